What follows belongs to an exercise in optimizing a design on an open flow for small area; a production flow would make more cautious choices.
RTL that was checked went through simulation tests only; none was proved equivalent to the original.
The runs stand in the order in which they began. Some may have run side by side, so a run need not build on the results above it, and the first need not be the original design.
Not every run is shown, and edits may drop behaviour that the tests do not exercise.
For run 2, only the layout was checked, not whether the RTL still works.
No activity file was given, so power comes from the tool's default toggle rates.

--- design/flow/design.v ---
`default_nettype none
module branch_predictor #(
    parameter int         IDX_W    = 5,
    parameter logic [1:0] CNT_INIT = 2'b01
) (
    input  logic                clk,
    input  logic                rstn,
    input  logic [31:0]         pc_IF,
    output logic                predict_IF,
    output logic [31:0]         pred_target_IF,
    input  logic                record_we,
    input  logic [IDX_W-1:0]    record_pc,
    input  logic [29-IDX_W:0]   record_tag,
    input  logic                record_data,
    input  logic [31:0]         record_target
);
    localparam int DEPTH = 1 << IDX_W;
    localparam int TAG_W = 30 - IDX_W;
    logic             valid  [DEPTH];
    logic [TAG_W-1:0] tag    [DEPTH];
    logic [1:0]       cnt    [DEPTH];
    logic [31:0]      target [DEPTH];
    logic [IDX_W-1:0] lookup_idx;
    logic [TAG_W-1:0] lookup_tag;
    logic             lookup_hit;
    logic             unused_pc_bits;
    logic             upd_hit;
    logic [1:0]       upd_cnt;
    logic [1:0]       cnt_inc;
    logic [1:0]       cnt_dec;
    assign lookup_idx     = pc_IF[IDX_W+1:2];
    assign lookup_tag     = pc_IF[31:IDX_W+2];
    assign unused_pc_bits = ^pc_IF[1:0];
    assign lookup_hit     = valid[lookup_idx] && (tag[lookup_idx] == lookup_tag);
    assign predict_IF     = lookup_hit && cnt[lookup_idx][1];
    assign pred_target_IF = predict_IF ? target[lookup_idx] : 32'h0;
    assign upd_hit = valid[record_pc] && (tag[record_pc] == record_tag);
    assign upd_cnt = cnt[record_pc];
    assign cnt_inc = (upd_cnt == 2'b11) ? 2'b11 : upd_cnt + 2'b01;
    assign cnt_dec = (upd_cnt == 2'b00) ? 2'b00 : upd_cnt - 2'b01;
    always_ff @(posedge clk or negedge rstn) begin
        if (!rstn) begin
            for (int i = 0; i < DEPTH; i++) begin
                valid[i]  <= 1'b0;
                tag[i]    <= '0;
                cnt[i]    <= CNT_INIT;
                target[i] <= '0;
            end
        end else if (record_we) begin
            if (upd_hit) begin
                if (record_data) begin
                    cnt[record_pc]    <= cnt_inc;
                    target[record_pc] <= record_target;
                end else begin
                    cnt[record_pc]    <= cnt_dec;
                end
            end else if (record_data) begin
                valid[record_pc]  <= 1'b1;
                tag[record_pc]    <= record_tag;
                cnt[record_pc]    <= 2'b10;
                target[record_pc] <= record_target;
            end
        end
    end
endmodule
`default_nettype wire
--- design/flow/run.sh ---
#!/bin/bash
# synth_recipe.tcl (not shown) runs the flow's synth.tcl, then flattens the netlist and writes it again
# the make line also repeats each setting of config.mk as NAME=value (left out here)
make -C /OpenROAD-flow-scripts/flow DESIGN_CONFIG=/design/flow/config.mk WORK_HOME=/design/flow/orfs CLKGATE_MAP_FILE= SYNTH_SCRIPT=/design/flow/synth_recipe.tcl finish
--- design/flow/config.mk ---
export PLATFORM = sky130hd
export DESIGN_NAME = branch_predictor
export DESIGN_NICKNAME = branch_predictor
export VERILOG_FILES = /design/flow/design.v
export SDC_FILE = /design/flow/constraint.sdc
export NUM_CORES = 4
export LEC_CHECK = 0
export CAP_MARGIN = 20
export CORE_MARGIN = 2
export CORE_UTILIZATION = 40
export SETUP_SLACK_MARGIN = 0.5
export SLEW_MARGIN = 20
--- design/flow/constraint.sdc ---
create_clock -name core_clock -period 8.0 [get_ports {clk}]
set_input_delay 1.6000 -clock core_clock [delete_from_list [all_inputs] [get_ports {clk}]]
set_output_delay 1.6000 -clock core_clock [all_outputs]
set_load 0.01 [all_outputs]
==> flow_summary.yaml, run 1 <==
synth:
  synth_edf_count: 0
  synthMuxAreaShare: 0.1748
  synth_top_area_frac: 0.4921
  synth-seq-cells: 1920
  synthTopCellsByArea: "dfrtp_1, mux2_4, nand2_1, mux2_2, a22oi_1"
  synth.largest_area_cell: "dfrtp_1"
  synth_compound_area_frac: 0.1131
  synth_xor_area_frac: 0.002645
  syn_nets: 9101
  synthesis.area_um2: 96020
  synth-simple-area-share: 0.1671
  yosysWarningCount: 5
  synth_cell_types: 91
  synthCells: 9003
  synth_flop_cell: "dfrtp_1"
  seq_area_frac_synth: 0.5008
  synthAdderAreaFrac: 0
  async_reset_ff_frac: 1.000
  synth_comb_area_leader: "multiplexers"
  syn_area_per_cell_um2: 10.67
drt:
  drt_iter0_drc: 15430
  viasPerCell: 6.879
  ant_nets: 0
  vias: 87220
  avgRoutedWirePerCell_um: 42.42
  finalWirelength_um: 537800
  drtPass1Iterations: 9
  drc_errors: 0
global_routing:
  grt_pass1_wl_um: 722300
  antenna_found_initial: 56
  grt_max_degree: 178
  gr-total-overflow: 0
  grt_pass1_vias: 83220
  grt_use_total: 0.4294
clocking:
  clkSinkCount: 1920
  clkSlewWorstSetupHoldPaths_ps: 60
  hold_buffers: 0
  cts-htree-levels: 4
  cts_buffers: 209
  clockRootBuffer: "clkbuf_16"
  clock_latency_ps: 940
  cts_max_path_buffers: 3
  tritoncts: "done"
floorplanning:
  die_h_um: 493.9
  rows: 179
  core-area_um2: 238300
  die_w_um: 493.9
  start_util: 0.4029
  dieArea_um2: 244000
  pin_count: 131
sta:
  period_share: 0.9540
  fin_tns_setup_ps: 0
  relSlewSlack: 0.1253
  period_minus_slack_ps: 7632
  hold_violations: 0
  setup_ws_ps: 367.7
  max_freq_mhz: 131.0
  finalSetupViolCount: 0
  tightest_slew_ps: 1309
  maxSlewViolCount: 0
  rsz0062_at_grt: "yes"
  clock_skew_ps: 105.0
critical_path:
  cp-start-kind: "primary input"
  cp_cell_sequence: "buf_2 > buf_12 > buf_4 > nor3b_4 > and2_4 > buf_4 > a22oi_1 > nand4_1 > o32a_1 > xnor2_1 > nand4_1 > buf_4 > nor3_1 > buf_4 > nand4_1 > buf_4 > buf_12 > nor3_2 > buf_4 > clkbuf_2"
  path_common_cell: "buf_4"
  timing.rr.end: "tag[1][16]$_DFFE_PN0P_"
  critPathMaxFanout: 18
  worst_ep_arrival_time_ps: 6030
  required_ps: 6400
  critPathKind: "primary input to output port"
  rrSetupSlack_ps: 2660
  reg2reg_depth: 13
  max_stage_delay_ps: 580
  worst_path_max_delay_cell: "nor3b_4"
  timing.rr.start: "tag[0][1]$_DFFE_PN0P_"
  end_kind: "output port"
pwr:
  power_frac_seq: 0.465
  cellLeakagePower_nw: 53.86
  pwr_density_cell_nw_per_um2: 227.8
  switchingPower_w: 0.007514
  p_clk_frac: 0.404
  power.internal_w: 0.01850
  sw_frac_of_total: 0.2889
  vdd_ir_drop_max_mv: 0.2037
  power_frac_comb: 0.131
placed_design:
  pre_cts_ws_ps: -371.6
  place_hpwl_um: 335900
  place_congestion: 1.062
  port_buffers: 128
cells_and_area:
  drive_above_1_share: 0.2914
  final_util: 0.4792
  layout_common_cells: "nand2_1, dfrtp_1, mux2_2"
  area_growth_pct: 18.92
  fin_nets: 9396
  final_common_cell: "nand2_1"
  num-fill-cells: 21670
hold_path:
  min_path_type: "flip-flop to flip-flop"
  min_to: "target[28][29]$_DFFE_PN0P_"
  hp-start: "target[28][29]$_DFFE_PN0P_"
  hold_depth: 2
status:
  status: "complete, no violations"
run:
  cap_viol_max_count: 0
-- metal layers --
layer / track usage / part of all wire / vias to the layer above
met3: 0.1342 / 0.13 / 2302
met5: 0 / 0.00048 / -
met4: 0.3076 / 0.091 / 38
met2: 0.6033 / 0.41 / 7828
li1: - / - / 32890
met1: 0.5575 / 0.37 / 44160
-- stage by stage --
step / hold slack (ps) / cell area, um2 / power [W] / cells
after CTS: 477.5 / 113800 / 0.02583 / 12630
after global placement: 459.5 / 105600 / 0.01529 / 12200
final: 475.9 / 114200 / 0.02601 / 12680
after floorplan: 446.1 / 96020 / 0.01365 / 9003
after detailed placement: 462.6 / 105600 / 0.01540 / 12200
after global routing: 492.0 / 114100 / 0.02665 / 12650
-- kinds of logic (layout without fill, tap and decap cells) --
family | Yosys count | count (layout)
DFF | 1920 | 1920
AOI/OAI and AO/OA | 1387 | 1387
and+or+nand+nor | 3480 | 3481
xor gates and xnor gates | 29 | 29
buffers and inverters | 877 | 1351
other | 0 | 34
muxes | 1310 | 1310
-- timing repair --
action | CTS | global route
pin swaps | 16 | 25
setup buffers | 31 | 14
resized for setup | 140 | 122
cloned | 3 | 3
endpoints found under the hold margin | 0 | 0
endpoints found under the setup margin | 33 | 33
-- sequential cells by signal, summed over array words and instances, names as in the netlist --
signal,cells
target,1024
tag,800
cnt,64
valid,32
-- synth_stat cells, types with 79 or more instances --
master and number:
a2111oi_0 102, a22oi_1 647, mux2_4 566, nor2_1 171, nand2_1 2008, dfrtp_1 1888, and3_1 299, a22o_1 94
a221oi_1 79, nand4_1 216, mux2_2 664, nand3_1 340, a21oi_1 114, clkbuf_1 634, nor3_1 135
-- critical path, delay by kind of cell --
family,cells,cell delay (ps)
AOI/OAI and AO/OA,2,420
buffers and inverters,10,1810
xor gates and xnor gates,1,150
and+or+nand+nor,7,1910
-- power by group through the flow --
stage / registers [W] / logic, W / clock network, W
after global routing: 0.0122 / 0.00356 / 0.0109
final: 0.0121 / 0.00342 / 0.0105
after floorplan: 0.0117 / 0.00194 / 0
after CTS: 0.0120 / 0.00328 / 0.0105
after detailed placement: 0.0122 / 0.00324 / 0
after global placement: 0.0121 / 0.00317 / 0
-- how the worst max path moves through the flow --
stage | from | to
after floorplan | pc_IF[5] | pred_target_IF[24]
after detailed placement | pc_IF[2] | pred_target_IF[20]
final | pc_IF[4] | pred_target_IF[20]
after global routing | pc_IF[5] | pred_target_IF[20]
after global placement | pc_IF[2] | pred_target_IF[27]
after CTS | pc_IF[5] | pred_target_IF[18]
-- final cells by class --
type | instances | area (um2) | share of cell area
sequential | 1920 | 48090 | 0.4211
multi-input combinational | 6207 | 45180 | 0.3957
timing repair buffer | 921 | 9281 | 0.08128
clock buffer | 301 | 6076 | 0.05321
tap | 3167 | 3963 | 0.03470
clock inverter | 90 | 1366 | 0.01197
inverter | 39 | 146.4 | 0.001282
antenna | 34 | 85.08 | 0.0007451
==> run 2: changes to the inputs <==
==> design/flow/design.v (replaced) <==
`default_nettype none
module branch_predictor (
    input  logic                clk,
    input  logic                rstn,
    input  logic [31:0]         pc_IF,
    output logic                predict_IF,
    output logic [31:0]         pred_target_IF,
    input  logic                record_we,
    input  logic [4:0]          record_pc,
    input  logic [24:0]         record_tag,
    input  logic                record_data,
    input  logic [31:0]         record_target
);
    localparam int DEPTH = 32;
    logic [DEPTH-1:0] c1, c0, t0;
    logic [24:0]      tag [DEPTH];
    logic [31:1]      th  [DEPTH];
    logic [DEPTH-1:0] lsel, rsel;
    logic             l_c1;
    logic [24:0]      l_tag;
    logic [31:0]      l_tgt;
    logic             r_c1, r_c0, r_t0;
    logic [24:0]      r_tag;
    always_comb begin
        l_c1 = 1'b0; l_tag = '0; l_tgt = '0;
        r_c1 = 1'b0; r_c0 = 1'b0; r_t0 = 1'b0; r_tag = '0;
        for (int i = 0; i < DEPTH; i++) begin
            lsel[i] = (pc_IF[6:2] == i[4:0]);
            rsel[i] = (record_pc == i[4:0]);
            l_c1  = l_c1  | (lsel[i] & c1[i]);
            l_tag = l_tag | ({25{lsel[i]}} & tag[i]);
            l_tgt = l_tgt | ({32{lsel[i]}} & {th[i], t0[i]});
            r_c1  = r_c1  | (rsel[i] & c1[i]);
            r_c0  = r_c0  | (rsel[i] & c0[i]);
            r_t0  = r_t0  | (rsel[i] & t0[i]);
            r_tag = r_tag | ({25{rsel[i]}} & tag[i]);
        end
    end
    logic lhit;
    assign lhit           = l_c1 && (l_tag == pc_IF[31:7]);
    assign predict_IF     = lhit;
    assign pred_target_IF = lhit ? l_tgt : 32'h0;
    logic r_hit;
    logic n_c1, n_c0, n_t0;
    assign r_hit = (r_c1 | r_t0) && (r_tag == record_tag);
    always_comb begin
        n_c1 = r_c1; n_c0 = r_c0; n_t0 = r_t0;
        if (record_data) begin
            if (r_hit) begin
                n_c1 = r_c1 | r_c0;
                n_c0 = r_c1 | ~r_c0;
            end else begin
                n_c1 = 1'b1;
                n_c0 = 1'b0;
            end
            n_t0 = n_c1 ? record_target[0] : 1'b1;
        end else if (r_hit) begin
            n_c1 = r_c1 & r_c0;
            n_c0 = r_c1 & ~r_c0;
            n_t0 = n_c1 ? r_t0 : 1'b1;
        end
    end
    always_ff @(posedge clk or negedge rstn) begin
        if (!rstn) begin
            c1 <= '0;
            t0 <= '0;
        end else if (record_we) begin
            c1[record_pc] <= n_c1;
            t0[record_pc] <= n_t0;
        end
    end
    always_ff @(posedge clk) begin
        if (record_we) begin
            c0[record_pc] <= n_c0;
            if (record_data) begin
                tag[record_pc] <= record_tag;
                th[record_pc]  <= record_target[31:1];
            end
        end
    end
endmodule
`default_nettype wire
==> flow_summary.yaml, run 2 <==
drt:
  viasPerCell: 7.194
  vias: 60110
  drt_iter0_drc: 12550
  ant_nets: 0
  finalWirelength_um: 383300
  drtPass1Iterations: 7
  avgRoutedWirePerCell_um: 45.88
  drc_errors: 0
synth:
  synth-seq-cells: 1888
  synthTopCellsByCount: "edfxtp_1, a22oi_1, nand2_1, clkbuf_1, nand4_1"
  synthCells: 5033
  synthTopCellsByArea: "edfxtp_1, a22oi_1, dfrtp_1, mux2_2, nand2_1"
  synth_top_area_frac: 0.7116
  synthesis.area_um2: 76970
  yosysWarningCount: 1
  synth.most_common_cell: "edfxtp_1"
  synth_cell_types: 75
  syn_area_per_cell_um2: 15.29
  async_reset_ff_frac: 0.03390
  synth_edf_count: 1824
  synth_flop_cell: "edfxtp_1"
  synth.largest_area_cell: "edfxtp_1"
  seq_area_frac_synth: 0.7324
  syn_nets: 5138
cells_and_area:
  layout_common_cells: "edfxtp_1, a22oi_1, buf_4"
  final_area_um2: 94830
  num-fill-cells: 16220
  reg_top3: "th: 992 flops, tag: 800 flops"
  final_common_cell: "edfxtp_1"
  largest_reg_flops: 992
  area_growth_pct: 23.20
  fin_nets: 5757
  regMostFlops: "th"
  drive_above_1_share: 0.2313
  fin_cells: 8355
clocking:
  clock_latency_ps: 900
  cts_buffers: 197
  cts_max_path_buffers: 3
  clkSlewWorstSetupHoldPaths_ps: 60
  tritoncts: "done"
  hold_buffers: 0
  clockRootBuffer: "clkbuf_16"
  cts-htree-levels: 4
  clkSinkCount: 1888
floorplanning:
  start_util: 0.4014
  rows: 161
  pin_count: 131
  core-area_um2: 191800
  dieArea_um2: 195900
  die_w_um: 442.7
  die_h_um: 442.7
placed_design:
  place_hpwl_um: 229400
  place_area_um2: 86010
  dp.cells: 7885
  place_congestion: 1.016
  port_buffers: 128
sta:
  maxSlewViolCount: 0
  tightest_slew_ps: 1360
  max_freq_mhz: 127.7
  period_share: 0.9791
  finalSetupViolCount: 0
  relSlewSlack: 0.09234
  fin_tns_setup_ps: 0
  hold_violations: 0
  period_minus_slack_ps: 7833
  clock_skew_ps: 78.21
  rsz0062_at_grt: "yes"
critical_path:
  rrSetupSlack_ps: 3190
  end_kind: "output port"
  timing.rr.end: "c0[31]$_DFFE_PP_"
  timing.rr.start: "tag[12][23]$_DFFE_PP_"
  worst_ep_arrival_time_ps: 6230
  reg2reg_depth: 11
  required_ps: 6400
  critPathKind: "primary input to output port"
  cp-start-kind: "primary input"
  critPathMaxFanout: 8
hold_path:
  min_path_type: "flip-flop to flip-flop"
  hp-start: "t0[0]$_DFFE_PN0P_"
  hold_depth: 2
  min_to: "t0[0]$_DFFE_PN0P_"
global_routing:
  grt_pass1_wl_um: 501700
  gr-total-overflow: 0
  grt_use_total: 0.3788
  grt_pass1_vias: 55570
  antenna_found_initial: 29
  grt_max_degree: 65
pwr:
  pwr_density_cell_nw_per_um2: 232.4
  vdd_ir_drop_max_mv: 0.2253
  cellLeakagePower_nw: 31.45
status:
  status: "complete, no violations"
run:
  cap_viol_max_count: 0
## run 2: changes by cell type in the layout (fill, tap and decap cells not counted), sizes merged, moves of 87 or more
| cell | before | now |
|---|---|---|
| edfxtp | 0 | 1824 |
| nor3 | 135 | 48 |
| nand3 | 340 | 71 |
| mux2 | 1233 | 108 |
| buf | 828 | 703 |
| a22oi | 647 | 1018 |
| o21ai | 61 | 175 |
| and3 | 299 | 128 |
| nand2 | 2008 | 292 |
| dfrtp | 1888 | 64 |
## run 2: cell families after synthesis
family	synth area share
XOR/XNOR	0.004893
AND/OR/NAND/NOR	0.07296
buffers and inverters	0.02115
AO/OA/AOI/OAI	0.1473
multiplexers	0.01996
adder cells (fa/ha/maj)	0.001268
flip-flops	0.7324
## run 2: layout make-up
cell class | count | area [um2] | share of cell area
clock buffer | 242 | 5130 | 0.05410
timing repair buffer | 789 | 8175 | 0.08621
clock inverter | 115 | 1230 | 0.01297
tap | 2526 | 3161 | 0.03333
inverter | 14 | 52.55 | 0.0005542
antenna | 19 | 47.55 | 0.0005014
multi-input combinational | 2762 | 20660 | 0.2178
sequential | 1888 | 56370 | 0.5945
## run 2: power breakdown
group          switching, W  internal, W
sequential         0.000184       0.0110
combinational       0.00111     0.000518
clock               0.00408      0.00513
total               0.00537       0.0167
## run 2: how the worst max path moves through the flow
| stage | from | endpoint | cells past startpoint |
|---|---|---|---|
| final | pc_IF[5] | pred_target_IF[23] | 22 |
| after global routing | pc_IF[3] | pred_target_IF[23] | 21 |
| after CTS | pc_IF[5] | pred_target_IF[29] | 19 |
| after detailed placement | pc_IF[6] | pred_target_IF[28] | 17 |
| after global placement | pc_IF[6] | pred_target_IF[28] | 17 |
| after floorplan | record_pc[0] | tag[0][0]$_DFFE_PP_ | 7 |
## run 2: what timing repair did
action | in CTS | in global routing
setup buffers | 52 | 27
gates cloned | 8 | 6
pin swaps | 30 | 50
gates resized for setup | 251 | 199
setup endpoints to repair | 33 | 33
## run 2: through the flow
step | power (W) | utilization | hold slack, ps | setup WS (ps)
after floorplan | 0.01191 | - | 471.2 | -804.3
after global placement | 0.01284 | 0.4485 | 516.4 | -823.6
after detailed placement | 0.01286 | 0.4485 | 522.7 | -837.9
after CTS | 0.02193 | 0.4896 | 535.1 | 199.6
after global routing | 0.02242 | 0.4943 | 591.7 | 185.3
final | 0.02203 | 0.4945 | 536.8 | 167.4
## run 2: per-layer routing
| layer | track usage | vias to the layer above | part of all wire | wire (um) |
|---|---|---|---|---|
| li1 | - | 22210 | - | - |
| met1 | 0.5069 | 30620 | 0.36 | 138400 |
| met2 | 0.5445 | 5865 | 0.42 | 160400 |
| met3 | 0.1105 | 1377 | 0.14 | 54800 |
| met4 | 0.2304 | 30 | 0.077 | 29500 |
| met5 | 0 | - | 0.00057 | 218 |
## run 2: worst max-delay path, cell delays in order
cell     delay, ps
buf_12         120
buf_12         140
buf_4          140
or3_4          370
buf_6          140
nor2_4         340
buf_4          280
a22oi_2         80
nand4_1        170
nor4_4          90
buf_4          170
xor2_1         150
nand4_1        140
or4_4          610
buf_6          170
or4_4          620
buf_12         190
buf_16         130
buf_12         130
buf_8          120
a21oi_4        160
buf_6          130
==> run 3: changes to the inputs <==
--- a/design/flow/design.v
+++ b/design/flow/design.v
@@ -1,4 +1,39 @@
 `default_nettype none
+module bp_a222oi (input wire a1, a2, b1, b2, c1, c2, output wire y);
+    assign y = ~((a1 & a2) | (b1 & b2) | (c1 & c2));
+endmodule
+module bp_a22oi (input wire a1, a2, b1, b2, output wire y);
+    assign y = ~((a1 & a2) | (b1 & b2));
+endmodule
+module bp_nand4 (input wire a, b, c, d, output wire y);
+    assign y = ~(a & b & c & d);
+endmodule
+module bp_nand3 (input wire a, b, c, output wire y);
+    assign y = ~(a & b & c);
+endmodule
+module bp_nor3 (input wire a, b, c, output wire y);
+    assign y = ~(a | b | c);
+endmodule
+module bp_rd32 (
+    input  wire [31:0] sel,
+    input  wire [31:0] d,
+    output wire        yn
+);
+    wire [10:0] z;    
+    wire [2:0]  o;    
+    genvar j;
+    generate
+        for (j = 0; j < 10; j++) begin : g_tri
+            bp_a222oi u (.a1(sel[3*j]), .a2(d[3*j]), .b1(sel[3*j+1]), .b2(d[3*j+1]),
+                         .c1(sel[3*j+2]), .c2(d[3*j+2]), .y(z[j]));
+        end
+    endgenerate
+    bp_a22oi u_last (.a1(sel[30]), .a2(d[30]), .b1(sel[31]), .b2(d[31]), .y(z[10]));
+    bp_nand4 u_o0 (.a(z[0]), .b(z[1]), .c(z[2]), .d(z[3]), .y(o[0]));
+    bp_nand4 u_o1 (.a(z[4]), .b(z[5]), .c(z[6]), .d(z[7]), .y(o[1]));
+    bp_nand3 u_o2 (.a(z[8]), .b(z[9]), .c(z[10]), .y(o[2]));
+    bp_nor3  u_out (.a(o[0]), .b(o[1]), .c(o[2]), .y(yn));
+endmodule
 module branch_predictor (
     input  logic                clk,
     input  logic                rstn,
@@ -16,33 +51,49 @@
     logic [24:0]      tag [DEPTH];
     logic [31:1]      th  [DEPTH];
     logic [DEPTH-1:0] lsel, rsel;
-    logic             l_c1;
-    logic [24:0]      l_tag;
-    logic [31:0]      l_tgt;
-    logic             r_c1, r_c0, r_t0;
-    logic [24:0]      r_tag;
     always_comb begin
-        l_c1 = 1'b0; l_tag = '0; l_tgt = '0;
-        r_c1 = 1'b0; r_c0 = 1'b0; r_t0 = 1'b0; r_tag = '0;
         for (int i = 0; i < DEPTH; i++) begin
             lsel[i] = (pc_IF[6:2] == i[4:0]);
-            rsel[i] = (record_pc == i[4:0]);
-            l_c1  = l_c1  | (lsel[i] & c1[i]);
-            l_tag = l_tag | ({25{lsel[i]}} & tag[i]);
-            l_tgt = l_tgt | ({32{lsel[i]}} & {th[i], t0[i]});
-            r_c1  = r_c1  | (rsel[i] & c1[i]);
-            r_c0  = r_c0  | (rsel[i] & c0[i]);
-            r_t0  = r_t0  | (rsel[i] & t0[i]);
-            r_tag = r_tag | ({25{rsel[i]}} & tag[i]);
+            rsel[i] = (record_pc  == i[4:0]);
         end
     end
+    logic [DEPTH-1:0] tag_b [25];
+    logic [DEPTH-1:0] tgt_b [32];
+    always_comb begin
+        for (int i = 0; i < DEPTH; i++) begin
+            for (int b = 0; b < 25; b++) tag_b[b][i] = tag[i][b];
+            tgt_b[0][i] = t0[i];
+            for (int b = 1; b < 32; b++) tgt_b[b][i] = th[i][b];
+        end
+    end
+    logic        l_c1n;
+    logic [24:0] l_tagn, r_tagn;
+    logic [31:0] l_tgtn;
+    logic        r_c1n, r_c0n, r_t0n;
+    bp_rd32 u_l_c1 (.sel(lsel), .d(c1), .yn(l_c1n));
+    bp_rd32 u_r_c1 (.sel(rsel), .d(c1), .yn(r_c1n));
+    bp_rd32 u_r_c0 (.sel(rsel), .d(c0), .yn(r_c0n));
+    bp_rd32 u_r_t0 (.sel(rsel), .d(t0), .yn(r_t0n));
+    genvar g;
+    generate
+        for (g = 0; g < 25; g++) begin : g_tag
+            bp_rd32 u_l (.sel(lsel), .d(tag_b[g]), .yn(l_tagn[g]));
+            bp_rd32 u_r (.sel(rsel), .d(tag_b[g]), .yn(r_tagn[g]));
+        end
+        for (g = 0; g < 32; g++) begin : g_tgt
+            bp_rd32 u_l (.sel(lsel), .d(tgt_b[g]), .yn(l_tgtn[g]));
+        end
+    endgenerate
     logic lhit;
-    assign lhit           = l_c1 && (l_tag == pc_IF[31:7]);
+    assign lhit           = ~l_c1n && (~l_tagn == pc_IF[31:7]);
     assign predict_IF     = lhit;
-    assign pred_target_IF = lhit ? l_tgt : 32'h0;
-    logic r_hit;
+    assign pred_target_IF = lhit ? ~l_tgtn : 32'h0;
+    logic r_c1, r_c0, r_t0, r_hit;
     logic n_c1, n_c0, n_t0;
-    assign r_hit = (r_c1 | r_t0) && (r_tag == record_tag);
+    assign r_c1  = ~r_c1n;
+    assign r_c0  = ~r_c0n;
+    assign r_t0  = ~r_t0n;
+    assign r_hit = (r_c1 | r_t0) && (~r_tagn == record_tag);
     always_comb begin
         n_c1 = r_c1; n_c0 = r_c0; n_t0 = r_t0;
         if (record_data) begin
==> design/flow/flow/run.sh (new file) <==
#!/bin/bash
# The standard layout (standard.sh), with these ORFS variables changed:
#  - ABC_LOAD_IN_FF: synthesis sizes gates for a 2 fF load instead of 5 fF;
#  - CTS_ARGS: large sink clusters, clkbuf_4/clkbuf_8 only, no dummy loads;
#  - BUFFER_PORTS_ARGS: every port still gets a buffer, a plain buf_2.
# The whole make output goes to standard_flow.log; ORFS's per-step logs are under orfs/logs.
set -euo pipefail
bash standard.sh \
  ABC_LOAD_IN_FF=2 \
  "CTS_ARGS=-sink_clustering_enable -repair_clock_nets -dont_use_dummy_load -sink_clustering_size 14 -sink_clustering_max_diameter 60 -buf_list {sky130_fd_sc_hd__clkbuf_4 sky130_fd_sc_hd__clkbuf_8}" \
  "BUFFER_PORTS_ARGS=-buffer_cell sky130_fd_sc_hd__buf_2" \
  finish > standard_flow.log 2>&1
==> design/flow/standard.sh (new file) <==
#!/bin/bash
# synth_recipe.tcl (not shown) runs the flow's synth.tcl, then flattens the netlist and writes it again
# the make line also repeats each setting of config.mk as NAME=value (left out here)
make -C /OpenROAD-flow-scripts/flow DESIGN_CONFIG=/design/flow/config.mk WORK_HOME=/design/flow/orfs CLKGATE_MAP_FILE= SYNTH_SCRIPT=/design/flow/synth_recipe.tcl "${@:-finish}"
==> design/flow/config.mk (replaced) <==
export PLATFORM = sky130hd
export DESIGN_NAME = branch_predictor
export DESIGN_NICKNAME = branch_predictor
export VERILOG_FILES = /design/flow/design.v
export SDC_FILE = /design/flow/constraint.sdc
export NUM_CORES = 4
export LEC_CHECK = 0
export CAP_MARGIN = 10
export CORE_MARGIN = 2
export CORE_UTILIZATION = 55
export SETUP_SLACK_MARGIN = 0.3
export SLEW_MARGIN = 10
export SYNTH_HIERARCHICAL = 1
export SYNTH_MINIMUM_KEEP_SIZE = 0
removed: design/flow/run.sh
==> flow_summary.yaml, run 3 <==
clocking:
  cts_buffers: 162
  clkSinkCount: 1888
  tritoncts: "done"
  cts_max_path_buffers: 3
  cts-htree-levels: 4
  clkSlewWorstSetupHoldPaths_ps: 90
  clockRootBuffer: "clkbuf_8"
  clock_latency_ps: 950
synth:
  synth.most_common_cell: "edfxtp_1"
  synthCells: 3822
  synth-seq-cells: 1888
  synth_top_area_frac: 0.7702
  synthTopCellsByArea: "edfxtp_1, a222oi_1, dfrtp_1, nand4_1, a22oi_1"
  syn_nets: 3927
  seq_area_frac_synth: 0.7928
  synth.largest_area_cell: "edfxtp_1"
  synth_edf_count: 1824
  yosysWarningCount: 11
  synthesis.area_um2: 71110
  synthTopCellsByCount: "edfxtp_1, a222oi_1, nand4_1, nor2_1, nand3_1"
  synth_flop_cell: "edfxtp_1"
  syn_area_per_cell_um2: 18.61
  synth_cell_types: 51
  async_reset_ff_frac: 0.03390
drt:
  drc_errors: 0
  viasPerCell: 8.079
  ant_nets: 0
  finalWirelength_um: 259200
  drt_iter0_drc: 12120
  avgRoutedWirePerCell_um: 42.95
  vias: 48760
  drtPass1Iterations: 14
critical_path:
  critPathMaxFanout: 33
  worst_ep_arrival_time_ps: 6110
  crit_start: "pc_IF[3]"
  cp-start-kind: "primary input"
  timing.rr.start: "tag[6][24]$_DFFE_PP_"
  reg2reg_depth: 9
  cp-endpoint: "pred_target_IF[24]"
  rrSetupSlack_ps: 3720
  timing.rr.end: "c0[1]$_DFFE_PP_"
  required_ps: 6400
  critPathKind: "primary input to output port"
  end_kind: "output port"
cells_and_area:
  final_common_cell: "edfxtp_1"
  drive_above_1_share: 0.1492
  reg_top3: "th: 992 flops, tag: 800 flops"
  layout_common_cells: "edfxtp_1, a222oi_1, buf_4"
  fin_nets: 4403
  fin_cells: 6035
  regMostFlops: "th"
  area_growth_pct: 10.75
  largest_reg_flops: 992
sta:
  period_share: 0.9643
  relSlewSlack: 0.01534
  hold_violations: 0
  max_freq_mhz: 129.6
  maxSlewViolCount: 0
  tightest_slew_ps: 1475
  period_minus_slack_ps: 7714
  setup_ws_ps: 285.9
  finalSetupViolCount: 0
  clock_skew_ps: 70.76
  rsz0062_at_grt: "no"
  fin_tns_setup_ps: 0
placed_design:
  place_congestion: 0.9142
  port_buffers: 128
  dp.cells: 5846
  place_hpwl_um: 150200
  pre_cts_ws_ps: 118.6
global_routing:
  antenna_found_initial: 13
  grt_pass1_vias: 46580
  grt_max_degree: 65
  gr-total-overflow: 0
  grt_pass1_wl_um: 355800
  grt_use_total: 0.3887
floorplanning:
  start_util: 0.5555
  rows: 131
  dieArea_um2: 132200
  pin_count: 131
  die_w_um: 363.6
  die_h_um: 363.6
  core-area_um2: 128000
pwr:
  pwr_density_cell_nw_per_um2: 215.2
  cellLeakagePower_nw: 23.93
  vdd_ir_drop_max_mv: 0.1819
run:
  cap_viol_max_count: 1
status:
  violations: "max-capacitance violations"
  status: "complete, but fails checks"
hold_path:
  min_path_type: "flip-flop to flip-flop"
## run 3: changes by cell type in the layout (fill, tap and decap cells not counted), sizes merged, moves of 77 or more
cell | previous run | this run
a22oi | 1018 | 86
a222oi | 34 | 860
buf | 703 | 362
nand2 | 292 | 58
and3 | 128 | 1
mux2 | 108 | 0
clkbuf | 248 | 162
clkinv | 86 | 0
a21oi | 80 | 3
clkdlybuf4s50 | 77 | 0
## run 3: how the worst min path moves through the flow
stage / startpoint / endpoint / cells after the start
5_1_grt: c1[16]$_DFFE_PN0P_ / c1[16]$_DFFE_PN0P_ / 2
3_3_place_gp: c1[16]$_DFFE_PN0P_ / c1[16]$_DFFE_PN0P_ / 2
4_1_cts: c1[16]$_DFFE_PN0P_ / c1[16]$_DFFE_PN0P_ / 2
3_5_place_dp: c1[16]$_DFFE_PN0P_ / c1[16]$_DFFE_PN0P_ / 2
2_1_floorplan: c1[10]$_DFFE_PN0P_ / c1[10]$_DFFE_PN0P_ / 2
6_report: c1[16]$_DFFE_PN0P_ / c1[16]$_DFFE_PN0P_ / 2
## run 3: Yosys stat by module (local to each module, per instance), excerpt
module	cell area (um2)	flops+latches	copies in the design
bp_a222oi	10.01	0	860
bp_a22oi	7.507	0	86
bp_nand3	5.005	0	86
bp_nand4	6.256	0	172
bp_nor3	5.005	0	86
branch_predictor	59920	1888	1
## run 3: power by group
part | switching (W) | internal, W
clock | 0.00301 | 0.00181
sequential | 0.000101 | 0.0110
combinational | 0.000768 | 0.000274
total | 0.00388 | 0.0131
## run 3: kinds of logic (layout without fill, tap and decap cells)
logic type                 count (synthesis)  in the layout  share of synthesized area
other                                      0             10                          0
and+or+nand+nor                          678            683                    0.04927
adders and majority gates                  7              7                   0.001232
AOI/OAI and AO/OA                       1134           1134                     0.1463
DFF                                     1888           1888                     0.7928
buffers and inverters                     63            532                   0.003800
xor gates and xnor gates                  52             52                   0.006616
## run 3: cell type report
cell class                 instances  area [um2]
inverter                           8       30.03
multi-input combinational       1876       15260
sequential                      1888       56370
fill                            9353       49260
antenna                           10       25.02
timing repair buffer             362        2673
clock buffer                     162        2230
tap                             1729        2163
## run 3: what timing repair did
item	4_1_cts	5_1_grt
endpoints found under the setup margin	33	33
gates cloned	4	1
hold endpoints to repair	0	0
pin swaps	6	2
resized for setup	3	3
setup buffers	4	8
hold buffers	0	0
## run 3: critical path, stage by stage
cell and delay (ps):
buf_2 150, or3_1 590, nor2_4 1090, buf_4 390, a222oi_1 110, nand4_1 160
nor3_1 90, xnor2_1 190, nor4_2 560, buf_4 220, nand4_1 90, buf_4 400
nor2_1 220, buf_2 160
## run 3: through the flow
stage / total power [W] / cell area [um2] / utilization / hold WS [ps]
finish: 0.01694 / 78750 / 0.6152 / 514.8
global placement: 0.01228 / 76350 / 0.5964 / 487.3
global route: 0.01735 / 78740 / 0.6151 / 545.3
floorplan: 0.01173 / 71110 / - / 462.6
detailed placement: 0.01230 / 76350 / 0.5964 / 491.7
CTS: 0.01692 / 78640 / 0.6143 / 511.7
## run 3: metal layers
metal	wire length [um]	vias to the layer above	GRT usage	share of wire
met3	37840	891	0.09874	0.15
met5	34	-	0	0.00013
met4	17010	6	0.2115	0.066
met2	113800	4411	0.5803	0.44
met1	90590	24600	0.5284	0.35
li1	-	18850	-	-
==> run 4: changes to the inputs <==
--- a/design/flow/config.mk
+++ b/design/flow/config.mk
@@ -7,7 +7,7 @@
 export LEC_CHECK = 0
 export CAP_MARGIN = 10
 export CORE_MARGIN = 2
-export CORE_UTILIZATION = 55
+export CORE_UTILIZATION = 65
 export SETUP_SLACK_MARGIN = 0.3
 export SLEW_MARGIN = 10
 export SYNTH_HIERARCHICAL = 1
==> flow_summary.yaml, run 4 <==
synth:
  synth_top_area_frac: 0.7702
  synthCells: 3822
  synthTopCellsByArea: "edfxtp_1, a222oi_1, dfrtp_1, nand4_1, a22oi_1"
  synth-seq-cells: 1888
  synth_flop_cell: "edfxtp_1"
  synthTopCellsByCount: "edfxtp_1, a222oi_1, nand4_1, nor2_1, nand3_1"
  async_reset_ff_frac: 0.03390
  seq_area_frac_synth: 0.7928
  synth.most_common_cell: "edfxtp_1"
  yosysWarningCount: 11
  synthesis.area_um2: 71110
  synth.largest_area_cell: "edfxtp_1"
  syn_area_per_cell_um2: 18.61
  synth_cell_types: 51
  synth_edf_count: 1824
  syn_nets: 3927
critical_path:
  rrSetupSlack_ps: 3700
  worst_path_max_delay_cell: "nor2_4"
  required_ps: 6400
  cp_top_family: "simple AND/OR/NAND/NOR gates"
  cp.buffers_inverters: 5
  critPathKind: "primary input to output port"
  cp-start-kind: "primary input"
  max_stage_delay_ps: 1050
  reg2reg_depth: 8
  critPathMaxFanout: 23
  crit_start: "pc_IF[6]"
  worst_ep_arrival_time_ps: 6110
  timing.rr.start: "tag[12][24]$_DFFE_PP_"
  cp_cell_sequence: "buf_2 > nand2b_1 > buf_4 > nor2_4 > buf_4 > a222oi_1 > nand4_1 > nor3_1 > xor2_1 > nand4_1 > nor3_1 > nand4_1 > buf_4 > nor2_1 > buf_2"
  end_kind: "output port"
  timing.rr.end: "c0[19]$_DFFE_PP_"
sta:
  max_freq_mhz: 129.8
  relSlewSlack: 0.07892
  tightest_slew_ps: 1378
  fin_tns_setup_ps: 0
  clock_skew_ps: 83.75
  finalSetupViolCount: 0
  maxSlewViolCount: 0
  hold_violations: 0
  period_share: 0.9633
  rsz0062_at_grt: "no"
  period_minus_slack_ps: 7707
cells_and_area:
  final_common_cell: "edfxtp_1"
  drive_above_1_share: 0.1379
  reg_top3: "th: 992 flops, tag: 800 flops"
  fin_cells: 5666
  largest_reg_flops: 992
  final_util: 0.7156
  layout_common_cells: "edfxtp_1, a222oi_1, nand4_1"
  regMostFlops: "th"
  fin_nets: 4349
  area_growth_pct: 9.389
run:
  cap_viol_max_count: 0
clocking:
  cts-htree-levels: 4
  postCtsSetupBuffers: 0
  clkSinkCount: 1888
  clockRootBuffer: "clkbuf_8"
  cts_buffers: 158
  hold_buffers: 0
  tritoncts: "done"
  cts_max_path_buffers: 3
  clkSlewWorstSetupHoldPaths_ps: 90
  clock_latency_ps: 910
global_routing:
  grt_use_total: 0.4212
  grt_pass1_vias: 47370
  grt_pass1_wl_um: 331400
  antenna_found_initial: 14
  gr-total-overflow: 0
  grt_max_degree: 65
drt:
  drc_errors: 0
  vias: 48590
  avgRoutedWirePerCell_um: 42.19
  viasPerCell: 8.575
  ant_nets: 0
  finalWirelength_um: 239000
  drtPass1Iterations: 14
  drt_iter0_drc: 12850
placed_design:
  place_hpwl_um: 138900
  port_buffers: 128
  place_congestion: 0.9626
  dp.cells: 5498
floorplanning:
  pin_count: 131
  die_h_um: 334.8
  core-area_um2: 108700
  die_w_um: 334.8
  dieArea_um2: 112100
  rows: 121
  start_util: 0.6542
hold_path:
  hold_depth: 2
  hp-start: "t0[10]$_DFFE_PN0P_"
  min_path_type: "flip-flop to flip-flop"
  min_to: "t0[10]$_DFFE_PN0P_"
status:
  status: "complete, no violations"
pwr:
  power_w: 0.01680
  vdd_ir_drop_max_mv: 0.1879
  cellLeakagePower_nw: 23.62
  pwr_density_cell_nw_per_um2: 216.0
-- run 4: cell counts after synthesis --
No cell type changed its count.
-- run 4: metal layers --
layer	track usage	wire (um)	vias up
met5	0	100	-
met4	0.2512	16600	14
met3	0.1237	39460	1052
met2	0.6211	105600	5055
met1	0.5634	77300	23720
li1	-	-	18750
-- run 4: through the flow --
| step | cell area [um2] | hold slack [ps] | setup WS (ps) |
|---|---|---|---|
| global route | 77780 | 544.3 | 395.5 |
| global placement | 75580 | 491.8 | 625.5 |
| finish | 77790 | 517.1 | 293.5 |
| CTS | 77750 | 516.7 | 557.8 |
| floorplan | 71110 | 462.6 | 896.1 |
| detailed placement | 75580 | 489.2 | 572.4 |
-- run 4: cell families after synthesis --
logic type,count (synthesis),synth area share
compound gates,1134,0.1463
xor+xnor,52,0.006616
fa+ha+maj,7,0.001232
buf+inv,63,0.003800
flops,1888,0.7928
simple gates,678,0.04927
-- run 4: layout make-up --
cell class / count / area, um2
diodes: 10 / 25.02
fillers: 6736 / 30910
inverters: 8 / 30.03
flip-flops and latches: 1888 / 56370
multi-input cells: 1871 / 15210
well taps: 1414 / 1769
repair buffers: 317 / 2210
clock buffers: 158 / 2175
-- run 4: worst max-delay path by stage --
stage,end,cells after the start
final,pred_target_IF[24],15
after floorplan,pred_target_IF[22],11
after global placement,pred_target_IF[0],13
after global routing,pred_target_IF[23],15
after detailed placement,pred_target_IF[25],14
after CTS,pred_target_IF[25],14
-- run 4: report_power, final --
part,leakage (nW),switching (W),internal (W)
logic,5.21,0.000745,0.000264
clock network,1.14,0.00295,0.00176
registers,17.3,0.000103,0.0110
total,23.6,0.00379,0.0130
-- run 4: tightest hold or removal path, stage by stage, from the launching register on --
cell,delay (ps)
dfrtp_1,380
nand2_1,50
o31ai_1,60
-- run 4: what timing repair did --
action / CTS / global route
setup endpoints to repair: 0 / 15
hold endpoints to repair: 0 / 0
gates resized for setup: 0 / 1
-- run 4: modules after synthesis (local to each module, per instance), a selection --
module,cells,flops+latches
bp_nor3,1,0
bp_nand4,1,0
bp_nand3,1,0
bp_a222oi,1,0
branch_predictor,2532,1888
bp_a22oi,1,0
==> run 5: changes to the inputs <==
--- a/design/flow/design.v
+++ b/design/flow/design.v
@@ -50,11 +50,12 @@
     logic [DEPTH-1:0] c1, c0, t0;
     logic [24:0]      tag [DEPTH];
     logic [31:1]      th  [DEPTH];
-    logic [DEPTH-1:0] lsel, rsel;
+    logic [DEPTH-1:0] lsel, rsel, tsel;
     always_comb begin
         for (int i = 0; i < DEPTH; i++) begin
             lsel[i] = (pc_IF[6:2] == i[4:0]);
-            rsel[i] = (record_pc  == i[4:0]);
+            rsel[i] = record_we && (record_pc == i[4:0]);
+            tsel[i] = rsel[i] && record_data;
         end
     end
     logic [DEPTH-1:0] tag_b [25];
@@ -115,17 +116,21 @@
         if (!rstn) begin
             c1 <= '0;
             t0 <= '0;
-        end else if (record_we) begin
-            c1[record_pc] <= n_c1;
-            t0[record_pc] <= n_t0;
+        end else begin
+            for (int i = 0; i < DEPTH; i++) begin
+                if (rsel[i]) begin
+                    c1[i] <= n_c1;
+                    t0[i] <= n_t0;
+                end
+            end
         end
     end
     always_ff @(posedge clk) begin
-        if (record_we) begin
-            c0[record_pc] <= n_c0;
-            if (record_data) begin
-                tag[record_pc] <= record_tag;
-                th[record_pc]  <= record_target[31:1];
+        for (int i = 0; i < DEPTH; i++) begin
+            if (rsel[i]) c0[i] <= n_c0;
+            if (tsel[i]) begin
+                tag[i] <= record_tag;
+                th[i]  <= record_target[31:1];
             end
         end
     end
==> design/flow/flow/run.sh (replaced) <==
#!/bin/bash
# The standard layout (standard.sh), with these ORFS variables changed:
#  - ABC_LOAD_IN_FF: synthesis sizes gates for a 2 fF load instead of 5 fF;
#  - CTS_ARGS: sink clusters of up to 14 flip-flops, clkbuf_4/clkbuf_8 only, no dummy loads;
#  - BUFFER_PORTS_ARGS: every port still gets a buffer, a plain buf_2;
#  - SKIP_GATE_CLONING: timing repair sizes and buffers but does not clone gates.
# The whole make output goes to standard_flow.log; ORFS's per-step logs are under orfs/logs.
set -euo pipefail
bash standard.sh \
  ABC_LOAD_IN_FF=2 \
  "CTS_ARGS=-sink_clustering_enable -repair_clock_nets -dont_use_dummy_load -sink_clustering_size 14 -sink_clustering_max_diameter 60 -buf_list {sky130_fd_sc_hd__clkbuf_4 sky130_fd_sc_hd__clkbuf_8}" \
  "BUFFER_PORTS_ARGS=-buffer_cell sky130_fd_sc_hd__buf_2" \
  SKIP_GATE_CLONING=1 \
  finish > standard_flow.log 2>&1
--- a/design/flow/config.mk
+++ b/design/flow/config.mk
@@ -5,10 +5,10 @@
 export SDC_FILE = /design/flow/constraint.sdc
 export NUM_CORES = 4
 export LEC_CHECK = 0
-export CAP_MARGIN = 10
+export CAP_MARGIN = 20
 export CORE_MARGIN = 2
 export CORE_UTILIZATION = 65
 export SETUP_SLACK_MARGIN = 0.3
-export SLEW_MARGIN = 10
+export SLEW_MARGIN = 20
 export SYNTH_HIERARCHICAL = 1
 export SYNTH_MINIMUM_KEEP_SIZE = 0
==> flow_summary.yaml, run 5 <==
synth:
  synthTopCellsByCount: "edfxtp_1, a222oi_1, nand4_1, nor2_1, nand2_1"
  async_reset_ff_frac: 0.03390
  synthTopCellsByArea: "edfxtp_1, a222oi_1, dfrtp_1, nand4_1, a22oi_1"
  seq_area_frac_synth: 0.7981
  synth_cell_types: 37
  synth_top_area_frac: 0.7754
  syn_area_per_cell_um2: 18.78
  synthesis.area_um2: 70640
  syn_nets: 3860
  synth_edf_count: 1824
  synth.largest_area_cell: "edfxtp_1"
  synth_flop_cell: "edfxtp_1"
  synth-seq-cells: 1888
  synthCells: 3762
  yosysWarningCount: 15
  synth.most_common_cell: "edfxtp_1"
cells_and_area:
  layout_common_cells: "edfxtp_1, a222oi_1, buf_4"
  reg_top3: "th: 992 flops, tag: 800 flops"
  regMostFlops: "th"
  final_common_cell: "edfxtp_1"
  area_growth_pct: 9.492
  seq_area_um2: 56370
  fin_cells: 5624
  drive_above_1_share: 0.1389
  largest_reg_flops: 992
  num-fill-cells: 6527
  fin_nets: 4313
  multi_input_area_um2: 14340
critical_path:
  critPathKind: "primary input to output port"
  required_ps: 6400
  worst_ep_arrival_time_ps: 6130
  cp-start-kind: "primary input"
  end_kind: "output port"
  reg2reg_depth: 8
  critPathMaxFanout: 33
placed_design:
  place_hpwl_um: 138100
  port_buffers: 128
  place_congestion: 0.9606
  dp.cells: 5459
sta:
  clock_skew_ps: 78.15
  max_freq_mhz: 129.4
  rsz0062_at_grt: "no"
  maxSlewViolCount: 0
  fin_tns_setup_ps: 0
  period_minus_slack_ps: 7727
  relSlewSlack: 0.1425
  tightest_slew_ps: 1283
  period_share: 0.9659
  finalSetupViolCount: 0
  hold_violations: 0
  hold-worst-slack_ps: 554.5
pwr:
  pwr_density_cell_nw_per_um2: 214.3
  power_w: 0.01657
  vdd_ir_drop_max_mv: 0.1697
  cellLeakagePower_nw: 23.88
clocking:
  clockRootBuffer: "clkbuf_8"
  cts_buffers: 155
  cts-htree-levels: 4
  clkSinkCount: 1888
  hold_buffers: 0
  postCtsSetupBuffers: 0
  clock_latency_ps: 890
  tritoncts: "done"
  cts_max_path_buffers: 3
  clkSlewWorstSetupHoldPaths_ps: 70
  cts.repair.resized: 0
floorplanning:
  dieArea_um2: 111300
  core-area_um2: 107500
  start_util: 0.6571
  die_w_um: 333.7
  rows: 120
  die_h_um: 333.7
  pin_count: 131
status:
  status: "complete, no violations"
drt:
  ant_nets: 0
  drtPass1Iterations: 13
  drt_iter0_drc: 12420
  vias: 48160
  finalWirelength_um: 241400
  viasPerCell: 8.563
  avgRoutedWirePerCell_um: 42.92
  drc_errors: 0
global_routing:
  antenna_found_initial: 14
  grt_max_degree: 65
  gr-total-overflow: 0
  grt_pass1_vias: 46660
  grt_pass1_wl_um: 332800
  grt_use_total: 0.4290
run:
  cap_viol_max_count: 0
hold_path:
  hold_depth: 2
  min_path_type: "flip-flop to flip-flop"
## run 5: changes by cell type after synthesis, moves of 21 or more
| cell | change |
|---|---|
| o21ai_1 | -28 |
| a21oi_1 | +30 |
| inv_1 | +22 |
| a211oi_1 | +33 |
| o31ai_1 | -31 |
| nand3_1 | -21 |
| o211ai_1 | +32 |
| and3_1 | +31 |
| nor2_1 | -28 |
| o21ai_0 | -50 |
| nand2_1 | +42 |
| or4_1 | -26 |
## run 5: metrics by stage
step | instance area (um2) | util | setup WS, ps
after detailed placement | 75140 | 0.6990 | 543.8
after global routing | 77330 | 0.7193 | 302.0
after global placement | 75140 | 0.6989 | 600.0
final | 77340 | 0.7195 | 272.7
after floorplan | 70640 | - | 922.5
after CTS | 77280 | 0.7188 | 529.7
## run 5: final cells by class
cell class              count  area share
repair buffers            343     0.03345
flip-flops and latches   1888      0.7289
inverters                  35    0.001699
multi-input cells        1792      0.1854
clock buffers             155     0.02758
well taps                1403     0.02270
diodes                      8   0.0002588
## run 5: cell families (layout without fill, tap and decap cells)
family / after synthesis / after routing / share of synthesized area
other cells: 0 / 8 / 0
flops: 1888 / 1888 / 0.7981
simple gates: 662 / 662 / 0.04797
compound gates: 1080 / 1080 / 0.1429
xor+xnor: 50 / 50 / 0.006199
buf+inv: 82 / 533 / 0.004871
## run 5: routing by layer
metal / GRT usage / vias to the layer above / share of wire
met2: 0.6339 / 5088 / 0.44
met4: 0.2660 / 18 / 0.075
met5: 0 / - / 0.00068
met3: 0.1333 / 1004 / 0.17
met1: 0.5631 / 23610 / 0.31
li1: - / 18440 / -
## run 5: worst max-delay path, cell delays in order
cell,delay [ps]
buf_2,110
nand2b_1,520
nor2_4,1110
buf_4,320
a222oi_1,100
nand4_1,170
nor3_1,90
xnor2_1,190
nor4_1,810
nand4_1,310
buf_12,280
nor2_1,260
buf_2,190
## run 5: Yosys stat by module, one instance, submodules excluded, excerpt
| module | area, um2 | cells |
|---|---|---|
| branch_predictor | 59450 | 2472 |
| bp_a222oi | 10.01 | 1 |
| bp_a22oi | 7.507 | 1 |
| bp_nand4 | 6.256 | 1 |
| bp_nand3 | 5.005 | 1 |
| bp_nor3 | 5.005 | 1 |
## run 5: path summary, 6_finish.rpt
path | from | end | slack (ps)
setup / recovery | pc_IF[2] | pred_target_IF[0] | 270
hold / removal | c1[2]$_DFFE_PN0P_ | c1[2]$_DFFE_PN0P_ | 550
setup reg to reg | tag[15][5]$_DFFE_PP_ | t0[23]$_DFFE_PN0P_ | 3810
hold reg to reg | c1[2]$_DFFE_PN0P_ | c1[2]$_DFFE_PN0P_ | 550
max in group asynchronous | rstn | t0[7]$_DFFE_PN0P_ | 6420
min in group asynchronous | rstn | c1[12]$_DFFE_PN0P_ | 910
## run 5: power breakdown
| group | leakage [nW] | total, W | switching (W) | internal [W] |
|---|---|---|---|---|
| clock network | 1.11 | 0.00464 | 0.00291 | 0.00173 |
| logic | 5.55 | 0.000863 | 0.000619 | 0.000245 |
| registers | 17.2 | 0.0111 | 0.0000953 | 0.0110 |
| total | 23.9 | 0.0166 | 0.00363 | 0.0129 |
==> run 6: changes to the inputs <==
==> design/flow/flow/run.sh (replaced) <==
#!/bin/bash
# The standard layout (standard.sh), with these ORFS variables changed:
#  - ABC_LOAD_IN_FF: synthesis sizes gates for a 2 fF load instead of 5 fF;
#  - CTS_ARGS: sink clusters of up to 16 flip-flops, clkbuf_4/clkbuf_8 only, no dummy loads;
#  - BUFFER_PORTS_ARGS: every port still gets a buffer, a plain buf_2;
#  - SKIP_GATE_CLONING: timing repair sizes and buffers but does not clone gates.
# The whole make output goes to standard_flow.log; ORFS's per-step logs are under orfs/logs.
set -euo pipefail
bash standard.sh \
  ABC_LOAD_IN_FF=2 \
  "CTS_ARGS=-sink_clustering_enable -repair_clock_nets -dont_use_dummy_load -sink_clustering_size 16 -sink_clustering_max_diameter 60 -buf_list {sky130_fd_sc_hd__clkbuf_4 sky130_fd_sc_hd__clkbuf_8}" \
  "BUFFER_PORTS_ARGS=-buffer_cell sky130_fd_sc_hd__buf_2" \
  SKIP_GATE_CLONING=1 \
  finish > standard_flow.log 2>&1
==> design/flow/config.mk (replaced) <==
export PLATFORM = sky130hd
export DESIGN_NAME = branch_predictor
export DESIGN_NICKNAME = branch_predictor
export VERILOG_FILES = /design/flow/design.v
export SDC_FILE = /design/flow/constraint.sdc
export NUM_CORES = 4
export LEC_CHECK = 0
export CAP_MARGIN = 10
export CORE_MARGIN = 2
export CORE_UTILIZATION = 72
export SETUP_SLACK_MARGIN = 0.3
export SLEW_MARGIN = 10
export SYNTH_HIERARCHICAL = 1
export SYNTH_MINIMUM_KEEP_SIZE = 0
==> flow_summary.yaml, run 6 <==
status:
  status: "complete, no violations"
placed_design:
  dp.cells: 5298
  place_hpwl_um: 133300
  place_area_um2: 74610
  place_congestion: 0.9887
  port_buffers: 128
critical_path:
  cp-start-kind: "primary input"
  rrSetupSlack_ps: 4300
  end_kind: "output port"
  timing.rr.start: "tag[15][12]$_DFFE_PP_"
  required_ps: 6400
  worst_ep_arrival_time_ps: 6100
  critPathKind: "primary input to output port"
  timing.rr.end: "t0[17]$_DFFE_PN0P_"
  reg2reg_depth: 9
  critPathMaxFanout: 32
sta:
  finalSetupViolCount: 0
  fin_tns_setup_ps: 0
  hold_violations: 0
  clock_skew_ps: 80.34
  relSlewSlack: 0.1662
  hold-worst-slack_ps: 544.0
  maxSlewViolCount: 0
  period_share: 0.9629
  tightest_slew_ps: 1251
  period_minus_slack_ps: 7703
  max_freq_mhz: 129.8
  rsz0062_at_grt: "no"
clocking:
  clock_latency_ps: 890
  tritoncts: "done"
  clockRootBuffer: "clkbuf_8"
  cts-htree-levels: 4
  clkSinkCount: 1888
  cts_buffers: 143
  cts_max_path_buffers: 3
  clkSlewWorstSetupHoldPaths_ps: 100
cells_and_area:
  layout_common_cells: "edfxtp_1, a222oi_1, nand4_1"
  area_growth_pct: 8.520
  fin_nets: 4266
  largest_reg_flops: 992
  final_common_cell: "edfxtp_1"
  reg_top3: "th: 992 flops, tag: 800 flops"
  regMostFlops: "th"
  num-fill-cells: 5137
  fin_cells: 5459
  drive_above_1_share: 0.1282
  final_area_um2: 76660
synth:
  synth_cell_types: 37
  synthCells: 3762
  synth-seq-cells: 1888
  seq_area_frac_synth: 0.7981
  synth.most_common_cell: "edfxtp_1"
  synth.largest_area_cell: "edfxtp_1"
  synthesis.area_um2: 70640
  synth_edf_count: 1824
  syn_area_per_cell_um2: 18.78
  synthTopCellsByCount: "edfxtp_1, a222oi_1, nand4_1, nor2_1, nand2_1"
  synth_top_area_frac: 0.7754
  async_reset_ff_frac: 0.03390
  syn_nets: 3860
  yosysWarningCount: 15
  synthTopCellsByArea: "edfxtp_1, a222oi_1, dfrtp_1, nand4_1, a22oi_1"
  synth_flop_cell: "edfxtp_1"
drt:
  drt_iter0_drc: 15000
  drc_errors: 0
  ant_nets: 0
  drtPass1Iterations: 14
  vias: 49050
  avgRoutedWirePerCell_um: 43.41
  finalWirelength_um: 237000
  viasPerCell: 8.985
floorplanning:
  dieArea_um2: 100600
  core-area_um2: 96990
  pin_count: 131
  die_w_um: 317.2
  rows: 114
  die_h_um: 317.2
  start_util: 0.7283
hold_path:
  min_path_type: "flip-flop to flip-flop"
  hp-start: "c1[0]$_DFFE_PN0P_"
  hold_depth: 2
  min_to: "c1[0]$_DFFE_PN0P_"
global_routing:
  grt_max_degree: 65
  gr-total-overflow: 0
  grt_pass1_vias: 47800
  antenna_found_initial: 15
  grt_use_total: 0.4718
  grt_pass1_wl_um: 329500
run:
  cap_viol_max_count: 0
pwr:
  pwr_density_cell_nw_per_um2: 213.7
  vdd_ir_drop_max_mv: 0.2166
  cellLeakagePower_nw: 23.66
## run 6: cell counts after synthesis
Identical to the previous run, type by type.
## run 6: routing by layer
layer | wire length [um] | global-route usage | vias up
li1 | - | - | 18370
met1 | 69910 | 0.6107 | 23300
met2 | 101800 | 0.6790 | 6021
met3 | 45730 | 0.1753 | 1347
met4 | 19290 | 0.3125 | 10
met5 | 251 | 0 | -
## run 6: critical path: stages
cell,delay (ps)
buf_2,140
or2_2,490
nor2_4,930
a222oi_1,290
nand3_1,150
nor3_1,60
xor2_1,610
nand4_1,420
nor3_1,390
nand4_1,180
buf_4,350
nor2_1,250
buf_2,170
## run 6: worst max path at each step
| stage | startpoint | end | slack, ps | depth (start not counted) |
|---|---|---|---|---|
| after floorplan | pc_IF[5] | pred_target_IF[22] | 920 | 11 |
| after global placement | pc_IF[2] | pred_target_IF[1] | 780 | 14 |
| after detailed placement | pc_IF[2] | pred_target_IF[7] | 690 | 14 |
| after CTS | pc_IF[2] | pred_target_IF[7] | 660 | 14 |
| after global routing | pc_IF[3] | pred_target_IF[7] | 370 | 13 |
| final | pc_IF[3] | pred_target_IF[7] | 300 | 13 |
## run 6: logic make-up (layout without fill, tap and decap cells)
group | count (synthesis) | after routing | share of synthesized area
AOI/OAI and AO/OA | 1080 | 1080 | 0.1429
DFF | 1888 | 1888 | 0.7981
buffers and inverters | 82 | 486 | 0.004871
and+or+nand+nor | 662 | 662 | 0.04797
other | 0 | 17 | 0
xor gates and xnor gates | 50 | 50 | 0.006199
## run 6: Yosys stat by module (local to each module, per instance), excerpt
module | cells | cell area [um2]
bp_a222oi | 1 | 10.01
bp_a22oi | 1 | 7.507
bp_nand3 | 1 | 5.005
bp_nand4 | 1 | 6.256
bp_nor3 | 1 | 5.005
branch_predictor | 2472 | 59450
## run 6: timing repair
item	in CTS	in global routing
setup buffers	0	1
gates resized for setup	0	2
hold buffers	0	0
endpoints found under the setup margin	0	30
## run 6: stage by stage
stage	utilization	setup WS [ps]	power, W
after CTS	0.7895	657.5	0.01628
final	0.7903	296.6	0.01638
after floorplan	-	922.5	0.01165
after detailed placement	0.7692	692.6	0.01210
after global routing	0.7901	368.4	0.01670
after global placement	0.7692	781.3	0.01205
## run 6: area by class of cell
| cell class | count | area, um2 | share of cell area |
|---|---|---|---|
| Sequential cell | 1888 | 56370 | 0.7354 |
| Multi-Input combinational cell | 1792 | 14350 | 0.1871 |
| Timing Repair Buffer | 308 | 2200 | 0.02869 |
| Clock buffer | 143 | 1968 | 0.02567 |
| Tap cell | 1276 | 1597 | 0.02083 |
| Inverter | 35 | 131.4 | 0.001714 |
| Antenna cell | 17 | 42.54 | 0.0005549 |
## run 6: report_power, final
group	leakage, nW	total [W]	switching, W	internal (W)
sequential	17.2	0.0111	0.0000946	0.0110
clock	1.03	0.00444	0.00283	0.00160
combinational	5.42	0.000876	0.000635	0.000242
==> run 7: changes to the inputs <==
==> design/flow/flow/run.sh (replaced) <==
#!/bin/bash
# The standard layout (standard.sh), with these ORFS variables changed:
#  - ABC_LOAD_IN_FF: synthesis sizes gates for a 2 fF load instead of 5 fF;
#  - CTS_ARGS: sink clusters of up to 18 flip-flops, clkbuf_4/clkbuf_8 only, no dummy loads;
#  - BUFFER_PORTS_ARGS: every port still gets a buffer, a plain buf_2;
#  - SKIP_GATE_CLONING: timing repair sizes and buffers but does not clone gates.
# The whole make output goes to standard_flow.log; ORFS's per-step logs are under orfs/logs.
set -euo pipefail
bash standard.sh \
  ABC_LOAD_IN_FF=2 \
  "CTS_ARGS=-sink_clustering_enable -repair_clock_nets -dont_use_dummy_load -sink_clustering_size 18 -sink_clustering_max_diameter 60 -buf_list {sky130_fd_sc_hd__clkbuf_4 sky130_fd_sc_hd__clkbuf_8}" \
  "BUFFER_PORTS_ARGS=-buffer_cell sky130_fd_sc_hd__buf_2" \
  SKIP_GATE_CLONING=1 \
  finish > standard_flow.log 2>&1
--- a/design/flow/config.mk
+++ b/design/flow/config.mk
@@ -5,10 +5,10 @@
 export SDC_FILE = /design/flow/constraint.sdc
 export NUM_CORES = 4
 export LEC_CHECK = 0
-export CAP_MARGIN = 10
+export CAP_MARGIN = 20
 export CORE_MARGIN = 2
 export CORE_UTILIZATION = 72
 export SETUP_SLACK_MARGIN = 0.3
-export SLEW_MARGIN = 10
+export SLEW_MARGIN = 20
 export SYNTH_HIERARCHICAL = 1
 export SYNTH_MINIMUM_KEEP_SIZE = 0
==> flow_summary.yaml, run 7 <==
drt:
  finalWirelength_um: 235700
  viasPerCell: 8.979
  drt_iter0_drc: 13680
  drtPass1Iterations: 15
  avgRoutedWirePerCell_um: 43.27
  ant_nets: 0
  vias: 48910
  drc_errors: 0
clocking:
  tritoncts: "done"
  cts_max_path_buffers: 3
  cts_buffers: 133
  clockRootBuffer: "clkbuf_8"
  clock_latency_ps: 910
  clkSlewWorstSetupHoldPaths_ps: 60
  clkSinkCount: 1888
  cts-htree-levels: 4
  hold_buffers: 0
synth:
  synth.largest_area_cell: "edfxtp_1"
  synth_flop_cell: "edfxtp_1"
  synth-seq-cells: 1888
  async_reset_ff_frac: 0.03390
  syn_nets: 3860
  synth.most_common_cell: "edfxtp_1"
  synthCells: 3762
  synthesis.area_um2: 70640
  synth_cell_types: 37
  yosysWarningCount: 15
  seq_area_frac_synth: 0.7981
  synth_edf_count: 1824
  synthTopCellsByArea: "edfxtp_1, a222oi_1, dfrtp_1, nand4_1, a22oi_1"
  synthTopCellsByCount: "edfxtp_1, a222oi_1, nand4_1, nor2_1, nand2_1"
  synth_top_area_frac: 0.7754
  syn_area_per_cell_um2: 18.78
critical_path:
  rrSetupSlack_ps: 4270
  required_ps: 6400
  path_common_cell: "nand4_1"
  timing.rr.end: "c0[8]$_DFFE_PP_"
  worst_path_max_delay_cell: "xor2_1"
  critPathMaxFanout: 32
  cp-start-kind: "primary input"
  cp.buffers_inverters: 4
  critPathKind: "primary input to output port"
  reg2reg_depth: 9
  cp_cell_sequence: "buf_2 > nand2b_1 > nor2_4 > buf_4 > a222oi_1 > nand4_1 > nor3_1 > xor2_1 > nand4_1 > nor3_1 > nand4_1 > buf_4 > nor2_1 > buf_2"
  timing.rr.start: "c0[0]$_DFFE_PP_"
  cp_top_family: "simple AND/OR/NAND/NOR gates"
  worst_ep_arrival_time_ps: 6080
  end_kind: "output port"
  max_stage_delay_ps: 660
floorplanning:
  start_util: 0.7283
  core-area_um2: 96990
  rows: 114
  pin_count: 131
  dieArea_um2: 100600
  die_h_um: 317.2
  die_w_um: 317.2
placed_design:
  place_area_um2: 74610
  place_congestion: 0.9887
  dp.cells: 5298
  port_buffers: 128
  place_hpwl_um: 133300
sta:
  period_minus_slack_ps: 7681
  tightest_slew_ps: 1303
  finalSetupViolCount: 0
  maxSlewViolCount: 0
  hold_violations: 0
  relSlewSlack: 0.1315
  period_share: 0.9602
  max_freq_mhz: 130.2
  clock_skew_ps: 78.36
  fin_tns_setup_ps: 0
  rsz0062_at_grt: "no"
cells_and_area:
  drive_above_1_share: 0.1258
  largest_reg_flops: 992
  regMostFlops: "th"
  layout_common_cells: "edfxtp_1, a222oi_1, nand4_1"
  fin_nets: 4256
  final_area_um2: 76520
  fin_cells: 5447
  final_common_cell: "edfxtp_1"
  area_growth_pct: 8.321
  reg_top3: "th: 992 flops, tag: 800 flops"
global_routing:
  grt_use_total: 0.4690
  antenna_found_initial: 15
  grt_max_degree: 65
  grt_pass1_wl_um: 327400
  grt_pass1_vias: 47470
  gr-total-overflow: 0
hold_path:
  min_path_type: "flip-flop to flip-flop"
  min_to: "c1[19]$_DFFE_PN0P_"
  hp-start: "c1[19]$_DFFE_PN0P_"
  hold_depth: 2
pwr:
  vdd_ir_drop_max_mv: 0.2135
  cellLeakagePower_nw: 23.59
  pwr_density_cell_nw_per_um2: 212.2
status:
  status: "complete, no violations"
run:
  cap_viol_max_count: 0
-- run 7: kinds of logic (layout without fill, tap and decap cells) --
group	count (synthesis)	after routing	share of synthesized area
flip-flops	1888	1888	0.7981
AND/OR/NAND/NOR	662	662	0.04797
AO/OA/AOI/OAI	1080	1080	0.1429
XOR/XNOR	50	50	0.006199
other	0	15	0
buffers and inverters	82	476	0.004871
-- run 7: final cells by class --
class                           count  area, um2
Clock buffer                      133       1831
Multi-Input combinational cell   1792      14340
Sequential cell                  1888      56370
Tap cell                         1276       1597
Inverter                           35      131.4
Fill cell                        5175      20480
Timing Repair Buffer              308       2205
Antenna cell                       15      37.54
-- run 7: how the worst max path moves through the flow --
stage	to	cells after the start	from
floorplan	pred_target_IF[22]	11	pc_IF[5]
global placement	pred_target_IF[1]	14	pc_IF[2]
detailed placement	pred_target_IF[7]	14	pc_IF[3]
CTS	pred_target_IF[7]	14	pc_IF[3]
global route	pred_target_IF[7]	14	pc_IF[2]
finish	pred_target_IF[18]	14	pc_IF[2]
-- run 7: per-module statistics from Yosys (local to each module, per instance), excerpt --
module / copies in the design / flops+latches / area (um2) / cells
bp_a22oi: 86 / 0 / 7.507 / 1
bp_a222oi: 860 / 0 / 10.01 / 1
bp_nor3: 86 / 0 / 5.005 / 1
branch_predictor: 1 / 1888 / 59450 / 2472
bp_nand3: 86 / 0 / 5.005 / 1
bp_nand4: 172 / 0 / 6.256 / 1
-- run 7: routing by layer --
metal / wire length, um / global-route usage / part of all wire
met5: 72 / 0 / 0.00031
met4: 19530 / 0.3157 / 0.083
met3: 45270 / 0.1769 / 0.19
met2: 101200 / 0.6734 / 0.43
met1: 69630 / 0.6041 / 0.30
-- run 7: timing repair --
action / in CTS / in global routing
endpoints found under the setup margin: 0 / 29
gates resized for setup: 0 / 1
setup buffers: 0 / 1
-- run 7: power by group --
| part | internal, W | switching [W] |
|---|---|---|
| combinational | 0.000242 | 0.000631 |
| sequential | 0.0110 | 0.0000952 |
| clock | 0.00150 | 0.00280 |
| total | 0.0127 | 0.00353 |
-- run 7: tightest hold or removal path: cells and delay by family (launching register included) --
kind / cells / cell delay (ps)
AND/OR/NAND/NOR: 1 / 60
flip-flops: 1 / 360
AO/OA/AOI/OAI: 1 / 80
-- run 7: per-stage QoR --
step / setup slack (ps) / power (W) / util / hold WS [ps]
floorplan: 922.5 / 0.01165 / - / 486.4
global placement: 781.3 / 0.01205 / 0.7692 / 505.6
detailed placement: 680.2 / 0.01210 / 0.7693 / 519.4
CTS: 651.3 / 0.01614 / 0.7881 / 541.6
global route: 305.5 / 0.01657 / 0.7887 / 573.5
finish: 318.5 / 0.01624 / 0.7889 / 541.0
==> run 8: changes to the inputs <==
==> design/flow/flow/run.sh (replaced) <==
#!/bin/bash
# The standard layout (standard.sh), with these ORFS variables changed:
#  - ABC_LOAD_IN_FF: synthesis sizes gates for a 2 fF load instead of 5 fF;
#  - CTS_ARGS: sink clusters of up to 18 flip-flops, clkbuf_4/clkbuf_8 only, no dummy loads;
#  - BUFFER_PORTS_ARGS: every port still gets a buffer, a plain buf_1;
#  - SKIP_GATE_CLONING: timing repair sizes and buffers but does not clone gates.
# The whole make output goes to standard_flow.log; ORFS's per-step logs are under orfs/logs.
set -euo pipefail
bash standard.sh \
  ABC_LOAD_IN_FF=2 \
  "CTS_ARGS=-sink_clustering_enable -repair_clock_nets -dont_use_dummy_load -sink_clustering_size 18 -sink_clustering_max_diameter 60 -buf_list {sky130_fd_sc_hd__clkbuf_4 sky130_fd_sc_hd__clkbuf_8}" \
  "BUFFER_PORTS_ARGS=-buffer_cell sky130_fd_sc_hd__buf_1" \
  SKIP_GATE_CLONING=1 \
  finish > standard_flow.log 2>&1
==> flow_summary.yaml, run 8 <==
pwr:
  power_w: 0.01605
  vdd_ir_drop_max_mv: 0.2247
  cellLeakagePower_nw: 23.42
  pwr_density_cell_nw_per_um2: 209.4
floorplanning:
  die_h_um: 317.2
  core-area_um2: 96990
  pin_count: 131
  dieArea_um2: 100600
  die_w_um: 317.2
  rows: 114
  start_util: 0.7283
critical_path:
  max_stage_delay_ps: 970
  timing.rr.end: "t0[15]$_DFFE_PN0P_"
  reg2reg_depth: 8
  timing.rr.start: "tag[15][7]$_DFFE_PP_"
  worst_path_max_delay_cell: "nor2_4"
  required_ps: 6400
  cp.buffers_inverters: 4
  cp-start-kind: "primary input"
  cp_top_family: "simple AND/OR/NAND/NOR gates"
  cp.depth: 13
  cp_cell_sequence: "buf_1 > or3_1 > nor2_4 > buf_4 > a222oi_1 > nand4_1 > nor3_1 > xnor2_1 > nor4_1 > nand4_1 > buf_4 > nor2_1 > buf_1"
  rrSetupSlack_ps: 4370
  critPathKind: "primary input to output port"
  critPathMaxFanout: 32
  worst_ep_arrival_time_ps: 6130
  end_kind: "output port"
clocking:
  hold_buffers: 0
  clkSlewWorstSetupHoldPaths_ps: 100
  cts-htree-levels: 3
  clkSinkCount: 1888
  clock_latency_ps: 920
  tritoncts: "done"
  clockRootBuffer: "clkbuf_8"
  cts_max_path_buffers: 3
  cts_buffers: 121
cells_and_area:
  area_growth_pct: 8.488
  num-fill-cells: 5124
  fin_nets: 4292
  seq_area_um2: 56370
  final_common_cell: "edfxtp_1"
  multi_input_area_um2: 14350
  reg_top3: "th: 992 flops, tag: 800 flops"
  largest_reg_flops: 992
  final_area_um2: 76630
  drive_above_1_share: 0.1119
  layout_common_cells: "edfxtp_1, a222oi_1, buf_4"
  regMostFlops: "th"
sta:
  period_minus_slack_ps: 7730
  fin_tns_setup_ps: 0
  tightest_slew_ps: 1276
  maxSlewViolCount: 0
  finalSetupViolCount: 0
  max_freq_mhz: 129.4
  relSlewSlack: 0.1496
  clock_skew_ps: 89.89
  period_share: 0.9663
  hold_violations: 0
  rsz0062_at_grt: "no"
drt:
  ant_nets: 0
  drc_errors: 0
  vias: 49190
  viasPerCell: 8.977
  avgRoutedWirePerCell_um: 43.35
  drt_iter0_drc: 14980
  drtPass1Iterations: 14
  finalWirelength_um: 237500
synth:
  syn_area_per_cell_um2: 18.78
  synth.largest_area_cell: "edfxtp_1"
  synthCells: 3762
  synth-seq-cells: 1888
  synthesis.area_um2: 70640
  synth_flop_cell: "edfxtp_1"
  synthTopCellsByCount: "edfxtp_1, a222oi_1, nand4_1, nor2_1, nand2_1"
  synth_top_area_frac: 0.7754
  synthTopCellsByArea: "edfxtp_1, a222oi_1, dfrtp_1, nand4_1, a22oi_1"
  yosysWarningCount: 15
  synth_edf_count: 1824
  async_reset_ff_frac: 0.03390
  syn_nets: 3860
  synth_cell_types: 37
  synth.most_common_cell: "edfxtp_1"
  seq_area_frac_synth: 0.7981
global_routing:
  grt_pass1_wl_um: 329100
  grt_use_total: 0.4713
  antenna_found_initial: 9
  grt_pass1_vias: 47390
  gr-total-overflow: 0
  grt_max_degree: 65
placed_design:
  place_hpwl_um: 132600
  port_buffers: 128
  place_congestion: 0.9876
  place_area_um2: 74660
hold_path:
  hp-start: "c1[11]$_DFFE_PN0P_"
  min_to: "c1[11]$_DFFE_PN0P_"
  min_path_type: "flip-flop to flip-flop"
  hold_depth: 2
status:
  status: "complete, no violations"
run:
  cap_viol_max_count: 0
-- run 8: cell counts after synthesis --
Identical to the previous run, type by type.
-- run 8: worst max path at each step --
stage / start / end
6_report: pc_IF[6] / pred_target_IF[18]
5_1_grt: pc_IF[5] / pred_target_IF[18]
4_1_cts: pc_IF[2] / pred_target_IF[18]
3_5_place_dp: pc_IF[3] / pred_target_IF[18]
3_3_place_gp: pc_IF[6] / pred_target_IF[23]
2_1_floorplan: pc_IF[5] / pred_target_IF[22]
-- run 8: layout make-up --
cell class	instances	share of cell area
diodes	11	0.0003592
clock buffers	121	0.02173
inverters	35	0.001731
multi-input cells	1792	0.1872
flip-flops and latches	1888	0.7356
well taps	1276	0.02083
repair buffers	356	0.03249
-- run 8: per-layer routing --
metal	vias to the layer above	GRT usage	wire length (um)
met3	1349	0.1726	46140
met5	-	0	103
met4	12	0.3251	20730
met2	6016	0.6659	101600
li1	18420	-	-
met1	23390	0.6183	68940
-- run 8: logic make-up (layout without fill, tap and decap cells) --
family                 after synthesis  in the layout  share of synthesized area
buffers and inverters               82            512                   0.004871
other                                0             11                          0
AO/OA/AOI/OAI                     1080           1080                     0.1429
AND/OR/NAND/NOR                    662            662                    0.04797
XOR/XNOR                            50             50                   0.006199
flip-flops                        1888           1888                     0.7981
-- run 8: where the power goes --
part	switching (W)	internal, W	total (W)	leakage (nW)
logic	0.000628	0.000246	0.000874	5.34
registers	0.000101	0.0110	0.0111	17.2
clock network	0.00276	0.00135	0.00410	0.870
-- run 8: per-stage QoR --
| stage | util | hold slack [ps] | worst slack, ps | cells |
|---|---|---|---|---|
| global placement | 0.7695 | 514.4 | 205.9 | 5334 |
| finish | 0.7901 | 556.6 | 269.7 | 5479 |
| floorplan | - | 486.4 | 922.5 | 3762 |
| detailed placement | 0.7698 | 525.0 | 43.08 | 5335 |
| CTS | 0.7870 | 544.2 | 353.8 | 5456 |
| global route | 0.7899 | 570.5 | 328.5 | 5472 |
-- run 8: what timing repair did --
action / in CTS / in global routing
gates resized for setup: 1 / 3
pin swaps: 0 / 1
hold endpoints to repair: 0 / 0
setup endpoints to repair: 33 / 32
cloned: 0 / 0
setup buffers: 0 / 5
-- run 8: Yosys stat by module, one instance, submodules excluded, excerpt --
module	copies in the design	cell area, um2	cells	flops+latches
bp_nor3	86	5.005	1	0
bp_a222oi	860	10.01	1	0
bp_a22oi	86	7.507	1	0
bp_nand4	172	6.256	1	0
branch_predictor	1	59450	2472	1888
bp_nand3	86	5.005	1	0
-- run 8: worst reg2reg max path, delay by kind of cell, from the launching register on --
kind	cells	cell delay [ps]
AND/OR/NAND/NOR	4	1410
AO/OA/AOI/OAI	3	1500
flip-flops	1	400
XOR/XNOR	1	140

## re-timing with driven ports
The results above use ideal ports. As a check the final layouts listed here were re-extracted and re-timed, cells and wires unchanged.
Step 1 sets driving cells, clkbuf_16 on the clock port and buf_2 on the other inputs (assumed; they add their load-dependent delay and slew).
Step 2 also shifts input and output timing later by t, the mid clock arrival at the registers, as if the neighbouring blocks saw the same clock.
Slacks: no drivers / after step 1 / after step 2; pairs: no drivers / after step 1.
run | t, ns | slack for setup (ns) | hold WS [ns] | worst setup path after step 2
run 1 | 0.994 | 0.368 / 0.324 / 0.324 | 0.476 / 0.476 / 0.476 | input to output
run 2 | 0.940 | 0.167 / 0.115 / 0.064 | 0.537 / 0.537 / 0.537 | input to register
run 3 | 0.999 | 0.286 / 0.227 / 0.227 | 0.515 / 0.515 / 0.515 | input to output
run 4 | 0.948 | 0.293 / 0.274 / 0.274 | 0.517 / 0.517 / 0.517 | input to output
run 5 | 0.920 | 0.273 / 0.185 / 0.185 | 0.555 / 0.555 / 0.555 | input to output
run 6 | 0.931 | 0.297 / 0.264 / 0.264 | 0.544 / 0.544 / 0.544 | input to output
run 7 | 0.947 | 0.319 / 0.276 / 0.276 | 0.541 / 0.541 / 0.541 | input to output
run 8 | 0.930 | 0.270 / 0.174 / 0.174 | 0.557 / 0.557 / 0.557 | input to output
The setup slack of run 2, which loses most, moves by -0.052 ns with the drivers and by -0.103 ns with both steps.
